This design comes from an exercise in tuning for small area, a short achievable clock period and few clock cycles on the open sky130 flow, not from production work.
Only simulation tests tie the RTL to the original design; equivalence was not proved.
The runs stand in the order in which they began. Some may have run side by side, so a run need not build on the results above it, and the first need not be the original design.
The series may have gaps, and a smaller design here may also do less where the tests do not look.

**design/flow/design.v**
```verilog
package ppu_pkg;
  localparam int CFG_DW       = 11;
  localparam int ADDRESS_BITS = 20;
  typedef enum logic [2:0] {
    REG_PIXEL_FORMAT = 3'd0,
    REG_ABGR_ORDER   = 3'd1,
    REG_IMAGE_WIDTH  = 3'd2,
    REG_IMAGE_HEIGHT = 3'd3,
    REG_ROW_STRIDE   = 3'd4
  } cfg_reg_t;
  localparam logic [2:0] FMT_1BPP   = 3'd0;
  localparam logic [2:0] FMT_4BPP   = 3'd1;
  localparam logic [2:0] FMT_8BPP   = 3'd2;
  localparam logic [2:0] FMT_RGB24  = 3'd3;
  localparam logic [2:0] FMT_RGBA32 = 3'd4;
  localparam logic [CFG_DW-1:0] DIM_MAX        = 11'd1024;
  localparam logic [CFG_DW-1:0] WIDTH_RST      = 11'd320;
  localparam logic [CFG_DW-1:0] HEIGHT_RST     = 11'd200;
  localparam logic [CFG_DW-1:0] STRIDE_RST     = 11'd320;
  localparam logic [31:0]       OPAQUE_ALPHA   = 32'hff000000;
  function automatic logic [CFG_DW-1:0] dim_limit(input logic [CFG_DW-1:0] v);
    dim_limit = ((v == '0) || (v > DIM_MAX)) ? DIM_MAX : v;
  endfunction
  function automatic logic [31:0] order_color(input logic [31:0] c, input logic abgr);
    order_color = abgr ? {c[31:24], c[7:0], c[15:8], c[23:16]} : c;
  endfunction
endpackage
module palette_pixel_unpacker #(
  parameter int PALETTE_DEPTH = 64
) (
  input  logic              clk,
  input  logic              rst_n,
  input  logic              cfg_we,
  input  logic [2:0]        cfg_index,
  input  logic [ppu_pkg::CFG_DW-1:0] cfg_data,
  input  logic              in_valid,
  output logic              in_ready,
  input  logic              in_mode,
  input  logic [7:0]        in_data_byte,
  input  logic [7:0]        in_palette_index,
  input  logic [31:0]       in_palette_color,
  output logic              out_valid,
  input  logic              out_ready,
  output logic [31:0]       out_pixel_value,
  output logic [ppu_pkg::ADDRESS_BITS-1:0] out_pixel_address,
  output logic              out_last_of_run,
  output logic              out_end_of_image
);
  localparam int PAL_AW = $clog2(PALETTE_DEPTH);
  logic [2:0]        fmt_r;
  logic              abgr_r;
  logic [ppu_pkg::CFG_DW-1:0] width_r, height_r, stride_r;
  logic [1:0]  phase_r, phase_nxt;
  logic [23:0] partial_r, partial_nxt;
  logic        b_vld_r;
  logic [3:0]  b_rem_r;
  logic [7:0]  b_shift_r;
  logic [2:0]  b_fmt_r;
  logic        b_direct_r;
  logic [31:0] b_dval_r;
  logic        c_vld_r, c_last_r, c_direct_r, c_zero_r;
  logic [31:0] c_dval_r;
  logic [31:0] rd_data_r;
  logic [31:0] pal_mem [PALETTE_DEPTH];
  logic [9:0]              col_r, row_r;
  logic [ppu_pkg::ADDRESS_BITS-1:0] base_r;
  logic                    o_vld_r, o_last_r, o_eoi_r;
  logic [31:0]             o_pix_r;
  logic [ppu_pkg::ADDRESS_BITS-1:0] o_addr_r;
  logic in_acc, data_acc, pal_wr;
  logic b_issue, b_fin, c_free, out_take, c_xfer;
  logic load_b, load_direct;
  logic [3:0]  load_rem;
  logic [31:0] load_dval;
  logic [7:0]  rd_idx;
  logic        rd_in_range;
  logic [31:0] c_raw;
  logic [ppu_pkg::CFG_DW-1:0] width_lim, height_lim;
  logic col_end, row_end, eoi;
  logic [ppu_pkg::ADDRESS_BITS-1:0] addr_cur;
  assign out_take = !o_vld_r || out_ready;
  assign c_free   = !c_vld_r || out_take;
  assign c_xfer   = c_vld_r && out_take;
  assign b_issue  = b_vld_r && c_free;
  assign b_fin    = b_issue && (b_rem_r == 4'd1);
  assign in_ready    = !b_vld_r || b_fin;
  assign in_acc      = in_valid && in_ready;
  assign data_acc    = in_acc && !in_mode;
  assign pal_wr      = in_acc && in_mode &&
                       ({1'b0, in_palette_index} < 9'(PALETTE_DEPTH));
  always_comb begin
    load_b      = 1'b0;
    load_direct = 1'b0;
    load_rem    = 4'd1;
    load_dval   = '0;
    phase_nxt   = phase_r;
    partial_nxt = partial_r;
    case (fmt_r)
      ppu_pkg::FMT_1BPP: begin
        load_b   = 1'b1;
        load_rem = 4'd8;
      end
      ppu_pkg::FMT_4BPP: begin
        load_b   = 1'b1;
        load_rem = 4'd2;
      end
      ppu_pkg::FMT_8BPP: begin
        load_b = 1'b1;
      end
      ppu_pkg::FMT_RGB24: begin
        if (phase_r >= 2'd2) begin
          load_b      = 1'b1;
          load_direct = 1'b1;
          load_dval   = ppu_pkg::OPAQUE_ALPHA | {8'h00, partial_r[23:8], in_data_byte};
          phase_nxt   = 2'd0;
          partial_nxt = '0;
        end else begin
          partial_nxt = partial_r | ({in_data_byte, 16'h0000} >> {phase_r, 3'b000});
          phase_nxt   = phase_r + 2'd1;
        end
      end
      ppu_pkg::FMT_RGBA32: begin
        if (phase_r == 2'd3) begin
          load_b      = 1'b1;
          load_direct = 1'b1;
          load_dval   = {in_data_byte, partial_r};
          phase_nxt   = 2'd0;
          partial_nxt = '0;
        end else begin
          partial_nxt = partial_r | ({in_data_byte, 16'h0000} >> {phase_r, 3'b000});
          phase_nxt   = phase_r + 2'd1;
        end
      end
      default: begin
      end
    endcase
  end
  always_comb begin
    case (b_fmt_r)
      ppu_pkg::FMT_1BPP: rd_idx = {7'b0, b_shift_r[7]};
      ppu_pkg::FMT_4BPP: rd_idx = {4'b0, b_shift_r[7:4]};
      default:  rd_idx = b_shift_r;
    endcase
  end
  assign rd_in_range = ({1'b0, rd_idx} < 9'(PALETTE_DEPTH));
  always_ff @(posedge clk) begin
    if (!rst_n) begin
      fmt_r     <= ppu_pkg::FMT_8BPP;
      abgr_r    <= 1'b0;
      width_r   <= ppu_pkg::WIDTH_RST;
      height_r  <= ppu_pkg::HEIGHT_RST;
      stride_r  <= ppu_pkg::STRIDE_RST;
      phase_r   <= '0;
      partial_r <= '0;
      b_vld_r   <= 1'b0;
      b_rem_r   <= '0;
    end else begin
      if (data_acc) begin
        phase_r   <= phase_nxt;
        partial_r <= partial_nxt;
      end
      if (data_acc && load_b) begin
        b_vld_r <= 1'b1;
        b_rem_r <= load_rem;
      end else if (b_issue) begin
        b_rem_r <= b_rem_r - 4'd1;
        if (b_fin) begin
          b_vld_r <= 1'b0;
        end
      end
      if (cfg_we) begin
        unique case (cfg_index)
          ppu_pkg::REG_PIXEL_FORMAT: begin
            fmt_r     <= cfg_data[2:0];
            phase_r   <= '0;
            partial_r <= '0;
          end
          ppu_pkg::REG_ABGR_ORDER:   abgr_r   <= cfg_data[0];
          ppu_pkg::REG_IMAGE_WIDTH:  width_r  <= cfg_data;
          ppu_pkg::REG_IMAGE_HEIGHT: height_r <= cfg_data;
          ppu_pkg::REG_ROW_STRIDE:   stride_r <= cfg_data;
          default: begin
          end
        endcase
      end
    end
  end
  always_ff @(posedge clk) begin
    if (data_acc && load_b) begin
      b_shift_r  <= in_data_byte;
      b_fmt_r    <= fmt_r;
      b_direct_r <= load_direct;
      b_dval_r   <= load_dval;
    end else if (b_issue) begin
      b_shift_r <= (b_fmt_r == ppu_pkg::FMT_1BPP) ? {b_shift_r[6:0], 1'b0} : {b_shift_r[3:0], 4'h0};
    end
  end
  always_ff @(posedge clk) begin
    if (pal_wr) begin
      pal_mem[in_palette_index[PAL_AW-1:0]] <= in_palette_color;
    end
    if (b_issue) begin
      rd_data_r <= pal_mem[rd_idx[PAL_AW-1:0]];
    end
  end
  always_ff @(posedge clk) begin
    if (!rst_n) begin
      c_vld_r <= 1'b0;
    end else if (b_issue) begin
      c_vld_r <= 1'b1;
    end else if (c_xfer) begin
      c_vld_r <= 1'b0;
    end
  end
  always_ff @(posedge clk) begin
    if (b_issue) begin
      c_last_r   <= (b_rem_r == 4'd1);
      c_direct_r <= b_direct_r;
      c_zero_r   <= !rd_in_range;
      c_dval_r   <= b_dval_r;
    end
  end
  assign width_lim  = ppu_pkg::dim_limit(width_r);
  assign height_lim = ppu_pkg::dim_limit(height_r);
  assign col_end    = ({1'b0, col_r} + 11'd1) >= width_lim;
  assign row_end    = ({1'b0, row_r} + 11'd1) >= height_lim;
  assign eoi        = col_end && row_end;
  assign addr_cur   = base_r + ppu_pkg::ADDRESS_BITS'(col_r);
  assign c_raw      = c_direct_r ? c_dval_r : (c_zero_r ? '0 : rd_data_r);
  always_ff @(posedge clk) begin
    if (!rst_n) begin
      col_r   <= '0;
      row_r   <= '0;
      base_r  <= '0;
      o_vld_r <= 1'b0;
    end else begin
      if (c_xfer) begin
        o_vld_r <= 1'b1;
        if (col_end) begin
          col_r <= '0;
          if (row_end) begin
            row_r  <= '0;
            base_r <= '0;
          end else begin
            row_r  <= row_r + 10'd1;
            base_r <= base_r + ppu_pkg::ADDRESS_BITS'(stride_r);
          end
        end else begin
          col_r <= col_r + 10'd1;
        end
      end else if (out_ready) begin
        o_vld_r <= 1'b0;
      end
    end
  end
  always_ff @(posedge clk) begin
    if (c_xfer) begin
      o_pix_r  <= ppu_pkg::order_color(c_raw, abgr_r);
      o_addr_r <= addr_cur;
      o_last_r <= c_last_r;
      o_eoi_r  <= eoi;
    end
  end
  assign out_valid         = o_vld_r;
  assign out_pixel_value   = o_pix_r;
  assign out_pixel_address = o_addr_r;
  assign out_last_of_run   = o_last_r;
  assign out_end_of_image  = o_eoi_r;
endmodule
```
**design/flow/run.sh**
```bash
#!/bin/bash
# synth_recipe.tcl (not shown) runs the flow's synth.tcl, then flattens the netlist and writes it again
# the make line also repeats each setting of config.mk as NAME=value (left out here)
make -C /OpenROAD-flow-scripts/flow DESIGN_CONFIG=/design/flow/config.mk WORK_HOME=/design/flow/orfs CLKGATE_MAP_FILE= SYNTH_SCRIPT=/design/flow/synth_recipe.tcl finish
```
**design/flow/config.mk**
```make
export PLATFORM = sky130hd
export DESIGN_NAME = palette_pixel_unpacker
export DESIGN_NICKNAME = palette_pixel_unpacker
export VERILOG_FILES = /design/flow/design.v
export SDC_FILE = /design/flow/constraint.sdc
export NUM_CORES = 8
export LEC_CHECK = 0
export CAP_MARGIN = 20
export CORE_MARGIN = 2
export CORE_UTILIZATION = 30
export PLACE_DENSITY = 0.42
export SLEW_MARGIN = 20
export SYNTH_MEMORY_MAX_BITS = 16384
```
**design/flow/constraint.sdc**
```tcl
create_clock -name core_clock -period 5.5 [get_ports {clk}]
set_input_delay 1.1000 -clock core_clock [delete_from_list [all_inputs] [get_ports {clk}]]
set_output_delay 1.1000 -clock core_clock [all_outputs]
set_load 0.01 [all_outputs]
```
==> summary.txt, run 1 <==
status=finished clean; antenna violations before repair=40; mapped cell area=0.09321 mm^2; Tightest Pin Transition=1261 ps; hold slack=410.5 ps; Yosys cell types=82; FMAX=between 200 and 250 MHz; clock root cell=clkbuf_16; layout cell share with drive strength beyond 1=13.29%; CP cell instances=and4bb_2, nor2_4, nand2_2, buf_4, buf_4, o22ai_1, o211ai_1, buf_4, o311ai_1, buf_4, or4_1; Tcrit/Tclk final=86.32%; first-pass iteration count of the detailed router=6; final core area utilization=35.68%; global-route wire length before repair=between 400000 and 500000 um; Fin Setup TNS=0 ps; gr usage total=21.43%; post-CTS resize count=0; crit path launch type=flip-flop; R2R Path Start=b_shift_r[5]; Avg Synthesized Cell Area=roughly 15 um^2; vias in the first global route=56350; die footprint=0.3152 mm^2; synthesis-to-layout area growth=18.32%; largest net degree at the start of global routing=86; synth warn=1; Worst setup EP type=flip-flop; fin cells=~11000; DR vias=58510; CTS buffer count=274; Final Max Tran Viols=0; DIE HEIGHT=561.4 um; drt via density=5.274; Crit Path Category=reg2reg; Port Buffers=123; Worst path slowest cell=edfxtp_1; worst-path fanout max=26; FF/Latch Area=around 0.069 mm^2; Synth Register Bits=approximately 2300; clk sinks=roughly 2300; Critical Path Max Stage Delay=880 ps; Final Hold Fails=0; max-cap violations=0; DRC Markers=0; Post-synth ARST share=0%; commonest non-fill, non-tap cells in the layout=edfxtp_1 (2213), nand2_1 (1253), nand3_1 (484); CTS max path bufs=4; Post CTS Setup Buffer Count=0; Setup Skew=70.74 ps; critical path launch point=b_shift_r[5]; CTS Hold Bufs=0; GRT overflow=0; Post-Syn Instances=6402; most common cell after layout, fill and taps aside=edfxtp_1; register area share after synthesis=73.66%; H-tree lvl count=5; minimum clock period=4747 ps; Worst Path Arrival=5240 ps; Worst Min Path Start=b_dval_r[19]; Post-DRT Antenna Nets=0; TritonCTS clock tree=done; HPWL Detailed=216600 um; Die X-Extent=approximately 560 um; CP most frequent cell=buf_4; worst skew pair latency=860 ps; cell row count=around 200; multi-input combinational cell area=0.02306 mm^2; initial core utilization=between 30 and 40%; slew margin rel.=between 15 and 20%; final wirelength=346300 um; gpl congestion=0.8415; Core Region=0.3091 mm^2; Final nets=6862; Clock transition at path regs=60 ps; EDFF count, synth=2213; IO Count=124; 1st-iter DRT viols=6361; Layout fillers=between 20000 and 30000; unrepaired setup endpoints after global routing=no; WL per Instance=roughly 31 um; Synth Net Count=6523; final setup fails=0; main flop type after synthesis=edfxtp_1; Worst EP required=5990 ps; hold crit path type=reg2reg; Placed Cells=around 11000
cells in the mapped netlist, drive strengths merged, types with 76 or more instances:
cell | instances | area share [%]
mux2i | 375 | 4.0
buf | 256 | 1.6
a21oi | 165 | 0.89
clkbuf | 142 | 0.57
nand2 | 1259 | 5.1
o21ai | 76 | 0.43
nand4 | 81 | 0.54
dfxtp | 110 | 2.4
a211oi | 89 | 0.72
nor2 | 184 | 0.75
nand3 | 484 | 2.6
edfxtp | 2213 | 71
flip-flops by register name, summed over array words and instances (netlist names), 11 cells and up:
| signal | count |
|---|---|
| width_r | 11 |
| c_dval_r | 32 |
| pal_mem | 2048 |
| b_dval_r | 32 |
| partial_r | 24 |
| rd_data_r | 32 |
| stride_r | 11 |
| height_r | 11 |
| base_r | 20 |
| o_pix_r | 32 |
| o_addr_r | 20 |
layout make-up:
type,count,area share (%)
antenna,22,0.04992
clock buffer,362,6.746
clock inverter,125,0.9768
inverter,28,0.09643
multi-input combinational,3653,20.91
sequential,2323,62.25
tap,4120,4.674
timing repair buffer,461,4.295
metrics by stage:
step / setup WS (ps) / area (um^2)
detailed placement: 446.4 / 101700
finish: 752.6 / 110300
floorplan: 965.1 / 93210
global route: 708.6 / 110300
global placement: 375.8 / 101700
CTS: 808.4 / 110200
worst max-delay path: cells and delay by family, from the launching register on:
kind / cells / cell delay (ps)
AND/OR/NAND/NOR: 4 / 1370
flip-flops: 1 / 880
AO/OA/AOI/OAI: 3 / 670
buffers and inverters: 4 / 1460
final timing paths:
check,end,slack (ps),depth (start not counted)
max reg2reg,rd_data_r[4],750,11
min,c_dval_r[19],410,0
min reg2reg,c_dval_r[19],410,0
max,rd_data_r[4],750,11
per-layer routing:
| metal | up-vias | track usage (%) | part of all wire [%] |
|---|---|---|---|
| met4 | 12 | 5.796 | 2.8 |
| li1 | 25260 | - | - |
| met2 | 2102 | 35.76 | 48 |
| met1 | 30710 | 29.16 | 43 |
| met3 | 423 | 2.983 | 5.9 |
| met5 | - | 0 | 0.023 |
kinds of logic after synthesis:
kind of cell    synth area share [%]
mux                            5.253
buf+inv                        2.318
xor+xnor                      0.5074
compound gates                 6.944
fa+ha+maj                     0.7276
flops                          73.66
simple gates                   10.59
Testbench counts, summed over its fixed seeds: cycles 10,488.
Power of run 1 is not shown: the default activity estimate is doubtful for this run.
==> run 2: changes to the inputs <==
==> design/flow/design.v (replaced) <==
package ppu_pkg;
  localparam int CFG_DW       = 11;
  localparam int ADDRESS_BITS = 20;
  typedef enum logic [2:0] {
    REG_PIXEL_FORMAT = 3'd0,
    REG_ABGR_ORDER   = 3'd1,
    REG_IMAGE_WIDTH  = 3'd2,
    REG_IMAGE_HEIGHT = 3'd3,
    REG_ROW_STRIDE   = 3'd4
  } cfg_reg_t;
  localparam logic [2:0] FMT_1BPP   = 3'd0;
  localparam logic [2:0] FMT_4BPP   = 3'd1;
  localparam logic [2:0] FMT_8BPP   = 3'd2;
  localparam logic [2:0] FMT_RGB24  = 3'd3;
  localparam logic [2:0] FMT_RGBA32 = 3'd4;
  localparam logic [CFG_DW-1:0] DIM_MAX        = 11'd1024;
  localparam logic [CFG_DW-1:0] WIDTH_RST      = 11'd320;
  localparam logic [CFG_DW-1:0] HEIGHT_RST     = 11'd200;
  localparam logic [CFG_DW-1:0] STRIDE_RST     = 11'd320;
  localparam logic [31:0]       OPAQUE_ALPHA   = 32'hff000000;
  function automatic logic [CFG_DW-1:0] dim_limit(input logic [CFG_DW-1:0] v);
    dim_limit = ((v == '0) || (v > DIM_MAX)) ? DIM_MAX : v;
  endfunction
  function automatic logic [31:0] order_color(input logic [31:0] c, input logic abgr);
    order_color = abgr ? {c[31:24], c[7:0], c[15:8], c[23:16]} : c;
  endfunction
endpackage
module palette_pixel_unpacker #(
  parameter int PALETTE_DEPTH = 64
) (
  input  logic              clk,
  input  logic              rst_n,
  input  logic              cfg_we,
  input  logic [2:0]        cfg_index,
  input  logic [ppu_pkg::CFG_DW-1:0] cfg_data,
  input  logic              in_valid,
  output logic              in_ready,
  input  logic              in_mode,
  input  logic [7:0]        in_data_byte,
  input  logic [7:0]        in_palette_index,
  input  logic [31:0]       in_palette_color,
  output logic              out_valid,
  input  logic              out_ready,
  output logic [31:0]       out_pixel_value,
  output logic [ppu_pkg::ADDRESS_BITS-1:0] out_pixel_address,
  output logic              out_last_of_run,
  output logic              out_end_of_image
);
  localparam int AW = ppu_pkg::ADDRESS_BITS;
  localparam int K  = 8;           
  localparam int KB = 3;
  localparam int NR = 64 / K;      
  logic [2:0]  fmt_r;
  logic        abgr_r;
  logic [10:0] stride_r;
  logic [9:0]  wl_r, hl_r;
  logic f1, f4, f8, f24, fidx, fdir;
  assign f1   = (fmt_r == ppu_pkg::FMT_1BPP);
  assign f4   = (fmt_r == ppu_pkg::FMT_4BPP);
  assign f8   = (fmt_r == ppu_pkg::FMT_8BPP);
  assign f24  = (fmt_r == ppu_pkg::FMT_RGB24);
  assign fidx = f1 | f4 | f8;
  assign fdir = f24 | (fmt_r == ppu_pkg::FMT_RGBA32);
  logic [63:0][31:0] pal;
  logic [KB-1:0]     rot_r;
  logic        in_ready_r;
  logic        h_vld, h_pw;
  logic [5:0]  h_idx;
  logic [31:0] h_dat;
  logic        wb_vld;
  logic [5:0]  wb_idx;
  logic [31:0] wb_dat;
  logic [1:0]  phase_r;
  logic [23:0] partial_r;
  logic          u_vld, u_zero, u_byp;
  logic [2:0]    u_cnt;
  logic [5:0]    u_idx;
  logic [6:0]    u_rest;
  logic [NR-1:0] u_ring;     
  logic [K-1:0]  u_place;    
  logic [9:0]    col_r, row_r;
  logic [AW-1:0] base_r;
  logic          o_vld, o_last, o_eoi;
  logic [31:0]   o_pix;
  logic [AW-1:0] o_addr;
  logic o_take, u_last, u_issue, u_free, dload, o_load;
  logic in_acc, in_item, dcomp, h_go, i_go, h_load, e_vld, h_to_wb;
  logic wb_land, wb_free;
  logic [7:0] e_byte;
  logic u_vld_nx, h_vld_nx, h_pw_nx, wb_vld_nx;
  logic [5:0] h_idx_nx, wb_idx_nx;
  assign wb_land = wb_vld && (wb_idx[KB-1:0] == KB'(rot_r + KB'(1)));
  assign wb_free = !wb_vld || wb_land;
  assign o_take  = !o_vld || out_ready;
  assign u_last  = (u_cnt == 3'd0);
  assign u_issue = u_vld && o_take;
  assign u_free  = !u_vld || (u_last && o_take);
  assign dcomp   = f24 ? (phase_r == 2'd2) : (phase_r == 2'd3);
  assign in_acc  = in_valid && in_ready_r;
  assign in_item = in_acc && (in_mode ? (in_palette_index[7:6] == 2'b00) : (fidx || fdir));
  assign h_go    = h_vld && (h_pw ? (u_free && wb_free) :
                             (fidx ? u_free : (!dcomp || o_take)));
  assign i_go    = in_item && !in_mode && (!h_vld || (h_pw && h_go)) &&
                   (fidx ? u_free : (!dcomp || o_take));
  assign h_load  = in_item && !i_go;
  assign h_to_wb = h_vld && h_pw && h_go;
  assign e_vld   = (h_vld && !h_pw && h_go) || i_go;
  assign e_byte  = (h_vld && !h_pw) ? h_dat[7:0] : in_data_byte;
  assign dload   = e_vld && fdir && dcomp;
  assign o_load  = u_issue || dload;
  assign h_vld_nx  = h_load || (h_vld && !h_go);
  assign h_pw_nx   = h_load ? in_mode : h_pw;
  assign h_idx_nx  = h_load ? in_palette_index[5:0] : h_idx;
  assign wb_vld_nx = h_to_wb || (wb_vld && !wb_land);
  assign wb_idx_nx = h_to_wb ? h_idx : wb_idx;
  assign u_vld_nx  = (e_vld && fidx) || (u_vld && !(u_issue && u_last));
  always_ff @(posedge clk) begin
    if (!rst_n) begin
      in_ready_r <= 1'b1;
      h_vld      <= 1'b0;
    end else begin
      h_vld      <= h_vld_nx;
      in_ready_r <= !h_vld_nx ||
                    (!u_vld_nx && (h_pw_nx ? (!wb_vld_nx || (wb_idx_nx[KB-1:0] == KB'(rot_r + KB'(2))))
                                           : fidx));
    end
  end
  always_ff @(posedge clk) begin
    if (h_load) begin
      h_pw  <= in_mode;
      h_idx <= in_palette_index[5:0];
      h_dat <= in_mode ? in_palette_color : {24'h0, in_data_byte};
    end
  end
  always_ff @(posedge clk) begin
    if (!rst_n) begin
      rot_r  <= '0;
      wb_vld <= 1'b0;
    end else begin
      rot_r  <= rot_r + KB'(1);
      wb_vld <= wb_vld_nx;
    end
  end
  always_ff @(posedge clk) begin
    if (h_to_wb) begin
      wb_idx <= h_idx;
      wb_dat <= h_dat;
    end
  end
  always_ff @(posedge clk) begin
    for (int m = 0; m < NR; m++) begin
      for (int p = 1; p < K; p++) pal[m*K+p] <= pal[m*K+p-1];
      pal[m*K] <= (wb_land && (wb_idx[5:KB] == (6-KB)'(m))) ? wb_dat : pal[m*K+K-1];
    end
  end
  function automatic logic [9:0] last_index(input logic [10:0] v);
    last_index = ((v == '0) || (v > ppu_pkg::DIM_MAX)) ? 10'd1023 : 10'(v - 11'd1);
  endfunction
  always_ff @(posedge clk) begin
    if (!rst_n) begin
      fmt_r    <= ppu_pkg::FMT_8BPP;
      abgr_r   <= 1'b0;
      wl_r     <= 10'(ppu_pkg::WIDTH_RST - 11'd1);
      hl_r     <= 10'(ppu_pkg::HEIGHT_RST - 11'd1);
      stride_r <= ppu_pkg::STRIDE_RST;
      phase_r  <= '0;
    end else begin
      if (e_vld && fdir) begin
        phase_r <= dcomp ? 2'd0 : phase_r + 2'd1;
      end
      if (cfg_we) begin
        case (cfg_index)
          3'd0: begin
            fmt_r   <= cfg_data[2:0];
            phase_r <= '0;
          end
          3'd1: abgr_r   <= cfg_data[0];
          3'd2: wl_r     <= last_index(cfg_data);
          3'd3: hl_r     <= last_index(cfg_data);
          3'd4: stride_r <= cfg_data;
          default: ;
        endcase
      end
    end
  end
  always_ff @(posedge clk) begin
    if (e_vld && fdir && !dcomp) begin
      case (phase_r)
        2'd0:    partial_r[23:16] <= e_byte;
        2'd1:    partial_r[15:8]  <= e_byte;
        default: partial_r[7:0]   <= e_byte;
      endcase
    end
  end
  logic       u_ld, u_adv, zero_nx, byp_nx;
  logic [5:0] idx_ld, idx_sh, idx_nx;
  logic [KB-1:0] place_nx;
  assign u_ld   = e_vld && fidx;
  assign u_adv  = u_issue && !u_last;
  assign idx_ld = f1 ? {5'b0, e_byte[7]} : (f4 ? {2'b0, e_byte[7:4]} : e_byte[5:0]);
  assign idx_sh = f1 ? {5'b0, u_rest[6]} : {2'b0, u_rest[6:3]};
  assign idx_nx = u_ld ? idx_ld : (u_adv ? idx_sh : u_idx);
  assign zero_nx = u_ld ? (f8 && (e_byte[7:6] != 2'b00)) : (!u_adv && u_zero);
  assign byp_nx  = u_vld_nx && !zero_nx && wb_vld_nx && (wb_idx_nx == idx_nx);
  assign place_nx = KB'(rot_r + KB'(1) - idx_nx[KB-1:0]);
  always_ff @(posedge clk) begin
    if (!rst_n) begin
      u_vld <= 1'b0;
    end else begin
      u_vld <= u_vld_nx;
    end
  end
  always_ff @(posedge clk) begin
    u_idx  <= idx_nx;
    u_zero <= zero_nx;
    u_byp  <= byp_nx;
    for (int m = 0; m < NR; m++) begin
      u_ring[m] <= u_vld_nx && !zero_nx && !byp_nx && (idx_nx[5:KB] == (6-KB)'(m));
    end
    for (int p = 0; p < K; p++) begin
      u_place[p] <= (place_nx == KB'(p));
    end
    if (u_ld) begin
      u_cnt  <= f1 ? 3'd7 : (f4 ? 3'd1 : 3'd0);
      u_rest <= f1 ? e_byte[6:0] : {e_byte[3:0], 3'b000};
    end else if (u_issue) begin
      u_cnt  <= u_cnt - 3'd1;
      u_rest <= f1 ? {u_rest[5:0], 1'b0} : {u_rest[2:0], 4'h0};
    end
  end
  logic [31:0] pal_rd, raw;
  always_comb begin
    pal_rd = {32{u_byp}} & wb_dat;
    for (int m = 0; m < NR; m++) begin
      for (int p = 0; p < K; p++) begin
        pal_rd = pal_rd | ({32{u_ring[m] && u_place[p]}} & pal[m*K+p]);
      end
    end
  end
  assign raw = pal_rd | ({32{dload}} & (f24 ? {8'hff, partial_r[23:8], e_byte} : {e_byte, partial_r}));
  logic col_end, row_end;
  assign col_end = (col_r >= wl_r);
  assign row_end = (row_r >= hl_r);
  always_ff @(posedge clk) begin
    if (!rst_n) begin
      col_r  <= '0;
      row_r  <= '0;
      base_r <= '0;
      o_vld  <= 1'b0;
    end else begin
      if (o_load) begin
        o_vld <= 1'b1;
        if (col_end) begin
          col_r <= '0;
          if (row_end) begin
            row_r  <= '0;
            base_r <= '0;
          end else begin
            row_r  <= row_r + 10'd1;
            base_r <= base_r + AW'(stride_r);
          end
        end else begin
          col_r <= col_r + 10'd1;
        end
      end else if (out_ready) begin
        o_vld <= 1'b0;
      end
    end
  end
  always_ff @(posedge clk) begin
    if (o_load) begin
      o_pix  <= ppu_pkg::order_color(raw, abgr_r);
      o_addr <= base_r + AW'(col_r);
      o_last <= !u_issue || u_last;
      o_eoi  <= col_end && row_end;
    end
  end
  assign in_ready          = in_ready_r;
  assign out_valid         = o_vld;
  assign out_pixel_value   = o_pix;
  assign out_pixel_address = o_addr;
  assign out_last_of_run   = o_last;
  assign out_end_of_image  = o_eoi;
endmodule
--- a/design/flow/config.mk
+++ b/design/flow/config.mk
@@ -6,8 +6,10 @@
 export NUM_CORES = 8
 export LEC_CHECK = 0
+export ABC_CLOCK_PERIOD_IN_PS = 3000
 export CAP_MARGIN = 20
 export CORE_MARGIN = 2
-export CORE_UTILIZATION = 30
-export PLACE_DENSITY = 0.42
+export CORE_UTILIZATION = 55
+export PLACE_DENSITY = 0.65
+export SETUP_SLACK_MARGIN = 2.4
 export SLEW_MARGIN = 20
 export SYNTH_MEMORY_MAX_BITS = 16384
==> run 2 against run 1 <==
Still clean on timing, DRC and antenna. Maximum frequency rose by 46%. Hold slack got worse by 80 ps. Clock skew fell by 34 ps. Area after synthesis fell by 27%. Non-clock buffer count fell by 105. Sequential cell count fell by 1. Highest routed layer unchanged.
==> summary.txt, run 2 <==
multi-input combinational cell area=0.01986 mm^2 (-14%); register area share after synthesis=70.20% (-3.5 points); Setup WS pre-CTS=906.3 ps (+459.9 ps); H-tree lvl count=4 (-1); gr usage total=40.65% (+19 points); clk sinks=2322 (-0.043%); drt via density=6.849 (+30%); Tightest Pin Transition=1151 ps (-110.1 ps); Worst Path Arrival=3790 ps (-1450 ps); Core Region=0.1236 mm^2 (-60%); Yosys top cell by area=dfxtp_1; DR vias=49660 (-15%); CTS max path bufs=3 (-1); Synth Register Bits=2322 (-0.043%); cell row count=129 (-37%); final core area utilization=65.46% (+30 points); first-pass iteration count of the detailed router=8 (+2); most common cell after layout, fill and taps aside=dfxtp_1; Cells on Worst Hold Path=0 (unchanged); Tcrit/Tclk final=59.20% (-27 points); slew margin rel.=23.19% (+7.8 points); Final Max Tran Viols=0 (unchanged); worst-path fanout max=17 (-35%); final setup fails=0 (unchanged); area share of the largest cell type after synthesis=63.27% (-8.0 points); FF/Latch Area=0.04812 mm^2 (-30%); Final Hold Fails=0 (unchanged); Fin Setup TNS=0 ps (unchanged); R2R depth=8 (-3); Hold Crit Endpoint=pal[488]; synthesis-to-layout area growth=18.20%; antenna violations before repair=14 (-65%); EDFF count, synth=158 (-93%); Die X-Extent=356.8 um (-36%); CTS buffer count=213 (-22%); Avg Synthesized Cell Area=13.27 um^2 (-8.8%); Synth area leaders=dfxtp_1 (63%), edfxtp_1 (6.9%), a22oi_1 (5.1%); max reg flops=2048 (unchanged); vias in the first global route=47840 (-15%); fin worst setup slack=2244 ps (+1491 ps); minimum clock period=3256 ps (-1491 ps); R2R Path Start=u_place[7]; largest net degree at the start of global routing=63 (-27%); max-cap violations=0 (unchanged); Worst R2R Setup Slack=2240 ps (+1490 ps); clock root cell=clkbuf_16; HPWL Detailed=160300 um (-26%); FMAX=307.1 MHz (+46%); DRC Markers=0 (unchanged); Post-synth ARST share=0% (unchanged); Post-Syn Instances=5159 (-19%); hold crit path type=reg2reg; unrepaired setup endpoints after global routing=yes; layout cell share with drive strength beyond 1=18.59% (+5.3 points); Yosys cell types=76 (-7.3%); die footprint=0.1273 mm^2 (-60%); commonest non-fill, non-tap cells in the layout=dfxtp_1 (2146), a22oi_1 (462), a22o_1 (284); Placed Cells=6746 (-36%); main flop type after synthesis=dfxtp_1; Setup Skew=36.61 ps (-34.13 ps); most frequent cell after synthesis=dfxtp_1; Final nets=5543 (-19%); status=finished clean; final wirelength=266600 um (-23%); mapped cell area=0.06847 mm^2 (-27%); worst skew pair latency=860 ps (about the same); Post-DRT Antenna Nets=0 (unchanged); Clock transition at path regs=60 ps (about the same); Worst EP required=6030 ps (+40 ps); DIE HEIGHT=356.8 um (-36%); GRT overflow=0 (unchanged); fin cells=7250 (-35%); WL per Instance=36.77 um (+18%); 1st-iter DRT viols=8496 (+34%); Worst Min Path Start=pal[456]; Crit Path Category=reg2reg; worst r2r dst=o_pix[20]; global-route wire length before repair=362300 um (-23%); Worst setup EP type=flip-flop; TritonCTS clock tree=done; synth warn=1 (unchanged); crit path launch type=flip-flop; gpl congestion=0.9371 (+11%); Synth Net Count=5280 (-19%); initial core utilization=55.38% (+25 points); commonest cells in the synthesized netlist=dfxtp_1 (2164), a22oi_1 (463), a22o_1 (284); Port Buffers=123 (unchanged); IO Count=124 (unchanged); Layout fillers=9142 (-69%)
-- run 2: worst max path at each step --
stage,start,end,depth (start not counted)
after detailed placement,in_valid,base_r[1],10
after CTS,rot_r[0],pal[279],8
after floorplan,out_ready,u_ring[0],7
after global routing,out_ready,o_pix[21],9
after global placement,out_ready,o_pix[5],8
final,u_place[7],o_pix[20],8
-- run 2: cell type report --
class / instances / share of cell area (%)
Clock inverter: 80 / 1.067
Inverter: 82 / 0.3927
Sequential cell: 2322 / 59.45
Timing Repair Buffer: 356 / 4.121
Tap cell: 1637 / 2.531
Clock buffer: 317 / 7.870
Multi-Input combinational cell: 2447 / 24.54
Antenna cell: 9 / 0.02783
-- run 2: critical path, cell delays in order, from the launching register on --
cell      delay [ps]
dfxtp_2          480
buf_4            300
and2_4           310
a22oi_1          300
nand4_1          190
nor4_4           350
nand4b_1         480
a211oi_2         380
mux2i_1          110
-- run 2: cells by family after synthesis --
group | share of synthesized area (%)
AOI/OAI and AO/OA | 15.42
xor gates and xnor gates | 0.7492
adders and majority gates | 1.001
buffers and inverters | 2.187
DFF | 70.20
muxes | 4.906
and+or+nand+nor | 5.544
-- run 2: layer usage --
layer  vias up  routed length [um]  global-route usage [%]
met5         -                  87                       0
met1     24490              100700                   54.08
li1      20040                   -                       -
met2      4064              110600                   58.76
met4        16               19560                   24.42
met3      1040               35640                   11.90
-- run 2: timing repair --
item                       in CTS  in global routing
gates resized for setup       142                 78
pin swaps                      16                 23
hold buffers                    0                  0
setup buffers                  44                 48
setup endpoints to repair     455                256
cloned                          3                  3
-- run 2: metrics by stage --
step,hold slack [ps],cell area [um^2]
detailed placement,335.5,71910
finish,330.8,80940
floorplan,329.8,68650
global placement,332.0,71890
CTS,331.3,80060
global route,329.5,80920
Testbench counts for the RTL of run 2, summed over its fixed seeds: cycles 10,549.
Power of run 2 is not shown: the default activity estimate is doubtful for this run.
==> run 3: changes to the inputs <==
==> design/flow/design.v (replaced) <==
package ppu_pkg;
  localparam int CFG_DW       = 11;
  localparam int ADDRESS_BITS = 20;
  typedef enum logic [2:0] {
    REG_PIXEL_FORMAT = 3'd0,
    REG_ABGR_ORDER   = 3'd1,
    REG_IMAGE_WIDTH  = 3'd2,
    REG_IMAGE_HEIGHT = 3'd3,
    REG_ROW_STRIDE   = 3'd4
  } cfg_reg_t;
  localparam logic [2:0] FMT_1BPP   = 3'd0;
  localparam logic [2:0] FMT_4BPP   = 3'd1;
  localparam logic [2:0] FMT_8BPP   = 3'd2;
  localparam logic [2:0] FMT_RGB24  = 3'd3;
  localparam logic [2:0] FMT_RGBA32 = 3'd4;
  localparam logic [CFG_DW-1:0] DIM_MAX        = 11'd1024;
  localparam logic [CFG_DW-1:0] WIDTH_RST      = 11'd320;
  localparam logic [CFG_DW-1:0] HEIGHT_RST     = 11'd200;
  localparam logic [CFG_DW-1:0] STRIDE_RST     = 11'd320;
  localparam logic [31:0]       OPAQUE_ALPHA   = 32'hff000000;
  function automatic logic [CFG_DW-1:0] dim_limit(input logic [CFG_DW-1:0] v);
    dim_limit = ((v == '0) || (v > DIM_MAX)) ? DIM_MAX : v;
  endfunction
  function automatic logic [31:0] order_color(input logic [31:0] c, input logic abgr);
    order_color = abgr ? {c[31:24], c[7:0], c[15:8], c[23:16]} : c;
  endfunction
endpackage
module palette_pixel_unpacker #(
  parameter int PALETTE_DEPTH = 64
) (
  input  logic              clk,
  input  logic              rst_n,
  input  logic              cfg_we,
  input  logic [2:0]        cfg_index,
  input  logic [ppu_pkg::CFG_DW-1:0] cfg_data,
  input  logic              in_valid,
  output logic              in_ready,
  input  logic              in_mode,
  input  logic [7:0]        in_data_byte,
  input  logic [7:0]        in_palette_index,
  input  logic [31:0]       in_palette_color,
  output logic              out_valid,
  input  logic              out_ready,
  output logic [31:0]       out_pixel_value,
  output logic [ppu_pkg::ADDRESS_BITS-1:0] out_pixel_address,
  output logic              out_last_of_run,
  output logic              out_end_of_image
);
  localparam int AW = ppu_pkg::ADDRESS_BITS;
  localparam int K  = 8;           
  localparam int KB = 3;
  localparam int NR = 64 / K;      
  logic        f1, f4, f8, f24, f32, fidx, fdir;    
  logic        abgr_r;
  logic [10:0] stride_r;
  logic [9:0]  wl_r, hl_r;       
  logic [63:0][31:0] pal;
  logic [KB-1:0]     rot_r;
  logic [K-1:0]      r1_oh;      
  logic        in_ready_r;
  logic        h_vld, h_pw;
  logic [5:0]  h_idx;
  logic [31:0] h_dat;
  logic          wb_vld, wb_land;
  logic [5:0]    wb_idx;
  logic [31:0]   wb_dat;
  logic [NR-1:0] wb_ring;
  logic [1:0]  phase_r;
  logic        dcomp;        
  logic [23:0] partial_r;
  logic          u_vld, u_byp, u_zero, u_last;
  logic [2:0]    u_cnt;
  logic [5:0]    u_idx;
  logic [6:0]    u_rest;
  logic [NR-1:0] u_ring;     
  logic [K-1:0]  u_place;    
  logic [9:0]    col_r, row_r;
  logic [AW-1:0] base_r;
  logic          col_end, row_end;
  logic          wl0_r, hl0_r;   
  logic          o_vld, o_last, o_eoi;
  logic [31:0]   o_pix;
  logic [AW-1:0] o_addr;
  logic o_take, u_issue, u_free, dload, o_load;
  logic in_acc, in_item, h_go, i_go, h_load, e_vld, h_to_wb, wb_free;
  logic [7:0] e_byte;
  logic u_vld_nx, h_vld_nx, h_pw_nx, wb_vld_nx;
  logic [5:0] h_idx_nx, wb_idx_nx;
  assign wb_free = !wb_vld || wb_land;
  assign o_take  = !o_vld || out_ready;
  assign u_issue = u_vld && o_take;
  assign u_free  = !u_vld || (u_last && o_take);
  assign in_acc  = in_valid && in_ready_r;
  assign in_item = in_acc && (in_mode ? (in_palette_index[7:6] == 2'b00) : (fidx || fdir));
  assign h_go    = h_vld && (h_pw ? (u_free && wb_free) :
                             (fidx ? u_free : (!dcomp || o_take)));
  assign i_go    = in_item && !in_mode && (!h_vld || (h_pw && h_go)) &&
                   (fidx ? u_free : (!dcomp || o_take));
  assign h_load  = in_item && !i_go;
  assign h_to_wb = h_vld && h_pw && h_go;
  assign e_vld   = (h_vld && !h_pw && h_go) || i_go;
  assign e_byte  = (h_vld && !h_pw) ? h_dat[7:0] : in_data_byte;
  assign dload   = e_vld && fdir && dcomp;
  assign o_load  = u_issue || dload;
  assign h_vld_nx  = h_load || (h_vld && !h_go);
  assign h_pw_nx   = h_load ? in_mode : h_pw;
  assign h_idx_nx  = h_load ? in_palette_index[5:0] : h_idx;
  assign wb_vld_nx = h_to_wb || (wb_vld && !wb_land);
  assign wb_idx_nx = h_to_wb ? h_idx : wb_idx;
  assign u_vld_nx  = (e_vld && fidx) || (u_vld && !(u_issue && u_last));
  logic land_nx, land_h, land_w;
  logic [KB-1:0] rot2;
  assign rot2    = KB'(rot_r + KB'(2));
  assign land_h  = (h_idx[KB-1:0] == rot2);
  assign land_w  = wb_vld && !wb_land && (wb_idx[KB-1:0] == rot2);
  assign land_nx = h_to_wb ? land_h : land_w;
  always_ff @(posedge clk) begin
    if (!rst_n) begin
      in_ready_r <= 1'b1;
      h_vld      <= 1'b0;
      wb_vld     <= 1'b0;
      wb_land    <= 1'b0;
      wb_ring    <= '0;
      rot_r      <= '0;
      r1_oh      <= K'(2);
    end else begin
      h_vld      <= h_vld_nx;
      wb_vld     <= wb_vld_nx;
      wb_land    <= land_nx;
      for (int m = 0; m < NR; m++) begin
        wb_ring[m] <= h_to_wb ? (land_h && (h_idx[5:KB] == (6-KB)'(m)))
                              : (land_w && (wb_idx[5:KB] == (6-KB)'(m)));
      end
      rot_r      <= rot_r + KB'(1);
      r1_oh      <= {r1_oh[K-2:0], r1_oh[K-1]};
      in_ready_r <= !h_vld_nx || (!u_vld_nx && (h_pw_nx ? (!wb_vld_nx || land_nx) : fidx));
    end
  end
  always_ff @(posedge clk) begin
    if (h_load) begin
      h_pw  <= in_mode;
      h_idx <= in_palette_index[5:0];
      h_dat <= in_mode ? in_palette_color : {24'h0, in_data_byte};
    end
  end
  always_ff @(posedge clk) begin
    if (h_to_wb) begin
      wb_idx <= h_idx;
      wb_dat <= h_dat;
    end
  end
  always_ff @(posedge clk) begin
    for (int m = 0; m < NR; m++) begin
      for (int p = 1; p < K; p++) pal[m*K+p] <= pal[m*K+p-1];
      pal[m*K] <= wb_ring[m] ? wb_dat : pal[m*K+K-1];
    end
  end
  function automatic logic [9:0] last_index(input logic [10:0] v);
    last_index = ((v == '0) || (v > ppu_pkg::DIM_MAX)) ? 10'd1023 : 10'(v - 11'd1);
  endfunction
  logic [9:0] cfg_li;
  logic       cfg_fmt, cfg_w, cfg_h;
  assign cfg_li  = last_index(cfg_data);
  logic cfg_spec;
  assign cfg_spec = (cfg_data == '0) || (cfg_data > ppu_pkg::DIM_MAX);
  assign cfg_fmt = cfg_we && (cfg_index == 3'd0);
  assign cfg_w   = cfg_we && (cfg_index == 3'd2);
  assign cfg_h   = cfg_we && (cfg_index == 3'd3);
  always_ff @(posedge clk) begin
    if (!rst_n) begin
      f1       <= 1'b0;
      f4       <= 1'b0;
      f8       <= 1'b1;
      f24      <= 1'b0;
      f32      <= 1'b0;
      fidx     <= 1'b1;
      fdir     <= 1'b0;
      abgr_r   <= 1'b0;
      wl_r     <= 10'(ppu_pkg::WIDTH_RST - 11'd1);
      hl_r     <= 10'(ppu_pkg::HEIGHT_RST - 11'd1);
      wl0_r    <= 1'b0;
      hl0_r    <= 1'b0;
      stride_r <= ppu_pkg::STRIDE_RST;
      phase_r  <= '0;
      dcomp    <= 1'b0;
    end else begin
      if (cfg_fmt) begin
        f1      <= (cfg_data[2:0] == ppu_pkg::FMT_1BPP);
        f4      <= (cfg_data[2:0] == ppu_pkg::FMT_4BPP);
        f8      <= (cfg_data[2:0] == ppu_pkg::FMT_8BPP);
        f24     <= (cfg_data[2:0] == ppu_pkg::FMT_RGB24);
        f32     <= (cfg_data[2:0] == ppu_pkg::FMT_RGBA32);
        fidx    <= (cfg_data[2:0] <= ppu_pkg::FMT_8BPP);
        fdir    <= (cfg_data[2:0] == ppu_pkg::FMT_RGB24) || (cfg_data[2:0] == ppu_pkg::FMT_RGBA32);
        phase_r <= '0;
        dcomp   <= 1'b0;
      end else if (e_vld && fdir) begin
        phase_r <= dcomp ? 2'd0 : phase_r + 2'd1;
        dcomp   <= !dcomp && (f24 ? (phase_r == 2'd1) : (phase_r == 2'd2));
      end
      if (cfg_we && (cfg_index == 3'd1)) abgr_r <= cfg_data[0];
      if (cfg_w) begin
        wl_r  <= cfg_li;
        wl0_r <= (cfg_li == '0);
      end
      if (cfg_h) begin
        hl_r  <= cfg_li;
        hl0_r <= (cfg_li == '0);
      end
      if (cfg_we && (cfg_index == 3'd4)) stride_r <= cfg_data;
    end
  end
  always_ff @(posedge clk) begin
    if (e_vld && fdir && !dcomp) begin
      case (phase_r)
        2'd0:    partial_r[23:16] <= e_byte;
        2'd1:    partial_r[15:8]  <= e_byte;
        default: partial_r[7:0]   <= e_byte;
      endcase
    end
  end
  logic          u_ld, u_adv, zero_ld, zero_nx, byp_nx;
  logic [5:0]    idx_ld, idx_sh, idx_nx;
  logic [K-1:0]  jd_ld, jd_sh;
  logic [NR-1:0] rg_ld, rg_sh, rg_hold;
  logic [K-1:0]  po_ld, po_sh, po_hold;
  assign u_ld    = e_vld && fidx;
  assign u_adv   = u_issue && !u_last;
  assign idx_ld  = f1 ? {5'b0, e_byte[7]} : (f4 ? {2'b0, e_byte[7:4]} : e_byte[5:0]);
  assign idx_sh  = f1 ? {5'b0, u_rest[6]} : {2'b0, u_rest[6:3]};
  assign zero_ld = f8 && (e_byte[7:6] != 2'b00);
  assign idx_nx  = u_ld ? idx_ld : (u_adv ? idx_sh : u_idx);
  assign zero_nx = u_ld ? zero_ld : (!u_adv && u_zero);
  logic wkeep, byp_l, byp_s, byp_u;
  assign wkeep  = wb_vld && !wb_land;
  assign byp_l  = h_to_wb ? (idx_ld == h_idx) : (wkeep && (idx_ld == wb_idx));
  assign byp_s  = h_to_wb ? (idx_sh == h_idx) : (wkeep && (idx_sh == wb_idx));
  assign byp_u  = h_to_wb ? (u_idx  == h_idx) : (wkeep && (u_idx  == wb_idx));
  assign byp_nx = u_ld ? (!zero_ld && byp_l) : (u_adv ? byp_s : (!u_zero && byp_u));
  assign jd_ld   = f1 ? (e_byte[7] ? K'(2) : K'(1)) :
                   (f4 ? (K'(1) << e_byte[6:4]) : (K'(1) << e_byte[2:0]));
  assign jd_sh   = f1 ? (u_rest[6] ? K'(2) : K'(1)) : (K'(1) << u_rest[5:3]);
  assign po_hold = {u_place[K-2:0], u_place[K-1]};
  always_comb begin
    for (int m = 0; m < NR; m++) begin
      rg_ld[m] = !zero_ld && (idx_ld[5:KB] == (6-KB)'(m));
      rg_sh[m] = (idx_sh[5:KB] == (6-KB)'(m));
      rg_hold[m] = !u_zero && (u_idx[5:KB] == (6-KB)'(m));
    end
    po_ld = '0;
    po_sh = '0;
    for (int p = 0; p < K; p++) begin
      for (int k = 0; k < K; k++) begin
        po_ld[p] = po_ld[p] | (r1_oh[k] & jd_ld[(k - p) & (K - 1)]);
        po_sh[p] = po_sh[p] | (r1_oh[k] & jd_sh[(k - p) & (K - 1)]);
      end
    end
  end
  always_ff @(posedge clk) begin
    if (!rst_n) begin
      u_vld <= 1'b0;
    end else begin
      u_vld <= u_vld_nx;
    end
  end
  always_ff @(posedge clk) begin
    u_idx   <= idx_nx;
    u_zero  <= zero_nx;
    u_byp   <= fidx && byp_nx;
    u_ring  <= {NR{fidx && !byp_nx}} & (u_ld ? rg_ld : (u_adv ? rg_sh : rg_hold));
    u_place <= u_ld ? po_ld : (u_adv ? po_sh : po_hold);
    if (u_ld) begin
      u_last <= f8;
      u_cnt  <= f1 ? 3'd7 : (f4 ? 3'd1 : 3'd0);
      u_rest <= f1 ? e_byte[6:0] : {e_byte[3:0], 3'b000};
    end else if (u_issue) begin
      u_last <= (u_cnt == 3'd1);
      u_cnt  <= u_cnt - 3'd1;
      u_rest <= f1 ? {u_rest[5:0], 1'b0} : {u_rest[2:0], 4'h0};
    end
  end
  logic [31:0] pal_rd;
  logic [NR-1:0][31:0] ring_rd;
  always_comb begin
    for (int m = 0; m < NR; m++) begin
      ring_rd[m] = '0;
      for (int p = 0; p < K; p++) begin
        ring_rd[m] = ring_rd[m] | ({32{u_place[p]}} & pal[m*K+p]);
      end
    end
    pal_rd = {32{u_byp}} & wb_dat;
    for (int m = 0; m < NR; m++) begin
      pal_rd = pal_rd | ({32{u_ring[m]}} & ring_rd[m]);
    end
  end
  logic [31:0] dval, pix_nx;
  assign dval = ppu_pkg::order_color(f24 ? {8'hff, partial_r[23:8], e_byte} : {e_byte, partial_r},
                                     abgr_r);
  logic s_u, s_us, s_d, s_h;
  assign s_u  = u_issue && !abgr_r;
  assign s_us = u_issue && abgr_r;
  assign s_d  = dload;
  assign s_h  = !o_load;
  assign pix_nx = ({32{s_u}}  & pal_rd) |
                  ({32{s_us}} & {pal_rd[31:24], pal_rd[7:0], pal_rd[15:8], pal_rd[23:16]}) |
                  ({32{s_d}}  & dval) |
                  ({32{s_h}}  & o_pix);
  always_ff @(posedge clk) begin
    o_pix <= pix_nx;
  end
  always_ff @(posedge clk) begin
    if (!rst_n) begin
      col_r   <= '0;
      row_r   <= '0;
      base_r  <= '0;
      col_end <= 1'b0;
      row_end <= 1'b0;
      o_vld   <= 1'b0;
    end else begin
      if (o_load) begin
        o_vld <= 1'b1;
        if (col_end) begin
          col_r   <= '0;
          col_end <= wl0_r;
          if (row_end) begin
            row_r   <= '0;
            row_end <= hl0_r;
            base_r  <= '0;
          end else begin
            row_r   <= row_r + 10'd1;
            row_end <= (row_r + 10'd1 == hl_r);
            base_r  <= base_r + AW'(stride_r);
          end
        end else begin
          col_r   <= col_r + 10'd1;
          col_end <= (col_r + 10'd1 == wl_r);
        end
      end else if (out_ready) begin
        o_vld <= 1'b0;
      end
      if (cfg_w) col_end <= cfg_spec ? (&col_r) : ({1'b0, col_r} + 11'd1 >= cfg_data);
      if (cfg_h) row_end <= cfg_spec ? (&row_r) : ({1'b0, row_r} + 11'd1 >= cfg_data);
    end
  end
  always_ff @(posedge clk) begin
    o_addr <= ({AW{o_load}} & (base_r + AW'(col_r))) | ({AW{!o_load}} & o_addr);
    o_last <= (o_load && (!u_issue || u_last)) || (!o_load && o_last);
    o_eoi  <= (o_load && col_end && row_end) || (!o_load && o_eoi);
  end
  assign in_ready          = in_ready_r;
  assign out_valid         = o_vld;
  assign out_pixel_value   = o_pix;
  assign out_pixel_address = o_addr;
  assign out_last_of_run   = o_last;
  assign out_end_of_image  = o_eoi;
endmodule
==> design/flow/flow/run.sh (new file) <==
#!/bin/bash
# Layout: the standard flow (standard.sh, unchanged synthesis, floorplan,
# power grid and tap cells) with two changes made through ORFS variables:
#  - every input and output port still gets a buffer, but a buf_4 instead of
#    the default (a slow delay cell);
#  - clock tree: sink clusters of up to 30 sinks within 80 um, no dummy loads.
# ORFS writes each step's full log under orfs/logs; make's own output goes to
# standard.log.
set -euo pipefail
bash standard.sh \
  'BUFFER_PORTS_ARGS=-buffer_cell sky130_fd_sc_hd__buf_4' \
  'CTS_ARGS=-sink_clustering_enable -repair_clock_nets -dont_use_dummy_load -sink_clustering_size 30 -sink_clustering_max_diameter 80' \
  finish > standard.log 2>&1
==> design/flow/standard.sh (new file) <==
#!/bin/bash
# synth_recipe.tcl (not shown) runs the flow's synth.tcl, then flattens the netlist and writes it again
# the make line also repeats each setting of config.mk as NAME=value (left out here)
make -C /OpenROAD-flow-scripts/flow DESIGN_CONFIG=/design/flow/config.mk WORK_HOME=/design/flow/orfs CLKGATE_MAP_FILE= SYNTH_SCRIPT=/design/flow/synth_recipe.tcl "${@:-finish}"
--- a/design/flow/config.mk
+++ b/design/flow/config.mk
@@ -11,5 +11,5 @@
 export CORE_UTILIZATION = 55
 export PLACE_DENSITY = 0.65
-export SETUP_SLACK_MARGIN = 2.4
+export SETUP_SLACK_MARGIN = 3.1
 export SLEW_MARGIN = 20
 export SYNTH_MEMORY_MAX_BITS = 16384
removed: design/flow/run.sh
==> run 3 against run 2 <==
Clock skew increased by 29 ps. Worst setup slack improved by 670 ps. Count of clock-buffer cells in the layout decreased by 222. Final area increased by 2.8%. Die area rose by 4.5%. Critical path depth increased by 2. Critical path type unchanged. Critical endpoint is now o_pix[6].
==> summary.txt, run 3 <==
Tightest Pin Transition=1132 ps (-18.99 ps); commonest cells in the synthesized netlist=dfxtp_1 (2210), a22oi_1 (1089), clkbuf_1 (296); minimum clock period=2582 ps (-674.3 ps); synthesis-to-layout area growth=16.20%; CP delay by family, top=compound AO/OA/AOI/OAI gates; Post-Syn Instances=5669 (+9.9%); slew margin rel.=24.56% (+1.4 points); commonest non-fill, non-tap cells in the layout=dfxtp_1 (2148), a22oi_1 (946), mux2_2 (279); Fin Setup TNS=0 ps (unchanged); Worst EP required=6110 ps (+80 ps); Post-DRT Antenna Nets=0 (unchanged); die footprint=0.1331 mm^2 (+4.5%); Final Max Tran Viols=0 (unchanged); Yosys cell types=84 (+11%); DRC Markers=0 (unchanged); CTS Hold Bufs=0 (unchanged); DIE HEIGHT=364.9 um (+2.2%); worst skew pair latency=740 ps (-120 ps); first-pass iteration count of the detailed router=6 (-2); most frequent cell after synthesis=dfxtp_1; clock root cell=clkbuf_16; Yosys top cell by area=dfxtp_1; DR vias=48760 (-1.8%); crit path launch type=flip-flop; fin worst setup slack=2918 ps (+674.3 ps); CTS max path bufs=3 (unchanged); Layout fillers=9701 (+6.1%); most common cell after layout, fill and taps aside=dfxtp_1; max reg flops=2048 (unchanged); Final Hold Fails=0 (unchanged); cell row count=132 (+2.3%); final setup fails=0 (unchanged); Worst path slowest cell=a222oi_1; Port Buffers=123 (unchanged); final wirelength=217900 um (-18%); vias in the first global route=47220 (-1.3%); status=finished clean; Setup Skew=66.09 ps (+29.48 ps); Setup WS pre-CTS=1809 ps (+902.8 ps); Crit Path Category=reg2reg; largest net degree at the start of global routing=59 (-6.3%); Core Region=0.1293 mm^2 (+4.6%); CP most frequent cell=buf_12; H-tree lvl count=3 (-1); main flop type after synthesis=dfxtp_1; fin area=0.08322 mm^2 (+2.8%); area share of the largest cell type after synthesis=61.77% (-1.5 points); Synth area leaders=dfxtp_1 (62%), a22oi_1 (11%), edfxtp_1 (5.8%); Tcrit/Tclk final=46.94% (-12 points); gpl congestion=0.8767 (-6.4%); Critical Path Max Stage Delay=460 ps (-20 ps); synth warn=1 (unchanged); Synth Register Bits=2348 (+1.1%); hold crit path type=reg2reg; layout cell share with drive strength beyond 1=21.93% (+3.3 points); antenna violations before repair=7 (-7); register area share after synthesis=67.56% (-2.6 points); Post-synth ARST share=0% (unchanged); drt via density=6.410 (-6.4%); Worst setup EP type=flip-flop; CP Buf/Inv Count=3 (+2); unrepaired setup endpoints after global routing=yes; WL per Instance=28.65 um (-22%); TritonCTS clock tree=done; global-route wire length before repair=311900 um (-14%); Worst Path Arrival=3190 ps (-600 ps); gr usage total=31.38% (-9.3 points); max-cap violations=0 (unchanged); EDFF count, synth=138 (-13%); Die X-Extent=364.9 um (+2.2%); worst-path fanout max=9 (-8); Final nets=5993 (+8.1%); 1st-iter DRT viols=5222 (-39%); FMAX=387.3 MHz (+26%); CTS buffer count=95 (-55%); Avg Synthesized Cell Area=12.63 um^2 (-4.8%); CP cell instances=buf_12, buf_12, buf_12, a22oi_2, nand4_1, a222oi_1, nand3_1, nor2_4, mux2i_1, a221o_1; Clock transition at path regs=110 ps (+50 ps); IO Count=124 (unchanged); placed cell area=0.07460 mm^2 (+3.7%); clk sinks=2348 (+1.1%); initial core utilization=55.38% (about the same); mapped cell area=0.07162 mm^2 (+4.6%); HPWL Detailed=113900 um (-29%); GRT overflow=0 (unchanged); Synth Net Count=5795 (+9.8%)
## run 3: logic make-up (layout without fill, tap and decap cells)
| family | after synthesis | in the layout | synth area share, % |
|---|---|---|---|
| AOI/OAI and AO/OA | 1550 | 1551 | 16.14 |
| xor gates and xnor gates | 109 | 109 | 1.333 |
| adders and majority gates | 58 | 58 | 1.034 |
| buffers and inverters | 431 | 623 | 2.311 |
| DFF | 2348 | 2348 | 67.56 |
| muxes | 339 | 341 | 5.335 |
| other | 0 | 1 | 0 |
| and+or+nand+nor | 834 | 835 | 6.286 |
## run 3: path summary, 6_finish.rpt
kind,end,slack (ps),startpoint,depth (start not counted)
worst min register to register,pal[1968],310,pal[1936],0
worst max register to register,o_pix[6],2920,u_place[7],10
worst max-delay path,o_pix[6],2920,u_place[7],10
worst min-delay path,pal[1968],310,pal[1936],0
## run 3: timing repair
item	4_1_cts	5_1_grt
setup buffers	147	70
gates cloned	47	14
setup endpoints to repair	222	183
pin swaps	135	187
resized for setup	360	244
## run 3: layer usage
metal | share of wire (%) | GRT usage [%] | up-vias
met5 | 0.0037 | 0 | -
met4 | 4.0 | 12.06 | 2
met3 | 8.0 | 4.939 | 411
met2 | 45 | 48.82 | 2096
met1 | 43 | 44.08 | 24630
li1 | - | - | 21620
## run 3: layout make-up
type                            instances  area [um^2]  share of cell area, %
Antenna cell                            1        2.502               0.003007
Inverter                               42        181.4                 0.2180
Tap cell                             1742         2180                  2.619
Multi-Input combinational cell       2894        23660                  28.43
Sequential cell                      2348        48530                  58.31
Timing Repair Buffer                  485         6284                  7.550
Clock buffer                           95         2377                  2.857
Timing Repair inverter                  1        7.507               0.009021
## run 3: metrics by stage
stage	hold slack (ps)	utilization, %	cells
2_1_floorplan	331.1	-	5669
3_3_place_gp	331.9	57.68	7234
3_5_place_dp	335.9	57.68	7234
4_1_cts	312.1	62.84	7523
5_1_grt	308.7	64.35	7607
6_report	312.8	64.35	7608
Testbench counts for the RTL of run 3, summed over its fixed seeds: cycles 10,549.
Power of run 3 is not shown: the default activity estimate is doubtful for this run.
==> run 4: changes to the inputs <==
--- a/design/flow/design.v
+++ b/design/flow/design.v
@@ -65,5 +65,5 @@
   logic [5:0]    wb_idx;
   logic [31:0]   wb_dat;
-  logic [NR-1:0] wb_ring;
+  logic [NR-1:0] wb_ring, wb_keep;    
   logic [1:0]  phase_r;
   logic        dcomp;        
@@ -122,4 +122,5 @@
       wb_land    <= 1'b0;
       wb_ring    <= '0;
+      wb_keep    <= '1;
       rot_r      <= '0;
       r1_oh      <= K'(2);
@@ -131,4 +132,6 @@
         wb_ring[m] <= h_to_wb ? (land_h && (h_idx[5:KB] == (6-KB)'(m)))
                               : (land_w && (wb_idx[5:KB] == (6-KB)'(m)));
+        wb_keep[m] <= h_to_wb ? !(land_h && (h_idx[5:KB] == (6-KB)'(m)))
+                              : !(land_w && (wb_idx[5:KB] == (6-KB)'(m)));
       end
       rot_r      <= rot_r + KB'(1);
@@ -153,5 +156,5 @@
     for (int m = 0; m < NR; m++) begin
       for (int p = 1; p < K; p++) pal[m*K+p] <= pal[m*K+p-1];
-      pal[m*K] <= wb_ring[m] ? wb_dat : pal[m*K+K-1];
+      pal[m*K] <= ({32{wb_ring[m]}} & wb_dat) | ({32{wb_keep[m]}} & pal[m*K+K-1]);
     end
   end
@@ -345,6 +348,6 @@
   always_ff @(posedge clk) begin
     o_addr <= ({AW{o_load}} & (base_r + AW'(col_r))) | ({AW{!o_load}} & o_addr);
-    o_last <= (o_load && (!u_issue || u_last)) || (!o_load && o_last);
-    o_eoi  <= (o_load && col_end && row_end) || (!o_load && o_eoi);
+    o_last <= (o_load & (!u_issue | u_last)) | (!o_load & o_last);
+    o_eoi  <= (o_load & col_end & row_end) | (!o_load & o_eoi);
   end
   assign in_ready          = in_ready_r;
==> design/flow/flow/run.sh (replaced) <==
#!/bin/bash
# Layout: the standard flow (standard.sh, unchanged synthesis, floorplan,
# power grid and tap cells) with two changes made through ORFS variables:
#  - every input and output port still gets a buffer, but a buf_4 instead of
#    the default (a slow delay cell);
#  - clock tree: sink clusters of up to 25 sinks within 80 um, no dummy loads.
# ORFS writes each step's full log under orfs/logs; make's own output goes to
# standard.log.
set -euo pipefail
bash standard.sh \
  'BUFFER_PORTS_ARGS=-buffer_cell sky130_fd_sc_hd__buf_4' \
  'CTS_ARGS=-sink_clustering_enable -repair_clock_nets -dont_use_dummy_load -sink_clustering_size 25 -sink_clustering_max_diameter 80' \
  finish > standard.log 2>&1
--- a/design/flow/config.mk
+++ b/design/flow/config.mk
@@ -6,4 +6,5 @@
 export NUM_CORES = 8
 export LEC_CHECK = 0
+export ABC_AREA = 1
 export ABC_CLOCK_PERIOD_IN_PS = 3000
 export CAP_MARGIN = 20
@@ -11,5 +12,5 @@
 export CORE_UTILIZATION = 55
 export PLACE_DENSITY = 0.65
-export SETUP_SLACK_MARGIN = 3.1
+export SETUP_SLACK_MARGIN = 2.9
 export SLEW_MARGIN = 20
 export SYNTH_MEMORY_MAX_BITS = 16384
==> run 4 against run 3 <==
Cell count grew 25%. Sequential share of layout area increased by 2.6 points. Via count increased by 12%. Area after synthesis is 3.2% higher. First-iteration DRC count rose by 7.3%. Critical path type unchanged. Critical endpoint is now o_pix[1]. Largest cell class unchanged. Highest routed layer unchanged.
==> summary.txt, run 4 <==
Worst path slowest cell=dfxtp_4; Yosys cell types=55 (-35%); DRC Markers=0 (unchanged); largest net degree at the start of global routing=121 (+110%); status=finished clean; Final Hold Fails=0 (unchanged); Critical Path Max Stage Delay=520 ps (+60 ps); die footprint=0.1373 mm^2 (+3.2%); worst-path fanout max=83 (+74); routed wl met3=17540 um (+0.40%); Layout fillers=11590 (+19%); Worst EP required=6070 ps (-40 ps); max reg flops=2048 (unchanged); initial core utilization=55.38% (about the same); EDFF count, synth=138 (unchanged); FMAX=378.6 MHz (-2.2%); CP cell instances=buf_12, nand2_1, nand4_1, o21ai_0, nand2_1, a21oi_1, nand3_1, nand2_1, nand4_1; main flop type after synthesis=dfxtp_1; hold crit path type=reg2reg; gr usage total=30.33% (-1.1 points); post-synthesis adder-cell area fraction=1.002% (-0.032 points); unrepaired setup endpoints after global routing=yes; DR vias=54540 (+12%); 1st-iter DRT viols=5605 (+7.3%); commonest cells in the synthesized netlist=nand2_1 (2496), dfxtp_1 (2218), o21ai_0 (485); Post-DRT Antenna Nets=0 (unchanged); gpl congestion=0.9184 (+4.8%); Core Region=0.1335 mm^2 (+3.2%); CTS Hold Bufs=0 (unchanged); synthesis-to-layout area growth=7.897%; main combinational cell family by area after synthesis=simple AND/OR/NAND/NOR gates; final setup fails=0 (unchanged); Avg Synthesized Cell Area=9.535 um^2 (-25%); Final Max Tran Viols=0 (unchanged); Worst setup EP type=flip-flop; CTS max path bufs=3 (unchanged); layout cell share with drive strength beyond 1=6.403% (-16 points); wl on met1=95260 um (+1.8%); Yosys top cell by area=dfxtp_1; H-tree lvl count=3 (unchanged); final core area utilization=59.76% (-4.6 points); Synth area leaders=dfxtp_1 (60%), nand2_1 (13%), edfxtp_1 (5.6%); Final nets=7843 (+31%); IO Count=124 (unchanged); Post-synth ARST share=0% (unchanged); HPWL Detailed=126000 um (+11%); simple-gate area share of the yosys netlist=18.48% (+12 points); minimum clock period=2641 ps (+59.13 ps); commonest non-fill, non-tap cells in the layout=nand2_1 (2485), dfxtp_1 (2190), o21ai_0 (480); slew margin rel.=26.88% (+2.3 points); Post-Syn Instances=7752 (+37%); global-route wire length before repair=318700 um (+2.2%); mapped cell area=0.07391 mm^2 (+3.2%); most frequent cell after synthesis=nand2_1; final wirelength=212300 um (-2.6%); Tightest Pin Transition=1090 ps (-41.50 ps); max-cap violations=0 (unchanged); Port Buffers=123 (unchanged); Worst Path Arrival=3220 ps (+30 ps); most common cell after layout, fill and taps aside=nand2_1; cell row count=134 (+1.5%); Fin Setup TNS=0 ps (unchanged); WL met2=93280 um (-4.9%); worst skew pair latency=760 ps (+20 ps); Synth Net Count=7878 (+36%); register area share after synthesis=65.68% (-1.9 points); synth warn=1 (unchanged); compound-cell area share of the yosys netlist=10.39% (-5.8 points); CP delay by family, top=simple AND/OR/NAND/NOR gates; clock root cell=clkbuf_16; antenna violations before repair=10 (+3); drt via density=5.749 (-10%); post-synthesis xor/xnor area fraction=0.4384% (-0.89 points); area share of the largest cell type after synthesis=60.07% (-1.7 points); TritonCTS clock tree=done; CP most frequent cell=nand2_1; top routing layer in use=met5; Die X-Extent=370.6 um (+1.6%); vias in the first global route=51750 (+9.6%); CP Buf/Inv Count=1 (-2); WL per Instance=22.38 um (-22%); DIE HEIGHT=370.6 um (+1.6%); Crit Path Category=reg2reg; mux share of post-synthesis cell area=0% (-5.3 points); Synth Register Bits=2356 (+0.34%); Setup Skew=56.64 ps (-9.446 ps); CTS buffer count=108 (+14%); GRT overflow=0 (unchanged); first-pass iteration count of the detailed router=6 (unchanged); Clock transition at path regs=90 ps (-20 ps); Tcrit/Tclk final=48.02% (+1.1 points); clk sinks=2356 (+0.34%); crit path launch type=flip-flop
-- run 4: cell count changes after synthesis, moves of 167 or more --
| cell | change |
|---|---|
| mux2_2 | -289 |
| o21ai_0 | +409 |
| inv_1 | +337 |
| a21oi_1 | +167 |
| a22oi_1 | -1080 |
| nand2_1 | +2360 |
-- run 4: what timing repair did --
action,4_1_cts,5_1_grt
gates cloned,0,3
endpoints found under the hold margin,0,0
resized for setup,35,63
setup buffers,14,8
pin swaps,3,6
endpoints found under the setup margin,178,154
-- run 4: cells by family (layout without fill, tap and decap cells) --
family | Yosys count | count (layout)
flops | 2356 | 2356
buf+inv | 767 | 729
simple gates | 3302 | 3302
fa+ha+maj | 58 | 58
compound gates | 1232 | 1233
xor+xnor | 37 | 37
other cells | 0 | 3
-- run 4: per-layer routing --
| metal | vias to the layer above | track usage (%) |
|---|---|---|
| li1 | 25560 | - |
| met1 | 26370 | 43.73 |
| met2 | 2274 | 47.50 |
| met3 | 332 | 4.239 |
| met4 | 2 | 8.946 |
| met5 | - | 0 |
-- run 4: stage by stage --
step	worst slack [ps]	instances	instance area (um^2)	hold WS, ps
after detailed placement	1642	9350	76410	334.9
after CTS	2865	9472	79410	304.9
after floorplan	2688	7752	73990	330.6
after global routing	2836	9483	79740	322.7
final	2859	9486	79750	315.8
after global placement	1677	9350	76410	331.5
-- run 4: cell type report --
class | count | area (um^2) | share of cell area, %
Inverter | 399 | 1545 | 1.938
Timing Repair Buffer | 221 | 1997 | 2.504
Antenna cell | 3 | 7.507 | 0.009413
Timing Repair inverter | 1 | 7.507 | 0.009413
Clock buffer | 108 | 2703 | 3.389
Multi-Input combinational cell | 4630 | 22670 | 28.43
Tap cell | 1768 | 2212 | 2.774
Sequential cell | 2356 | 48610 | 60.95
-- run 4: worst reg2reg max path: stages (launching register included) --
cell and delay [ps]:
dfxtp_4 520, buf_12 300, nand2_1 270, nand4_1 100, o21ai_0 260, nand2_1 100, a21oi_1 220, nand3_1 410
nand2_1 200, nand4_1 120
-- run 4: path summary, 6_finish.rpt --
kind                                   to  slack [ps]  cells after the start        from
worst max register to register   o_pix[1]        2860                      9  u_place[3]
worst min-delay path            pal[1277]         320                      0   pal[1245]
worst max-delay path             o_pix[1]        2860                      9  u_place[3]
worst min register to register  pal[1277]         320                      0   pal[1245]
Testbench counts for the RTL of run 4, summed over its fixed seeds: cycles 10,549.
Power of run 4 is not shown: the default activity estimate is doubtful for this run.
==> run 5: changes to the inputs <==
--- a/design/flow/design.v
+++ b/design/flow/design.v
@@ -63,4 +63,5 @@
   logic [31:0] h_dat;
   logic          wb_vld, wb_land;
+  logic          wb_act;     
   logic [5:0]    wb_idx;
   logic [31:0]   wb_dat;
@@ -93,5 +94,5 @@
   assign in_acc  = in_valid && in_ready_r;
   assign in_item = in_acc && (in_mode ? (in_palette_index[7:6] == 2'b00) : (fidx || fdir));
-  assign h_go    = h_vld && (h_pw ? (u_free && wb_free) :
+  assign h_go    = h_vld && (h_pw ? wb_free :
                              (fidx ? u_free : (!dcomp || o_take)));
   assign i_go    = in_item && !in_mode && (!h_vld || (h_pw && h_go)) &&
@@ -112,6 +113,8 @@
   logic [KB-1:0] rot2;
   assign rot2    = KB'(rot_r + KB'(2));
-  assign land_h  = (h_idx[KB-1:0] == rot2);
-  assign land_w  = wb_vld && !wb_land && (wb_idx[KB-1:0] == rot2);
+  logic act_nx;
+  assign act_nx  = h_to_wb ? u_free : (wb_act || u_free);
+  assign land_h  = u_free && (h_idx[KB-1:0] == rot2);
+  assign land_w  = wb_vld && !wb_land && (wb_act || u_free) && (wb_idx[KB-1:0] == rot2);
   assign land_nx = h_to_wb ? land_h : land_w;
   always_ff @(posedge clk) begin
@@ -120,4 +123,5 @@
       h_vld      <= 1'b0;
       wb_vld     <= 1'b0;
+      wb_act     <= 1'b0;
       wb_land    <= 1'b0;
       wb_ring    <= '0;
@@ -128,4 +132,5 @@
       h_vld      <= h_vld_nx;
       wb_vld     <= wb_vld_nx;
+      wb_act     <= act_nx;
       wb_land    <= land_nx;
       for (int m = 0; m < NR; m++) begin
@@ -137,5 +142,5 @@
       rot_r      <= rot_r + KB'(1);
       r1_oh      <= {r1_oh[K-2:0], r1_oh[K-1]};
-      in_ready_r <= !h_vld_nx || (!u_vld_nx && (h_pw_nx ? (!wb_vld_nx || land_nx) : fidx));
+      in_ready_r <= !h_vld_nx || (h_pw_nx ? (!wb_vld_nx || land_nx) : (fidx && !u_vld_nx));
     end
   end
@@ -238,6 +243,6 @@
   assign wkeep  = wb_vld && !wb_land;
   assign byp_l  = h_to_wb ? (idx_ld == h_idx) : (wkeep && (idx_ld == wb_idx));
-  assign byp_s  = h_to_wb ? (idx_sh == h_idx) : (wkeep && (idx_sh == wb_idx));
-  assign byp_u  = h_to_wb ? (u_idx  == h_idx) : (wkeep && (u_idx  == wb_idx));
+  assign byp_s  = !h_to_wb && wkeep && wb_act && (idx_sh == wb_idx);
+  assign byp_u  = !h_to_wb && wkeep && wb_act && (u_idx  == wb_idx);
   assign byp_nx = u_ld ? (!zero_ld && byp_l) : (u_adv ? byp_s : (!u_zero && byp_u));
   assign jd_ld   = f1 ? (e_byte[7] ? K'(2) : K'(1)) :
@@ -346,8 +351,10 @@
     end
   end
+  logic [AW-1:0] addr_nx;
+  assign addr_nx = base_r + AW'(col_r);
   always_ff @(posedge clk) begin
-    o_addr <= ({AW{o_load}} & (base_r + AW'(col_r))) | ({AW{!o_load}} & o_addr);
-    o_last <= (o_load & (!u_issue | u_last)) | (!o_load & o_last);
-    o_eoi  <= (o_load & col_end & row_end) | (!o_load & o_eoi);
+    o_addr <= ({AW{u_issue}} & addr_nx) | ({AW{dload}} & addr_nx) | ({AW{s_h}} & o_addr);
+    o_last <= (u_issue & u_last) | dload | (s_h & o_last);
+    o_eoi  <= (u_issue & col_end & row_end) | (dload & col_end & row_end) | (s_h & o_eoi);
   end
   assign in_ready          = in_ready_r;
--- a/design/flow/config.mk
+++ b/design/flow/config.mk
@@ -12,5 +12,5 @@
 export CORE_UTILIZATION = 55
 export PLACE_DENSITY = 0.65
-export SETUP_SLACK_MARGIN = 2.9
+export SETUP_SLACK_MARGIN = 3.0
 export SLEW_MARGIN = 20
 export SYNTH_MEMORY_MAX_BITS = 16384
==> run 5 against run 4 <==
Non-clock buffer count up 11. Synthesized cell count is 0.30% lower. Utilization increased by 0.11 points. Count of clock-buffer cells in the layout decreased by 1. Area after synthesis down 0.69%. Critical path depth increased by 10. Wire length rose by 1.1%. Register-to-register slack better by 150 ps. First-iteration DRC count increased by 5.1%. Final area decreased by 0.20%.
==> summary.txt, run 5 <==
most frequent cell after synthesis=nand2_1; Yosys cell types=52 (-5.5%); most common cell after layout, fill and taps aside=nand2_1; CP cell instances=ha_4, nand2_1, nor2_2, nand2_1, inv_1, nand2_1, nand2_1, inv_1, ha_4, a21oi_1, nor2_1, a211oi_1, nand3_1, o21ai_1, nand3_1, nand2_1, inv_1, nand2_1, inv_1; Final Hold Fails=0 (unchanged); die footprint=0.1364 mm^2 (-0.68%); worst-path fanout max=3 (-96%); fin cells=9471 (-0.16%); antenna violations before repair=15 (+5); area share of the largest cell type after synthesis=61.09% (+1.0 points); layout cell share with drive strength beyond 1=5.985% (-0.42 points); commonest cells in the synthesized netlist=nand2_1 (2531), dfxtp_1 (2240), o21ai_0 (493); unrepaired setup endpoints after global routing=yes; TritonCTS clock tree=done; CTS max path bufs=3 (unchanged); Clock transition at path regs=100 ps (about the same); Tcrit/Tclk final=45.29% (-2.7 points); Synth Register Bits=2357 (+0.042%); GRT overflow=0 (unchanged); final setup fails=0 (unchanged); vias in the first global route=51560 (-0.37%); Avg Synthesized Cell Area=9.497 um^2 (-0.40%); initial core utilization=55.21% (-0.17 points); max reg flops=2048 (unchanged); Final Max Tran Viols=0 (unchanged); Setup Skew=74.10 ps (+17.45 ps); status=finished clean; IO Count=124 (unchanged); commonest non-fill, non-tap cells in the layout=nand2_1 (2524), dfxtp_1 (2209), o21ai_0 (483); Worst Path Arrival=3120 ps (-100 ps); Synth Net Count=7855 (-0.29%); hold crit path type=reg2reg; largest net degree at the start of global routing=107 (-12%); H-tree lvl count=3 (unchanged); main flop type after synthesis=dfxtp_1; Crit Path Category=reg2reg; first-pass iteration count of the detailed router=6 (unchanged); clk sinks=2357 (+0.042%); drt via density=5.714 (-0.62%); Post-DRT Antenna Nets=0 (unchanged); Synth area leaders=dfxtp_1 (61%), nand2_1 (13%), edfxtp_1 (4.8%); global-route wire length before repair=318500 um (about the same); Fin Setup TNS=0 ps (unchanged); gr usage total=30.66% (+0.33 points); CP most frequent cell=nand2_1; cell row count=134 (unchanged); final wirelength=214600 um (+1.1%); max-cap violations=0 (unchanged); CTS buffer count=107 (-0.93%); DR vias=54110 (-0.78%); Yosys top cell by area=dfxtp_1; DRC Markers=0 (unchanged); mapped cell area=0.07340 mm^2 (-0.69%); minimum clock period=2491 ps (-150.1 ps); Final nets=7830 (-0.17%); Placed Cells=9319 (-0.33%); Post-synth ARST share=0% (unchanged); FMAX=401.4 MHz (+6.0%); Port Buffers=123 (unchanged); 1st-iter DRT viols=5892 (+5.1%); Die X-Extent=369.3 um (-0.34%); slew margin rel.=30.36% (+3.5 points); CP Buf/Inv Count=4 (+3); synth warn=1 (unchanged); Post-Syn Instances=7729 (-0.30%); Core Region=0.1330 mm^2 (-0.38%); HPWL Detailed=121500 um (-3.5%); WL per Instance=22.65 um (+1.2%); Tightest Pin Transition=1045 ps (-45.48 ps); CTS Hold Bufs=0 (unchanged); synthesis-to-layout area growth=8.433%; gpl congestion=0.8966 (-2.4%); Critical Path Max Stage Delay=390 ps (-130 ps); EDFF count, synth=117 (-15%); clock root cell=clkbuf_16; crit path launch type=flip-flop; DIE HEIGHT=369.3 um (-0.34%); worst skew pair latency=770 ps (about the same); Worst setup EP type=flip-flop; Worst EP required=6130 ps (+60 ps); CP delay by family, top=simple AND/OR/NAND/NOR gates; register area share after synthesis=65.88% (+0.20 points); Worst path slowest cell=dfxtp_4
## run 5: changes by cell type after synthesis, sizes merged, moves of 12 or more
| cell | before | now |
|---|---|---|
| nand3 | 217 | 192 |
| nand2 | 2523 | 2535 |
| inv | 390 | 359 |
| edfxtp | 138 | 117 |
| o21ai | 489 | 503 |
| dfxtp | 2218 | 2240 |
## run 5: cell type report
type / count / area, um^2
Timing Repair inverter: 2 / 15.01
Clock buffer: 107 / 2678
Inverter: 366 / 1435
Multi-Input combinational cell: 4638 / 22530
Sequential cell: 2357 / 48430
Fill cell: 11420 / 53360
Antenna cell: 1 / 2.502
Tap cell: 1768 / 2212
Timing Repair Buffer: 232 / 2293
## run 5: final timing paths
check / from / endpoint / slack [ps] / depth (start not counted)
max: row_r[0] / row_end / 3010 / 19
min: pal[1895] / pal[1927] / 310 / 0
max reg2reg: row_r[0] / row_end / 3010 / 19
min reg2reg: pal[1895] / pal[1927] / 310 / 0
## run 5: cells by family after synthesis
group | share of synthesized area, %
xor+xnor | 0.5438
compound gates | 10.45
fa+ha+maj | 1.009
buf+inv | 3.844
simple gates | 18.28
flops | 65.88
## run 5: routing by layer
metal	vias to the layer above	GRT usage (%)	share of wire (%)
met5	-	0	0.017
met4	6	9.859	3.2
met3	379	4.932	9.0
met2	2324	46.86	43
met1	25930	44.44	44
li1	25480	-	-
## run 5: timing repair
action,CTS,global route
setup buffers,19,13
gates resized for setup,52,65
endpoints found under the setup margin,165,137
pin swaps,7,5
endpoints found under the hold margin,0,0
gates cloned,6,3
## run 5: stage by stage
stage / util, % / cell area (um^2) / setup slack, ps / hold WS (ps)
floorplan: - / 73490 / 2852 / 330.6
global placement: 57.10 / 75920 / 1363 / 331.4
detailed placement: 57.10 / 75920 / 1265 / 334.9
CTS: 59.54 / 79160 / 3000 / 312.3
global route: 59.86 / 79590 / 2818 / 323.0
finish: 59.86 / 79590 / 3009 / 309.4
Testbench counts for the RTL of run 5, summed over its fixed seeds: cycles 10,521.
Power of run 5 is not shown: the default activity estimate is doubtful for this run.
==> run 6: changes to the inputs <==
--- a/design/flow/design.v
+++ b/design/flow/design.v
@@ -75,5 +75,6 @@
   logic [6:0]    u_rest;
   logic [NR-1:0] u_ring;     
-  logic [K-1:0]  u_place;    
+  localparam int NQ = 4;
+  logic [NQ-1:0][K-1:0] u_pq;
   logic [9:0]    col_r, row_r;
   logic [AW-1:0] base_r;
@@ -232,5 +233,6 @@
   logic [K-1:0]  jd_ld, jd_sh;
   logic [NR-1:0] rg_ld, rg_sh, rg_hold;
-  logic [K-1:0]  po_ld, po_sh, po_hold;
+  logic [K-1:0]  po_ld, po_sh, po_hold, place_nx;
+  logic [NQ-1:0] qd_ld, qd_sh, qd_hold, quarter_nx;
   assign u_ld    = e_vld && fidx;
   assign u_adv   = u_issue && !u_last;
@@ -249,5 +251,12 @@
                    (f4 ? (K'(1) << e_byte[6:4]) : (K'(1) << e_byte[2:0]));
   assign jd_sh   = f1 ? (u_rest[6] ? K'(2) : K'(1)) : (K'(1) << u_rest[5:3]);
+  logic [K-1:0] u_place;
+  always_comb begin
+    u_place = '0;
+    for (int q = 0; q < NQ; q++) u_place = u_place | u_pq[q];
+  end
   assign po_hold = {u_place[K-2:0], u_place[K-1]};
+  assign place_nx = u_ld ? po_ld : (u_adv ? po_sh : po_hold);
+  assign quarter_nx = u_ld ? qd_ld : (u_adv ? qd_sh : qd_hold);
   always_comb begin
     for (int m = 0; m < NR; m++) begin
@@ -256,4 +265,9 @@
       rg_hold[m] = !u_zero && (u_idx[5:KB] == (6-KB)'(m));
     end
+    for (int q = 0; q < NQ; q++) begin
+      qd_ld[q]   = (idx_ld[5:4] == 2'(q));
+      qd_sh[q]   = (idx_sh[5:4] == 2'(q));
+      qd_hold[q] = (u_idx[5:4] == 2'(q));
+    end
     po_ld = '0;
     po_sh = '0;
@@ -277,5 +291,7 @@
     u_byp   <= fidx && byp_nx;
     u_ring  <= {NR{fidx && !byp_nx}} & (u_ld ? rg_ld : (u_adv ? rg_sh : rg_hold));
-    u_place <= u_ld ? po_ld : (u_adv ? po_sh : po_hold);
+    for (int q = 0; q < NQ; q++) begin
+      u_pq[q] <= {K{quarter_nx[q]}} & place_nx;
+    end
     if (u_ld) begin
       u_last <= f8;
@@ -294,5 +310,5 @@
       ring_rd[m] = '0;
       for (int p = 0; p < K; p++) begin
-        ring_rd[m] = ring_rd[m] | ({32{u_place[p]}} & pal[m*K+p]);
+        ring_rd[m] = ring_rd[m] | ({32{u_pq[m / (NR / NQ)][p]}} & pal[m*K+p]);
       end
     end
==> run 6 against run 5 <==
Die area up 1.3%. First-iteration DRC count down 1.9%. Hold slack worse by 18 ps. Cell count up 1.6%. Worst setup slack better by 34 ps. Still clean. Register-to-register slack better by 30 ps. Utilization up 0.40 points.
==> summary.txt, run 6 <==
main flop type after synthesis=dfxtp_1; gr usage total=31.20% (+0.54 points); CTS buffer count=108 (+0.93%); Core Region=0.1338 mm^2 (+0.63%); TritonCTS clock tree=done; commonest cells in the synthesized netlist=nand2_1 (2592), dfxtp_1 (2264), o21ai_0 (471); DR vias=54950 (+1.5%); initial core utilization=55.60% (+0.39 points); Post-Syn Instances=7851 (+1.6%); H-tree lvl count=3 (unchanged); max-cap violations=0 (unchanged); Critical Path Max Stage Delay=730 ps (+340 ps); commonest non-fill, non-tap cells in the layout=nand2_1 (2580), dfxtp_1 (2205), o21ai_0 (464); register area share after synthesis=65.65% (-0.23 points); Die X-Extent=371.8 um (+0.67%); Yosys cell types=59 (+13%); Worst path slowest cell=inv_2; GRT overflow=0 (unchanged); synth warn=1 (unchanged); Tcrit/Tclk final=44.67% (-0.62 points); Final Max Tran Viols=0 (unchanged); worst skew pair latency=760 ps (about the same); max reg flops=2048 (unchanged); CTS max path bufs=3 (unchanged); CP cell instances=inv_2, a21oi_1, nor2_2, nand3_1, nand2_1, nand4_1; Fin Setup TNS=0 ps (unchanged); Worst Path Arrival=3070 ps (-50 ps); Worst EP required=6110 ps (-20 ps); Port Buffers=123 (unchanged); crit path launch type=flip-flop; Post-DRT Antenna Nets=0 (unchanged); final wirelength=218300 um (+1.7%); slew margin rel.=30.01% (-0.35 points); clock root cell=clkbuf_16; mapped cell area=0.07439 mm^2 (+1.4%); largest net degree at the start of global routing=66 (-38%); 1st-iter DRT viols=5781 (-1.9%); worst-path fanout max=28 (+25); final setup fails=0 (unchanged); Synth Register Bits=2381 (+1.0%); die footprint=0.1382 mm^2 (+1.3%); antenna violations before repair=6 (-9); status=finished clean; cell row count=134 (unchanged); # diodes=0 (-1); clk sinks=2381 (+1.0%); DIE HEIGHT=371.8 um (+0.67%); synthesis-to-layout area growth=8.382% (about the same); drt via density=5.713 (about the same); most common cell after layout, fill and taps aside=nand2_1; Final Hold Fails=0 (unchanged); Crit Path Category=reg2reg; gpl congestion=0.9634 (+7.5%); vias in the first global route=52590 (+2.0%); Setup Skew=76.12 ps (+2.028 ps); Tightest Pin Transition=1050 ps (+5.189 ps); Avg Synthesized Cell Area=9.476 um^2 (-0.22%); hold crit path type=reg2reg; FMAX=407.0 MHz (+1.4%); most frequent cell after synthesis=nand2_1; first-pass iteration count of the detailed router=6 (unchanged); Layout fillers=11610 (+1.6%); IO Count=124 (unchanged); Synth Net Count=7977 (+1.6%); DRC Markers=0 (unchanged); unrepaired setup endpoints after global routing=yes; Worst setup EP type=flip-flop; WL per Instance=22.69 um (+0.17%); area share of the largest cell type after synthesis=60.92% (-0.17 points); Yosys top cell by area=dfxtp_1; Final nets=7978 (+1.9%); Post-synth ARST share=0% (unchanged); global-route wire length before repair=325800 um (+2.3%); EDFF count, synth=117 (unchanged); minimum clock period=2457 ps (-34.00 ps); HPWL Detailed=141100 um (+16%); CTS Hold Bufs=0 (unchanged); Clock transition at path regs=100 ps (about the same); Synth area leaders=dfxtp_1 (61%), nand2_1 (13%), edfxtp_1 (4.7%); layout cell share with drive strength beyond 1=7.159% (+1.2 points)
run 6: logic make-up after synthesis:
family          after synthesis  share of synthesized area [%]
buf+inv                     751                          3.863
simple gates               3410                          18.80
flops                      2381                          65.65
fa+ha+maj                    58                         0.9957
xor+xnor                     39                         0.4591
compound gates             1212                          10.23
run 6: worst paths after layout:
kind / from / end / slack, ps / cells after the start
hold reg to reg: pal[545] / pal[577] / 290 / 0
hold / removal: pal[545] / pal[577] / 290 / 0
setup reg to reg: u_ring[3] / o_pix[1] / 3040 / 6
setup / recovery: u_ring[3] / o_pix[1] / 3040 / 6
run 6: metrics by stage:
stage | hold WS, ps | instances | utilization [%] | instance area [um^2] | setup WS [ps]
after floorplan | 330.6 | 7851 | - | 74490 | 2989
after global placement | 331.1 | 9492 | 57.73 | 77250 | 1799
after detailed placement | 334.9 | 9492 | 57.73 | 77250 | 1636
after CTS | 293.2 | 9604 | 59.95 | 80220 | 2971
after global routing | 294.8 | 9618 | 60.26 | 80630 | 2871
final | 291.1 | 9618 | 60.26 | 80630 | 3043
run 6: repair_timing:
action	4_1_cts	5_1_grt
gates resized for setup	77	87
gates cloned	2	0
pin swaps	0	9
setup buffers	2	13
setup endpoints to repair	146	126
run 6: worst max-delay path, delay by kind of cell, from the launching register on:
kind	cells	cell delay, ps
AO/OA/AOI/OAI	1	110
buffers and inverters	1	730
flip-flops	1	500
AND/OR/NAND/NOR	4	1020
run 6: final cells by class:
| type | count | area [um^2] | share of cell area, % |
|---|---|---|---|
| sequential | 2381 | 48970 | 60.73 |
| timing repair buffer | 252 | 2110 | 2.616 |
| tap | 1768 | 2212 | 2.744 |
| inverter | 388 | 1503 | 1.864 |
| multi-input combinational | 4721 | 23130 | 28.69 |
| clock buffer | 108 | 2703 | 3.352 |
run 6: metal layers:
metal / routed length [um] / global-route usage [%] / vias to the layer above
met5: 0 / 0 / -
met4: 9375 / 13.10 / 0
met3: 18130 / 5.757 / 385
met2: 94360 / 47.50 / 2209
met1: 96390 / 43.74 / 26440
li1: - / - / 25920
Testbench counts for the RTL of run 6, summed over its fixed seeds: cycles 10,521.
Power of run 6 is not shown: the default activity estimate is doubtful for this run.
==> run 7: changes to the inputs <==
--- a/design/flow/design.v
+++ b/design/flow/design.v
@@ -75,6 +75,5 @@
   logic [6:0]    u_rest;
   logic [NR-1:0] u_ring;     
-  localparam int NQ = 4;
-  logic [NQ-1:0][K-1:0] u_pq;
+  logic [K-1:0]  u_place;    
   logic [9:0]    col_r, row_r;
   logic [AW-1:0] base_r;
@@ -233,6 +232,5 @@
   logic [K-1:0]  jd_ld, jd_sh;
   logic [NR-1:0] rg_ld, rg_sh, rg_hold;
-  logic [K-1:0]  po_ld, po_sh, po_hold, place_nx;
-  logic [NQ-1:0] qd_ld, qd_sh, qd_hold, quarter_nx;
+  logic [K-1:0]  po_ld, po_sh, po_hold;
   assign u_ld    = e_vld && fidx;
   assign u_adv   = u_issue && !u_last;
@@ -251,12 +249,5 @@
                    (f4 ? (K'(1) << e_byte[6:4]) : (K'(1) << e_byte[2:0]));
   assign jd_sh   = f1 ? (u_rest[6] ? K'(2) : K'(1)) : (K'(1) << u_rest[5:3]);
-  logic [K-1:0] u_place;
-  always_comb begin
-    u_place = '0;
-    for (int q = 0; q < NQ; q++) u_place = u_place | u_pq[q];
-  end
   assign po_hold = {u_place[K-2:0], u_place[K-1]};
-  assign place_nx = u_ld ? po_ld : (u_adv ? po_sh : po_hold);
-  assign quarter_nx = u_ld ? qd_ld : (u_adv ? qd_sh : qd_hold);
   always_comb begin
     for (int m = 0; m < NR; m++) begin
@@ -265,9 +256,4 @@
       rg_hold[m] = !u_zero && (u_idx[5:KB] == (6-KB)'(m));
     end
-    for (int q = 0; q < NQ; q++) begin
-      qd_ld[q]   = (idx_ld[5:4] == 2'(q));
-      qd_sh[q]   = (idx_sh[5:4] == 2'(q));
-      qd_hold[q] = (u_idx[5:4] == 2'(q));
-    end
     po_ld = '0;
     po_sh = '0;
@@ -291,7 +277,5 @@
     u_byp   <= fidx && byp_nx;
     u_ring  <= {NR{fidx && !byp_nx}} & (u_ld ? rg_ld : (u_adv ? rg_sh : rg_hold));
-    for (int q = 0; q < NQ; q++) begin
-      u_pq[q] <= {K{quarter_nx[q]}} & place_nx;
-    end
+    u_place <= u_ld ? po_ld : (u_adv ? po_sh : po_hold);
     if (u_ld) begin
       u_last <= f8;
@@ -310,5 +294,5 @@
       ring_rd[m] = '0;
       for (int p = 0; p < K; p++) begin
-        ring_rd[m] = ring_rd[m] | ({32{u_pq[m / (NR / NQ)][p]}} & pal[m*K+p]);
+        ring_rd[m] = ring_rd[m] | ({32{u_place[p]}} & pal[m*K+p]);
       end
     end
--- a/design/flow/config.mk
+++ b/design/flow/config.mk
@@ -12,5 +12,5 @@
 export CORE_UTILIZATION = 55
 export PLACE_DENSITY = 0.65
-export SETUP_SLACK_MARGIN = 3.0
+export SETUP_SLACK_MARGIN = 3.2
 export SLEW_MARGIN = 20
 export SYNTH_MEMORY_MAX_BITS = 16384
==> run 7 against run 6 <==
Die area shrank 1.3%. Via count grew 0.44%. Sequential share of layout area shrank 1.0 points. Area after synthesis shrank 1.3%. Global-route usage grew 0.21 points. Final area grew 0.89%. Utilization grew 0.92 points. Critical path depth shrank 5. Sequential cell count shrank 24. Wire length grew 1.8%. Maximum frequency grew 2.8%. Hold slack gained 19 ps.
==> summary.txt, run 7 <==
CTS buffer count=107 (-0.93%); main flop type after synthesis=dfxtp_1; CTS Hold Bufs=0 (unchanged); initial core utilization=55.21% (-0.39 points); drt via density=5.777 (+1.1%); minimum clock period=2389 ps (-67.67 ps); HPWL Detailed=122400 um (-13%); commonest cells in the synthesized netlist=nand2_1 (2531), dfxtp_1 (2240), o21ai_0 (493); EDFF count, synth=117 (unchanged); Worst Path Arrival=1290 ps (-1780 ps); Worst path slowest cell=dfxtp_4; Synth Register Bits=2357 (-1.0%); Yosys top cell by area=dfxtp_1; status=finished clean; DRC Markers=0 (unchanged); Port Buffers=123 (unchanged); worst-path fanout max=2 (-93%); Tightest Pin Transition=1129 ps (+78.91 ps); DIE HEIGHT=369.3 um (-0.66%); gpl congestion=0.9131 (-5.2%); CP Buf/Inv Count=1 (unchanged); CP cell instances=buf_6; slew margin rel.=24.67% (-5.3 points); GRT overflow=0 (unchanged); gr usage total=31.41% (+0.21 points); most common cell after layout, fill and taps aside=nand2_1; clock root cell=clkbuf_16; hold slack=310.4 ps (+19.31 ps); Worst EP required=4400 ps (-1710 ps); 1st-iter DRT viols=6239 (+7.9%); Yosys cell types=52 (-12%); Post-Syn Instances=7729 (-1.6%); largest net degree at the start of global routing=87 (+32%); CP delay by family, top=flip-flops; TritonCTS clock tree=done; max reg flops=2048 (unchanged); Die X-Extent=369.3 um (-0.66%); Final Max Tran Viols=0 (unchanged); vias in the first global route=51020 (-3.0%); Setup Skew=71.34 ps (-4.781 ps); max-cap violations=0 (unchanged); FMAX=418.5 MHz (+2.8%); CTS max path bufs=3 (unchanged); Crit Path Category=reg2out; Critical Path Max Stage Delay=410 ps (-320 ps); cell row count=134 (unchanged); register area share after synthesis=65.88% (+0.23 points); WL per Instance=23.26 um (+2.5%); most frequent cell after synthesis=nand2_1; worst skew pair latency=770 ps (about the same); crit path launch type=flip-flop; mapped cell area=0.07340 mm^2 (-1.3%); Clock transition at path regs=90 ps (about the same); Core Region=0.1330 mm^2 (-0.63%); IO Count=124 (unchanged); hold crit path type=reg2reg; Final Hold Fails=0 (unchanged); Tcrit/Tclk final=43.44% (-1.2 points); final wirelength=222200 um (+1.8%); synth warn=1 (unchanged); Final nets=7911 (-0.84%); Synth Net Count=7855 (-1.5%); antenna violations before repair=10 (+4); first-pass iteration count of the detailed router=6 (unchanged); unrepaired setup endpoints after global routing=yes; Post-DRT Antenna Nets=0 (unchanged); Synth area leaders=dfxtp_1 (61%), nand2_1 (13%), edfxtp_1 (4.8%); Avg Synthesized Cell Area=9.497 um^2 (+0.23%); Fin Setup TNS=0 ps (unchanged); synthesis-to-layout area growth=10.83%; final setup fails=0 (unchanged); H-tree lvl count=3 (unchanged); area share of the largest cell type after synthesis=61.09% (+0.17 points); global-route wire length before repair=324600 um (-0.36%); die footprint=0.1364 mm^2 (-1.3%); commonest non-fill, non-tap cells in the layout=nand2_1 (2494), dfxtp_1 (2147), o21ai_0 (462); clk sinks=2357 (-1.0%); layout cell share with drive strength beyond 1=9.045% (+1.9 points); DR vias=55190 (+0.44%); Post-synth ARST share=0% (unchanged); Worst setup EP type=primary output
run 7: logic make-up (layout without fill, tap and decap cells):
group / count (synthesis) / count (layout) / synth area share (%)
and+or+nand+nor: 3298 / 3303 / 18.28
DFF: 2357 / 2357 / 65.88
AOI/OAI and AO/OA: 1235 / 1235 / 10.45
buffers and inverters: 737 / 786 / 3.844
adders and majority gates: 58 / 58 / 1.009
xor gates and xnor gates: 44 / 44 / 0.5438
other: 0 / 3 / 0
run 7: routing by layer:
metal  up-vias  GRT usage [%]  wire length, um
met2      2421          48.42            97730
met4         2          9.906             6915
met3       347          3.742            19030
met1     26760          46.11            98520
li1      25660              -                -
met5         -              0               13
run 7: final cells by class:
| class | count | area (um^2) |
|---|---|---|
| fill | 11160 | 51600 |
| sequential | 2357 | 48560 |
| timing repair inverter | 2 | 15.01 |
| antenna | 3 | 7.507 |
| tap | 1768 | 2212 |
| inverter | 366 | 1463 |
| timing repair buffer | 311 | 3408 |
| clock buffer | 107 | 2678 |
| multi-input combinational | 4640 | 23010 |
run 7: final timing paths:
check	start	end	slack [ps]	cells past startpoint
setup / recovery	o_pix[29]	out_pixel_value[29]	3110	1
hold / removal	pal[1493]	pal[1525]	310	0
setup reg to reg	row_r[1]	row_end	3180	18
hold reg to reg	pal[1493]	pal[1525]	310	0
run 7: stage by stage:
stage / cell area, um^2 / instances / util, % / worst slack, ps
3_3_place_gp: 76130 / 9318 / 57.26 / 1576
5_1_grt: 81340 / 9551 / 61.18 / 3041
4_1_cts: 80310 / 9488 / 60.40 / 3060
3_5_place_dp: 76150 / 9319 / 57.28 / 1581
2_1_floorplan: 73780 / 7729 / - / 2927
6_report: 81350 / 9554 / 61.19 / 3111
run 7: what timing repair did:
action	in CTS	in global routing
setup buffers	53	57
endpoints found under the setup margin	249	197
resized for setup	237	95
cloned	9	6
pin swaps	30	28
Testbench counts for the RTL of run 7, summed over its fixed seeds: cycles 10,521.
Power of run 7 is not shown: the default activity estimate is doubtful for this run.
==> run 8: changes to the inputs <==
--- a/design/flow/design.v
+++ b/design/flow/design.v
@@ -54,5 +54,5 @@
   logic        abgr_r;
   logic [10:0] stride_r;
-  logic [9:0]  wl_r, hl_r;       
+  logic [9:0]  wlm1_r, hlm1_r;   
   logic [63:0][31:0] pal;
   logic [KB-1:0]     rot_r;
@@ -77,4 +77,5 @@
   logic [K-1:0]  u_place;    
   logic [9:0]    col_r, row_r;
+  logic [10:0]   colp1_r, rowp1_r;    
   logic [AW-1:0] base_r;
   logic          col_end, row_end;
@@ -102,6 +103,10 @@
   assign e_vld   = (h_vld && !h_pw && h_go) || i_go;
   assign e_byte  = (h_vld && !h_pw) ? h_dat[7:0] : in_data_byte;
-  assign dload   = e_vld && fdir && dcomp;
-  assign o_load  = u_issue || dload;
+  logic dl_pre;
+  assign dl_pre  = fdir && dcomp &&
+                   ((h_vld && !h_pw) ||
+                    (in_item && !in_mode && (!h_vld || (h_pw && wb_free))));
+  assign dload   = o_take && dl_pre;
+  assign o_load  = o_take && (u_vld || dl_pre);
   assign h_vld_nx  = h_load || (h_vld && !h_go);
   assign h_pw_nx   = h_load ? in_mode : h_pw;
@@ -185,6 +190,6 @@
       fdir     <= 1'b0;
       abgr_r   <= 1'b0;
-      wl_r     <= 10'(ppu_pkg::WIDTH_RST - 11'd1);
-      hl_r     <= 10'(ppu_pkg::HEIGHT_RST - 11'd1);
+      wlm1_r   <= 10'(ppu_pkg::WIDTH_RST - 11'd2);
+      hlm1_r   <= 10'(ppu_pkg::HEIGHT_RST - 11'd2);
       wl0_r    <= 1'b0;
       hl0_r    <= 1'b0;
@@ -209,10 +214,10 @@
       if (cfg_we && (cfg_index == 3'd1)) abgr_r <= cfg_data[0];
       if (cfg_w) begin
-        wl_r  <= cfg_li;
-        wl0_r <= (cfg_li == '0);
+        wlm1_r <= cfg_spec ? 10'd1022 : 10'(cfg_data - 11'd2);
+        wl0_r  <= (cfg_li == '0);
       end
       if (cfg_h) begin
-        hl_r  <= cfg_li;
-        hl0_r <= (cfg_li == '0);
+        hlm1_r <= cfg_spec ? 10'd1022 : 10'(cfg_data - 11'd2);
+        hl0_r  <= (cfg_li == '0);
       end
       if (cfg_we && (cfg_index == 3'd4)) stride_r <= cfg_data;
@@ -306,8 +311,8 @@
                                      abgr_r);
   logic s_u, s_us, s_d, s_h;
-  assign s_u  = u_issue && !abgr_r;
-  assign s_us = u_issue && abgr_r;
-  assign s_d  = dload;
-  assign s_h  = !o_load;
+  assign s_u  = o_take && (u_vld && !abgr_r);
+  assign s_us = o_take && (u_vld && abgr_r);
+  assign s_d  = o_take && dl_pre;
+  assign s_h  = !o_take || !(u_vld || dl_pre);
   assign pix_nx = ({32{s_u}}  & pal_rd) |
                   ({32{s_us}} & {pal_rd[31:24], pal_rd[7:0], pal_rd[15:8], pal_rd[23:16]}) |
@@ -321,4 +326,6 @@
       col_r   <= '0;
       row_r   <= '0;
+      colp1_r <= 11'd1;
+      rowp1_r <= 11'd1;
       base_r  <= '0;
       col_end <= 1'b0;
@@ -330,23 +337,27 @@
         if (col_end) begin
           col_r   <= '0;
+          colp1_r <= 11'd1;
           col_end <= wl0_r;
           if (row_end) begin
             row_r   <= '0;
+            rowp1_r <= 11'd1;
             row_end <= hl0_r;
             base_r  <= '0;
           end else begin
-            row_r   <= row_r + 10'd1;
-            row_end <= (row_r + 10'd1 == hl_r);
+            row_r   <= rowp1_r[9:0];
+            rowp1_r <= rowp1_r + 11'd1;
+            row_end <= (row_r == hlm1_r);
             base_r  <= base_r + AW'(stride_r);
           end
         end else begin
-          col_r   <= col_r + 10'd1;
-          col_end <= (col_r + 10'd1 == wl_r);
+          col_r   <= colp1_r[9:0];
+          colp1_r <= colp1_r + 11'd1;
+          col_end <= (col_r == wlm1_r);
         end
       end else if (out_ready) begin
         o_vld <= 1'b0;
       end
-      if (cfg_w) col_end <= cfg_spec ? (&col_r) : ({1'b0, col_r} + 11'd1 >= cfg_data);
-      if (cfg_h) row_end <= cfg_spec ? (&row_r) : ({1'b0, row_r} + 11'd1 >= cfg_data);
+      if (cfg_w) col_end <= cfg_spec ? (&col_r) : (colp1_r >= cfg_data);
+      if (cfg_h) row_end <= cfg_spec ? (&row_r) : (rowp1_r >= cfg_data);
     end
   end
==> run 8 against run 7 <==
Still clean. Area after synthesis increased by 1.6%. Wire length decreased by 1.4%. Die area increased by 1.6%. Cell count increased by 1.5%. Non-clock buffer count decreased by 60. Synthesized cell count increased by 2.6%. Worst setup slack improved by 44 ps. Sequential share of layout area increased by 0.17 points. Critical path type unchanged. Critical endpoint is now out_pixel_value[7].
==> summary.txt, run 8 <==
main flop type after synthesis=dfxtp_1; most common cell after layout, fill and taps aside=nand2_1; slew margin rel.=22.86% (-1.8 points); Synth Register Bits=2379 (+0.93%); Final Hold Fails=0 (unchanged); worst-path fanout max=2 (unchanged); max reg flops=2048 (unchanged); max-cap violations=0 (unchanged); Core Region=0.1350 mm^2 (+1.5%); clock root cell=clkbuf_16; final wirelength=219200 um (-1.4%); initial core utilization=55.26% (about the same); Tcrit/Tclk final=42.64% (-0.80 points); Yosys cell types=54 (+3.8%); CTS max path bufs=3 (unchanged); H-tree lvl count=3 (unchanged); DRC Markers=0 (unchanged); Yosys top cell by area=dfxtp_1; synthesis-to-layout area growth=9.738%; cell row count=135 (+0.75%); commonest non-fill, non-tap cells in the layout=nand2_1 (2664), dfxtp_1 (2183), o21ai_0 (484); Final Max Tran Viols=0 (unchanged); register area share after synthesis=65.43% (-0.45 points); Fin Setup TNS=0 ps (unchanged); Post-DRT Antenna Nets=0 (unchanged); DIE HEIGHT=372.2 um (+0.79%); hold slack=281.0 ps (-29.38 ps); first-pass iteration count of the detailed router=6 (unchanged); CTS Hold Bufs=0 (unchanged); Post-Syn Instances=7933 (+2.6%); Synth area leaders=dfxtp_1 (61%), nand2_1 (13%), edfxtp_1 (4.7%); global-route wire length before repair=323100 um (-0.46%); Critical Path Max Stage Delay=390 ps (-20 ps); status=finished clean; Worst EP required=4400 ps (about the same); gpl congestion=0.9372 (+2.6%); CP delay by family, top=flip-flops; CP Buf/Inv Count=1 (unchanged); worst skew pair latency=790 ps (+20 ps); Final nets=8044 (+1.7%); minimum clock period=2345 ps (-44.04 ps); FMAX=426.4 MHz (+1.9%); Worst Path Arrival=1250 ps (-40 ps); Port Buffers=123 (unchanged); CTS buffer count=111 (+3.7%); final setup fails=0 (unchanged); mapped cell area=0.07458 mm^2 (+1.6%); DR vias=55440 (+0.44%); clk sinks=2379 (+0.93%); largest net degree at the start of global routing=107 (+23%); HPWL Detailed=122800 um (+0.34%); Synth Net Count=8061 (+2.6%); gr usage total=30.77% (-0.64 points); TritonCTS clock tree=done; most frequent cell after synthesis=nand2_1; layout cell share with drive strength beyond 1=7.657% (-1.4 points); die footprint=0.1386 mm^2 (+1.6%); Post-synth ARST share=0% (unchanged); CP cell instances=buf_6; Die X-Extent=372.2 um (+0.79%); fin worst setup slack=3155 ps (+44.04 ps); EDFF count, synth=117 (unchanged); commonest cells in the synthesized netlist=nand2_1 (2674), dfxtp_1 (2262), o21ai_0 (505); Setup WS pre-CTS=1396 ps (-184.8 ps); Setup Skew=90.14 ps (+18.80 ps); Worst setup EP type=primary output; hold crit path type=reg2reg; area share of the largest cell type after synthesis=60.72% (-0.37 points); drt via density=5.717 (-1.0%); vias in the first global route=52180 (+2.3%); Worst path slowest cell=dfxtp_4; GRT overflow=0 (unchanged); Avg Synthesized Cell Area=9.401 um^2 (-1.0%); WL per Instance=22.60 um (-2.8%); Tightest Pin Transition=1157 ps (+28.45 ps); 1st-iter DRT viols=5870 (-5.9%); unrepaired setup endpoints after global routing=yes; crit path launch type=flip-flop; antenna violations before repair=8 (-2); Clock transition at path regs=100 ps (about the same); synth warn=1 (unchanged); Crit Path Category=reg2out; IO Count=124 (unchanged)
run 8: routing by layer:
metal / track usage, % / up-vias / part of all wire [%]
met2: 47.16 / 2284 / 44
met1: 44.22 / 26620 / 44
li1: - / 26150 / -
met4: 11.29 / 4 / 3.7
met5: 0 / - / 0.011
met3: 4.510 / 376 / 8.6
run 8: kinds of logic after synthesis:
kind of cell,synth area share [%]
compound gates,10.22
simple gates,18.95
buf+inv,3.783
xor+xnor,0.5872
flops,65.43
fa+ha+maj,1.027
run 8: final timing paths:
check             startpoint                  to  slack [ps]  cells past startpoint
setup / recovery    o_pix[7]  out_pixel_value[7]        3150                      1
hold / removal      pal[187]            pal[219]         280                      0
setup reg to reg   u_ring[0]           o_pix[13]        3200                      7
hold reg to reg     pal[187]            pal[219]         280                      0
run 8: repair_timing:
item / CTS / global route
setup endpoints to repair: 293 / 207
cloned: 7 / 8
setup buffers: 22 / 27
pin swaps: 4 / 9
resized for setup: 192 / 96
run 8: cell type report:
| type | instances | area, um^2 |
|---|---|---|
| fill | 11490 | 53120 |
| sequential | 2379 | 48990 |
| multi-input combinational | 4818 | 23570 |
| timing repair buffer | 251 | 2856 |
| clock buffer | 111 | 2778 |
| tap | 1781 | 2228 |
| inverter | 354 | 1404 |
| timing repair inverter | 1 | 5.005 |
| antenna | 2 | 5.005 |
run 8: through the flow:
| stage | util (%) | area, um^2 | std cells |
|---|---|---|---|
| after floorplan | - | 75030 | 7933 |
| after global placement | 57.25 | 77270 | 9519 |
| after detailed placement | 57.26 | 77280 | 9520 |
| after CTS | 60.07 | 81070 | 9660 |
| after global routing | 60.64 | 81830 | 9695 |
| final | 60.64 | 81840 | 9697 |
Testbench counts for the RTL of run 8, summed over its fixed seeds: cycles 10,521.
Power of run 8 is not shown: the default activity estimate is doubtful for this run.

-- port drivers added, routing unchanged --
In the flow no input, the clock included, has a driving cell. The finished layouts below were timed again as built, in two steps. Step 1 (the two cells are an assumption about what drives the block):
set clk [get_ports {clk}]
set_driving_cell -lib_cell sky130_fd_sc_hd__clkbuf_16 $clk
set_driving_cell -lib_cell sky130_fd_sc_hd__buf_2 [delete_from_list [all_inputs] $clk]
Step 2 also shifts input and output timing later by t, the mid clock arrival at the registers, as if the neighbouring blocks saw the same clock. Slacks: no drivers / after step 1 / after step 2; pairs: no drivers / after step 1.
run | shift t [ns] | slack for setup (ns) | worst data-port slew with drivers (ns)
run 1 | 0.924 | 0.753 / 0.753 / 0.390 | 0.12
run 2 | 0.925 | 2.244 / 2.244 / 1.475 | 0.09
run 3 | 0.800 | 2.918 / 2.913 / 2.195 | 0.08
run 4 | 0.809 | 2.859 / 2.859 / 2.248 | 0.05
run 5 | 0.811 | 3.009 / 2.949 / 2.394 | 0.06
run 6 | 0.804 | 3.043 / 2.962 / 2.306 | 0.04
run 7 | 0.818 | 3.111 / 3.025 / 2.475 | 0.07
run 8 | 0.821 | 3.155 / 3.071 / 2.395 | 0.15
After both steps every run listed still meets setup and hold. The setup slack of run 2, which loses most, moves by 0.000 ns with the drivers and by -0.769 ns with both steps.
